What follows belongs to an exercise in optimizing a design on an open flow for small area and few clock cycles; a production flow would make more cautious choices. Where RTL was checked, it was by simulation tests only, not by an equivalence proof against the original. The runs stand in the order in which they began. Some may have run side by side, so a run need not build on the results above it, and the first need not be the original design. Not every run is shown, and edits may drop behaviour that the tests do not exercise. Only the layout flow was run in runs 2 and 3; the RTL was not checked for function there.

### flow/config.mk
export PLATFORM = sky130hd
export DESIGN_NAME = rgb_led_blink_breathe_driver
export DESIGN_NICKNAME = rgb_led_blink_breathe_driver
export VERILOG_FILES = /design/flow/design.v
export SDC_FILE = /design/flow/constraint.sdc
export NUM_CORES = 4
export LEC_CHECK = 0
export CAP_MARGIN = 20
export CORE_MARGIN = 2
export CORE_UTILIZATION = 40
export SLEW_MARGIN = 20
### flow/constraint.sdc
create_clock -name core_clock -period 6.0 [get_ports {clk}]
set_input_delay 1.2000 -clock core_clock [delete_from_list [all_inputs] [get_ports {clk}]]
set_output_delay 1.2000 -clock core_clock [all_outputs]
set_load 0.01 [all_outputs]
### flow/design.v
`timescale 1ns / 1ps
module rgbd_fifo
#(
    parameter int WIDTH = 8,
    parameter int DEPTH = 4
)
(
    input  logic             clk,
    input  logic             rst_n,
    input  logic             push,
    input  logic [WIDTH-1:0] push_data,
    input  logic             pop,
    output logic [WIDTH-1:0] pop_data,
    output logic             full,
    output logic             empty
);
    localparam int PTR_BITS = (DEPTH > 1) ? $clog2(DEPTH) : 1;
    localparam int CNT_BITS = $clog2(DEPTH + 1);
    logic [WIDTH-1:0]    mem_reg [DEPTH];
    logic [PTR_BITS-1:0] wr_ptr_reg, rd_ptr_reg;
    logic [CNT_BITS-1:0] count_reg;
    logic                do_push, do_pop;
    assign full     = (count_reg == CNT_BITS'(DEPTH));
    assign empty    = (count_reg == '0);
    assign do_push  = push && !full;
    assign do_pop   = pop && !empty;
    assign pop_data = mem_reg[rd_ptr_reg];
    always_ff @(posedge clk)
    begin
        if (do_push) mem_reg[wr_ptr_reg] <= push_data;
    end
    always_ff @(posedge clk or negedge rst_n)
    begin
        if (!rst_n)
        begin
            wr_ptr_reg <= '0;
            rd_ptr_reg <= '0;
            count_reg  <= '0;
        end
        else
        begin
            if (do_push)
                wr_ptr_reg <= (wr_ptr_reg == PTR_BITS'(DEPTH - 1)) ? '0 : wr_ptr_reg + 1'b1;
            if (do_pop)
                rd_ptr_reg <= (rd_ptr_reg == PTR_BITS'(DEPTH - 1)) ? '0 : rd_ptr_reg + 1'b1;
            if (do_push && !do_pop)
                count_reg <= count_reg + 1'b1;
            else if (do_pop && !do_push)
                count_reg <= count_reg - 1'b1;
        end
    end
endmodule
`timescale 1ns / 1ps
module rgbd_front
#(
    parameter int PHASE_BITS     = 16,
    parameter int COS_TABLE_BITS = 8
)
(
    input  logic                      clk,
    input  logic                      rst_n,
    input  logic                      cmd_valid,
    output logic                      cmd_ready,
    input  logic [1:0]                cmd_func,
    input  logic [7:0]                cmd_red,
    input  logic [7:0]                cmd_green,
    input  logic [7:0]                cmd_blue,
    input  logic                      cfg_valid,
    output logic                      cfg_ready,
    input  logic                      cfg_addr,
    input  logic [15:0]               cfg_data,
    input  logic                      q_full,
    output logic                      push,
    output logic [24:0]               push_op,
    output logic [COS_TABLE_BITS-1:0] push_idx
);
    localparam logic [1:0] FUNC_TICK  = 2'd0;
    localparam logic [1:0] FUNC_SET   = 2'd1;
    localparam logic [1:0] FUNC_BLINK = 2'd2;
    localparam logic [1:0] FUNC_PULSE = 2'd3;
    localparam logic CFG_BLINK_TIME = 1'b0;
    localparam logic CFG_PULSE_STEP = 1'b1;
    localparam logic [15:0] BLINK_TIME_RESET = 16'd200;
    localparam logic [15:0] PULSE_STEP_RESET = 16'd33;
    localparam logic OP_DIRECT = 1'b0;
    localparam logic OP_WAVE   = 1'b1;
    logic [15:0]           blink_time_val_reg;
    logic [15:0]           pulse_step_reg;
    logic                  blink_on_reg, blink_on_next;
    logic [15:0]           blink_elapsed_reg, blink_elapsed_next;
    logic                  pulse_on_reg, pulse_on_next;
    logic [PHASE_BITS-1:0] phase_reg, phase_next;
    logic [23:0]           base_reg, base_next;
    logic [15:0]           elapsed_inc;
    logic                  accept;
    logic [23:0]           cmd_colour;
    logic                  push_kind;
    logic [23:0]           push_colour;
    assign cmd_ready  = !q_full;
    assign cfg_ready  = 1'b1;
    assign accept     = cmd_valid && cmd_ready;
    assign cmd_colour = {cmd_blue, cmd_green, cmd_red};
    assign push_op    = {push_kind, push_colour};
    assign elapsed_inc = (blink_elapsed_reg == 16'hFFFF) ? blink_elapsed_reg
                                                         : blink_elapsed_reg + 16'd1;
    always_comb
    begin
        blink_on_next      = blink_on_reg;
        blink_elapsed_next = blink_elapsed_reg;
        pulse_on_next      = pulse_on_reg;
        phase_next         = phase_reg;
        base_next          = base_reg;
        push               = 1'b0;
        push_kind          = OP_DIRECT;
        push_colour        = '0;
        if (accept)
        begin
            case (cmd_func)
                FUNC_TICK:
                begin
                    if (blink_on_reg)
                    begin
                        blink_elapsed_next = elapsed_inc;
                        if (elapsed_inc >= blink_time_val_reg)
                        begin
                            blink_on_next = 1'b0;
                            push          = 1'b1;
                        end
                    end
                    else if (pulse_on_reg)
                    begin
                        phase_next  = phase_reg + PHASE_BITS'(pulse_step_reg);
                        push        = 1'b1;
                        push_kind   = OP_WAVE;
                        push_colour = base_reg;
                    end
                end
                FUNC_SET:
                begin
                    push        = 1'b1;
                    push_colour = cmd_colour;
                end
                FUNC_BLINK:
                begin
                    blink_on_next      = 1'b1;
                    blink_elapsed_next = '0;
                    pulse_on_next      = 1'b0;
                    push               = 1'b1;
                    push_colour        = cmd_colour;
                end
                default:
                begin
                    blink_on_next = 1'b0;
                    if (cmd_colour == '0)
                    begin
                        pulse_on_next = 1'b0;
                        base_next     = '0;
                        push          = 1'b1;
                    end
                    else
                    begin
                        pulse_on_next = 1'b1;
                        phase_next    = {1'b1, {(PHASE_BITS-1){1'b0}}};
                        base_next     = cmd_colour;
                    end
                end
            endcase
        end
    end
    if (PHASE_BITS >= COS_TABLE_BITS)
    begin : g_idx_down
        assign push_idx = phase_next[PHASE_BITS-1 -: COS_TABLE_BITS];
    end
    else
    begin : g_idx_up
        assign push_idx = {phase_next, {(COS_TABLE_BITS-PHASE_BITS){1'b0}}};
    end
    always_ff @(posedge clk or negedge rst_n)
    begin
        if (!rst_n)
        begin
            blink_time_val_reg <= BLINK_TIME_RESET;
            pulse_step_reg     <= PULSE_STEP_RESET;
            blink_on_reg       <= 1'b0;
            blink_elapsed_reg  <= '0;
            pulse_on_reg       <= 1'b0;
            phase_reg          <= '0;
            base_reg           <= '0;
        end
        else
        begin
            if (cfg_valid && cfg_ready)
            begin
                if (cfg_addr == CFG_BLINK_TIME) blink_time_val_reg <= cfg_data;
                if (cfg_addr == CFG_PULSE_STEP) pulse_step_reg     <= cfg_data;
            end
            blink_on_reg      <= blink_on_next;
            blink_elapsed_reg <= blink_elapsed_next;
            pulse_on_reg      <= pulse_on_next;
            phase_reg         <= phase_next;
            base_reg          <= base_next;
        end
    end
endmodule
`timescale 1ns / 1ps
module rgbd_back
#(
    parameter int COS_TABLE_BITS = 8
)
(
    input  logic                      clk,
    input  logic                      rst_n,
    input  logic                      q_empty,
    input  logic [24:0]               q_op,
    input  logic [COS_TABLE_BITS-1:0] q_idx,
    output logic                      pop,
    output logic                      led_valid,
    input  logic                      led_ready,
    output logic [7:0]                led_duty_red,
    output logic [7:0]                led_duty_green,
    output logic [7:0]                led_duty_blue
);
    localparam logic [23:0] ROUND_BIAS = 24'd16383;
    localparam logic [15:0] DIV_CONST  = 16'd32767;
    localparam logic        OP_WAVE    = 1'b1;
    function automatic logic [15:0] cos_rom(input logic [7:0] k);
        case (k)
            8'd0  : cos_rom = 16'hfffe;
            8'd1  : cos_rom = 16'hfff4;
            8'd2  : cos_rom = 16'hffd7;
            8'd3  : cos_rom = 16'hffa5;
            8'd4  : cos_rom = 16'hff60;
            8'd5  : cos_rom = 16'hff08;
            8'd6  : cos_rom = 16'hfe9b;
            8'd7  : cos_rom = 16'hfe1c;
            8'd8  : cos_rom = 16'hfd88;
            8'd9  : cos_rom = 16'hfce2;
            8'd10 : cos_rom = 16'hfc28;
            8'd11 : cos_rom = 16'hfb5b;
            8'd12 : cos_rom = 16'hfa7b;
            8'd13 : cos_rom = 16'hf988;
            8'd14 : cos_rom = 16'hf883;
            8'd15 : cos_rom = 16'hf76a;
            8'd16 : cos_rom = 16'hf640;
            8'd17 : cos_rom = 16'hf503;
            8'd18 : cos_rom = 16'hf3b4;
            8'd19 : cos_rom = 16'hf253;
            8'd20 : cos_rom = 16'hf0e1;
            8'd21 : cos_rom = 16'hef5d;
            8'd22 : cos_rom = 16'hedc8;
            8'd23 : cos_rom = 16'hec22;
            8'd24 : cos_rom = 16'hea6c;
            8'd25 : cos_rom = 16'he8a5;
            8'd26 : cos_rom = 16'he6ce;
            8'd27 : cos_rom = 16'he4e7;
            8'd28 : cos_rom = 16'he2f0;
            8'd29 : cos_rom = 16'he0ea;
            8'd30 : cos_rom = 16'hded6;
            8'd31 : cos_rom = 16'hdcb2;
            8'd32 : cos_rom = 16'hda81;
            8'd33 : cos_rom = 16'hd841;
            8'd34 : cos_rom = 16'hd5f4;
            8'd35 : cos_rom = 16'hd39a;
            8'd36 : cos_rom = 16'hd132;
            8'd37 : cos_rom = 16'hcebe;
            8'd38 : cos_rom = 16'hcc3e;
            8'd39 : cos_rom = 16'hc9b3;
            8'd40 : cos_rom = 16'hc71b;
            8'd41 : cos_rom = 16'hc479;
            8'd42 : cos_rom = 16'hc1cd;
            8'd43 : cos_rom = 16'hbf16;
            8'd44 : cos_rom = 16'hbc55;
            8'd45 : cos_rom = 16'hb98b;
            8'd46 : cos_rom = 16'hb6b9;
            8'd47 : cos_rom = 16'hb3de;
            8'd48 : cos_rom = 16'hb0fa;
            8'd49 : cos_rom = 16'hae10;
            8'd50 : cos_rom = 16'hab1e;
            8'd51 : cos_rom = 16'ha825;
            8'd52 : cos_rom = 16'ha527;
            8'd53 : cos_rom = 16'ha222;
            8'd54 : cos_rom = 16'h9f19;
            8'd55 : cos_rom = 16'h9c0a;
            8'd56 : cos_rom = 16'h98f8;
            8'd57 : cos_rom = 16'h95e1;
            8'd58 : cos_rom = 16'h92c7;
            8'd59 : cos_rom = 16'h8faa;
            8'd60 : cos_rom = 16'h8c8b;
            8'd61 : cos_rom = 16'h8969;
            8'd62 : cos_rom = 16'h8647;
            8'd63 : cos_rom = 16'h8323;
            8'd64 : cos_rom = 16'h7fff;
            8'd65 : cos_rom = 16'h7cdb;
            8'd66 : cos_rom = 16'h79b7;
            8'd67 : cos_rom = 16'h7695;
            8'd68 : cos_rom = 16'h7373;
            8'd69 : cos_rom = 16'h7054;
            8'd70 : cos_rom = 16'h6d37;
            8'd71 : cos_rom = 16'h6a1d;
            8'd72 : cos_rom = 16'h6706;
            8'd73 : cos_rom = 16'h63f4;
            8'd74 : cos_rom = 16'h60e5;
            8'd75 : cos_rom = 16'h5ddc;
            8'd76 : cos_rom = 16'h5ad7;
            8'd77 : cos_rom = 16'h57d9;
            8'd78 : cos_rom = 16'h54e0;
            8'd79 : cos_rom = 16'h51ee;
            8'd80 : cos_rom = 16'h4f04;
            8'd81 : cos_rom = 16'h4c20;
            8'd82 : cos_rom = 16'h4945;
            8'd83 : cos_rom = 16'h4673;
            8'd84 : cos_rom = 16'h43a9;
            8'd85 : cos_rom = 16'h40e8;
            8'd86 : cos_rom = 16'h3e31;
            8'd87 : cos_rom = 16'h3b85;
            8'd88 : cos_rom = 16'h38e3;
            8'd89 : cos_rom = 16'h364b;
            8'd90 : cos_rom = 16'h33c0;
            8'd91 : cos_rom = 16'h3140;
            8'd92 : cos_rom = 16'h2ecc;
            8'd93 : cos_rom = 16'h2c64;
            8'd94 : cos_rom = 16'h2a0a;
            8'd95 : cos_rom = 16'h27bd;
            8'd96 : cos_rom = 16'h257d;
            8'd97 : cos_rom = 16'h234c;
            8'd98 : cos_rom = 16'h2128;
            8'd99 : cos_rom = 16'h1f14;
            8'd100: cos_rom = 16'h1d0e;
            8'd101: cos_rom = 16'h1b17;
            8'd102: cos_rom = 16'h1930;
            8'd103: cos_rom = 16'h1759;
            8'd104: cos_rom = 16'h1592;
            8'd105: cos_rom = 16'h13dc;
            8'd106: cos_rom = 16'h1236;
            8'd107: cos_rom = 16'h10a1;
            8'd108: cos_rom = 16'h0f1d;
            8'd109: cos_rom = 16'h0dab;
            8'd110: cos_rom = 16'h0c4a;
            8'd111: cos_rom = 16'h0afb;
            8'd112: cos_rom = 16'h09be;
            8'd113: cos_rom = 16'h0894;
            8'd114: cos_rom = 16'h077b;
            8'd115: cos_rom = 16'h0676;
            8'd116: cos_rom = 16'h0583;
            8'd117: cos_rom = 16'h04a3;
            8'd118: cos_rom = 16'h03d6;
            8'd119: cos_rom = 16'h031c;
            8'd120: cos_rom = 16'h0276;
            8'd121: cos_rom = 16'h01e2;
            8'd122: cos_rom = 16'h0163;
            8'd123: cos_rom = 16'h00f6;
            8'd124: cos_rom = 16'h009e;
            8'd125: cos_rom = 16'h0059;
            8'd126: cos_rom = 16'h0027;
            8'd127: cos_rom = 16'h000a;
            8'd128: cos_rom = 16'h0000;
            8'd129: cos_rom = 16'h000a;
            8'd130: cos_rom = 16'h0027;
            8'd131: cos_rom = 16'h0059;
            8'd132: cos_rom = 16'h009e;
            8'd133: cos_rom = 16'h00f6;
            8'd134: cos_rom = 16'h0163;
            8'd135: cos_rom = 16'h01e2;
            8'd136: cos_rom = 16'h0276;
            8'd137: cos_rom = 16'h031c;
            8'd138: cos_rom = 16'h03d6;
            8'd139: cos_rom = 16'h04a3;
            8'd140: cos_rom = 16'h0583;
            8'd141: cos_rom = 16'h0676;
            8'd142: cos_rom = 16'h077b;
            8'd143: cos_rom = 16'h0894;
            8'd144: cos_rom = 16'h09be;
            8'd145: cos_rom = 16'h0afb;
            8'd146: cos_rom = 16'h0c4a;
            8'd147: cos_rom = 16'h0dab;
            8'd148: cos_rom = 16'h0f1d;
            8'd149: cos_rom = 16'h10a1;
            8'd150: cos_rom = 16'h1236;
            8'd151: cos_rom = 16'h13dc;
            8'd152: cos_rom = 16'h1592;
            8'd153: cos_rom = 16'h1759;
            8'd154: cos_rom = 16'h1930;
            8'd155: cos_rom = 16'h1b17;
            8'd156: cos_rom = 16'h1d0e;
            8'd157: cos_rom = 16'h1f14;
            8'd158: cos_rom = 16'h2128;
            8'd159: cos_rom = 16'h234c;
            8'd160: cos_rom = 16'h257d;
            8'd161: cos_rom = 16'h27bd;
            8'd162: cos_rom = 16'h2a0a;
            8'd163: cos_rom = 16'h2c64;
            8'd164: cos_rom = 16'h2ecc;
            8'd165: cos_rom = 16'h3140;
            8'd166: cos_rom = 16'h33c0;
            8'd167: cos_rom = 16'h364b;
            8'd168: cos_rom = 16'h38e3;
            8'd169: cos_rom = 16'h3b85;
            8'd170: cos_rom = 16'h3e31;
            8'd171: cos_rom = 16'h40e8;
            8'd172: cos_rom = 16'h43a9;
            8'd173: cos_rom = 16'h4673;
            8'd174: cos_rom = 16'h4945;
            8'd175: cos_rom = 16'h4c20;
            8'd176: cos_rom = 16'h4f04;
            8'd177: cos_rom = 16'h51ee;
            8'd178: cos_rom = 16'h54e0;
            8'd179: cos_rom = 16'h57d9;
            8'd180: cos_rom = 16'h5ad7;
            8'd181: cos_rom = 16'h5ddc;
            8'd182: cos_rom = 16'h60e5;
            8'd183: cos_rom = 16'h63f4;
            8'd184: cos_rom = 16'h6706;
            8'd185: cos_rom = 16'h6a1d;
            8'd186: cos_rom = 16'h6d37;
            8'd187: cos_rom = 16'h7054;
            8'd188: cos_rom = 16'h7373;
            8'd189: cos_rom = 16'h7695;
            8'd190: cos_rom = 16'h79b7;
            8'd191: cos_rom = 16'h7cdb;
            8'd192: cos_rom = 16'h7fff;
            8'd193: cos_rom = 16'h8323;
            8'd194: cos_rom = 16'h8647;
            8'd195: cos_rom = 16'h8969;
            8'd196: cos_rom = 16'h8c8b;
            8'd197: cos_rom = 16'h8faa;
            8'd198: cos_rom = 16'h92c7;
            8'd199: cos_rom = 16'h95e1;
            8'd200: cos_rom = 16'h98f8;
            8'd201: cos_rom = 16'h9c0a;
            8'd202: cos_rom = 16'h9f19;
            8'd203: cos_rom = 16'ha222;
            8'd204: cos_rom = 16'ha527;
            8'd205: cos_rom = 16'ha825;
            8'd206: cos_rom = 16'hab1e;
            8'd207: cos_rom = 16'hae10;
            8'd208: cos_rom = 16'hb0fa;
            8'd209: cos_rom = 16'hb3de;
            8'd210: cos_rom = 16'hb6b9;
            8'd211: cos_rom = 16'hb98b;
            8'd212: cos_rom = 16'hbc55;
            8'd213: cos_rom = 16'hbf16;
            8'd214: cos_rom = 16'hc1cd;
            8'd215: cos_rom = 16'hc479;
            8'd216: cos_rom = 16'hc71b;
            8'd217: cos_rom = 16'hc9b3;
            8'd218: cos_rom = 16'hcc3e;
            8'd219: cos_rom = 16'hcebe;
            8'd220: cos_rom = 16'hd132;
            8'd221: cos_rom = 16'hd39a;
            8'd222: cos_rom = 16'hd5f4;
            8'd223: cos_rom = 16'hd841;
            8'd224: cos_rom = 16'hda81;
            8'd225: cos_rom = 16'hdcb2;
            8'd226: cos_rom = 16'hded6;
            8'd227: cos_rom = 16'he0ea;
            8'd228: cos_rom = 16'he2f0;
            8'd229: cos_rom = 16'he4e7;
            8'd230: cos_rom = 16'he6ce;
            8'd231: cos_rom = 16'he8a5;
            8'd232: cos_rom = 16'hea6c;
            8'd233: cos_rom = 16'hec22;
            8'd234: cos_rom = 16'hedc8;
            8'd235: cos_rom = 16'hef5d;
            8'd236: cos_rom = 16'hf0e1;
            8'd237: cos_rom = 16'hf253;
            8'd238: cos_rom = 16'hf3b4;
            8'd239: cos_rom = 16'hf503;
            8'd240: cos_rom = 16'hf640;
            8'd241: cos_rom = 16'hf76a;
            8'd242: cos_rom = 16'hf883;
            8'd243: cos_rom = 16'hf988;
            8'd244: cos_rom = 16'hfa7b;
            8'd245: cos_rom = 16'hfb5b;
            8'd246: cos_rom = 16'hfc28;
            8'd247: cos_rom = 16'hfce2;
            8'd248: cos_rom = 16'hfd88;
            8'd249: cos_rom = 16'hfe1c;
            8'd250: cos_rom = 16'hfe9b;
            8'd251: cos_rom = 16'hff08;
            8'd252: cos_rom = 16'hff60;
            8'd253: cos_rom = 16'hffa5;
            8'd254: cos_rom = 16'hffd7;
            8'd255: cos_rom = 16'hfff4;
            default: cos_rom = 16'h0000;
        endcase
    endfunction
    logic                 en;
    logic                 s1_v_reg, s2_v_reg, out_v_reg;
    logic [24:0]          s1_op_reg;
    logic [15:0]          s1_cos_reg;
    logic                 s2_kind_reg;
    logic [2:0][7:0]      s2_colour_reg;
    logic [2:0][22:0]     s2_prod_reg;
    logic [2:0][7:0]      intensity;
    logic [2:0][7:0]      duty_reg;
    assign en  = !out_v_reg || led_ready;
    assign pop = en && !q_empty;
    always_comb
    begin
        logic [23:0] n;
        logic [8:0]  q0;
        logic [15:0] rem;
        logic [8:0]  q;
        for (int ch = 0; ch < 3; ch++)
        begin
            n   = {1'b0, s2_prod_reg[ch]} + ROUND_BIAS;
            q0  = n[23:15];
            rem = {1'b0, n[14:0]} + {7'b0, q0};
            q   = q0 + {8'b0, (rem >= DIV_CONST)};
            intensity[ch] = (s2_kind_reg == OP_WAVE) ? q[7:0] : s2_colour_reg[ch];
        end
    end
    always_ff @(posedge clk or negedge rst_n)
    begin
        if (!rst_n)
        begin
            s1_v_reg  <= 1'b0;
            s2_v_reg  <= 1'b0;
            out_v_reg <= 1'b0;
        end
        else if (en)
        begin
            s1_v_reg  <= !q_empty;
            s2_v_reg  <= s1_v_reg;
            out_v_reg <= s2_v_reg;
        end
    end
    always_ff @(posedge clk)
    begin
        if (en)
        begin
            s1_op_reg     <= q_op;
            s1_cos_reg    <= cos_rom(8'(q_idx));
            s2_kind_reg   <= s1_op_reg[24];
            s2_colour_reg <= s1_op_reg[23:0];
            for (int ch = 0; ch < 3; ch++)
            begin
                s2_prod_reg[ch] <= s1_op_reg[ch*8+1 +: 7] * s1_cos_reg;
                duty_reg[ch]    <= ~intensity[ch];
            end
        end
    end
    assign led_valid      = out_v_reg;
    assign led_duty_red   = duty_reg[0];
    assign led_duty_green = duty_reg[1];
    assign led_duty_blue  = duty_reg[2];
endmodule
`timescale 1ns / 1ps
module rgb_led_blink_breathe_driver
#(
    parameter int PHASE_BITS     = 16,
    parameter int COS_TABLE_BITS = 8,
    parameter int QUEUE_DEPTH    = 4
)
(
    input  logic       clk,
    input  logic       rst_n,
    input  logic       cmd_valid,
    output logic       cmd_ready,
    input  logic [1:0] cmd_func,
    input  logic [7:0] cmd_red,
    input  logic [7:0] cmd_green,
    input  logic [7:0] cmd_blue,
    input  logic        cfg_valid,
    output logic        cfg_ready,
    input  logic        cfg_addr,
    input  logic [15:0] cfg_data,
    output logic       led_valid,
    input  logic       led_ready,
    output logic [7:0] led_duty_red,
    output logic [7:0] led_duty_green,
    output logic [7:0] led_duty_blue
);
    localparam int OP_BITS = 25;
    localparam int Q_WIDTH = OP_BITS + COS_TABLE_BITS;
    logic                      push;
    logic [OP_BITS-1:0]        push_op;
    logic [COS_TABLE_BITS-1:0] push_idx;
    logic                      q_full, q_empty, pop;
    logic [Q_WIDTH-1:0]        q_data;
    logic [OP_BITS-1:0]        q_op;
    logic [COS_TABLE_BITS-1:0] q_idx;
    rgbd_front #(
        .PHASE_BITS     (PHASE_BITS),
        .COS_TABLE_BITS (COS_TABLE_BITS)
    ) u_front (
        .clk       (clk),
        .rst_n     (rst_n),
        .cmd_valid (cmd_valid),
        .cmd_ready (cmd_ready),
        .cmd_func  (cmd_func),
        .cmd_red   (cmd_red),
        .cmd_green (cmd_green),
        .cmd_blue  (cmd_blue),
        .cfg_valid (cfg_valid),
        .cfg_ready (cfg_ready),
        .cfg_addr  (cfg_addr),
        .cfg_data  (cfg_data),
        .q_full    (q_full),
        .push      (push),
        .push_op   (push_op),
        .push_idx  (push_idx)
    );
    rgbd_fifo #(
        .WIDTH (Q_WIDTH),
        .DEPTH (QUEUE_DEPTH)
    ) u_fifo (
        .clk       (clk),
        .rst_n     (rst_n),
        .push      (push),
        .push_data ({push_op, push_idx}),
        .pop       (pop),
        .pop_data  (q_data),
        .full      (q_full),
        .empty     (q_empty)
    );
    assign q_op  = q_data[Q_WIDTH-1 -: OP_BITS];
    assign q_idx = q_data[COS_TABLE_BITS-1:0];
    rgbd_back #(
        .COS_TABLE_BITS (COS_TABLE_BITS)
    ) u_back (
        .clk            (clk),
        .rst_n          (rst_n),
        .q_empty        (q_empty),
        .q_op           (q_op),
        .q_idx          (q_idx),
        .pop            (pop),
        .led_valid      (led_valid),
        .led_ready      (led_ready),
        .led_duty_red   (led_duty_red),
        .led_duty_green (led_duty_green),
        .led_duty_blue  (led_duty_blue)
    );
endmodule
### flow/run.sh
#!/bin/bash
# synth_recipe.tcl (not shown) runs the flow's synth.tcl, then flattens the netlist and writes it again
# the make line also repeats each setting of config.mk as NAME=value (left out here)
make -C /OpenROAD-flow-scripts/flow DESIGN_CONFIG=/design/flow/config.mk WORK_HOME=/design/flow/orfs CLKGATE_MAP_FILE= SYNTH_SCRIPT=/design/flow/synth_recipe.tcl finish
==> summary.txt, run 1 <==
vias in the first global route about 26000; Max-slew headroom 22.4%; Gate Count Post-Synth 3409; RSZ-0062 raised after global routing false; Avg Cell Area, Syn 9.68 um^2; grt ovf 0; WP depth 16; post-layout min period between 5 and 6 ns; core area 0.0818 mm^2; Hold/Removal Path Class reg2reg; H-tree levels 2; count of buffer and inverter cells on the critical path 2; Critical Path RT about 6.3 ns; Final setup violation count 0; CTS tree done; Top delay family on crit path adder cells; routed wire length 89.3 mm; DPL Wire Length 65.7 mm; final worst-path cycle share 91.3%; Setup TNS Final 0 ns; Post-Synthesis Net Count 3889; Starting Density 40.3%; row cnt 105; dpl cell area 0.0351 mm^2; clock latency on the worst-skew pair 0.59 ns; area leader, netlist edfxtp_1; Register-to-Register Path Depth 16; Ports 75; cts bufs inserted 43; CP Cell Sequence nand2_1 > fa_1 > fa_1 > fa_1 > inv_1 > fa_1 > ha_1 > or3_1 > a21oi_1 > o2bb2ai_1 > o21ai_0 > o211a_1 > a2111oi_0 > buf_4 > a21oi_1 > xnor2_1; max incr delay on CP 0.62 ns; CP endpoint kind register; Crit Path Category reg2reg; post-synthesis cell area between 0.03 and 0.04 mm^2; Clock Tree Root clkbuf_16; count of clock tree sinks 391; Commonest cells post-synth nand2_1, edfxtp_1, inv_1; crit path max fanout 12; Hold Slack around 0.42 ns; IO buf count 73; Hold Crit Depth 0; via/cell ratio 5.71; Worst-Margin Slew roughly 1.2 ns; die height around 290 um; Final Hold Viols 0; register area share after synthesis 34.1%; Total Routing Usage GR between 20% and 30%; DRC errors left 0; fmax 183 MHz; status timing/DRC/antenna clean; TritonRoute pass-1 iters 7; CP arrival 5.81 ns; DRT iter0 DRCs between 2000 and 3000; Post-DRT Antenna Nets 0; die area 0.0848 mm^2; post-cts hold buffer count 0; Inst Count DP roughly 4400; first-pass GRT wire length between 100 and 150 mm; largest cells by area after synthesis edfxtp_1, fa_1, ha_1, dfrtp_1, nand2_1; Most Frequent Cell on Critical Path fa_1; max_cap viols 0; design area 0.0365 mm^2; clock tree buffer depth 3; post-synthesis register bit count approximately 390; max reg flops 132; Worst-path clk slew roughly 0.06 ns; final slew viol count 0; Routability Congestion just under 1; Critical Path Source Type register; Layout area overhead 10.7%; Slowest-stage cell, CP edfxtp_1; Synth async-reset ratio between 20% and 30%; predominant post-synthesis flop cell edfxtp_1; top-count cell post-synth nand2_1; Net count, final between 3000 and 4000; Horiz. Die Dim roughly 290 um; Post-synth EDFFs 291; Non-Filler Instances 4528; layout cell share with drive strength beyond 1 8.19%; initial antenna violation count 1; area fraction of the dominant cell type after synthesis 26.5%; largest net degree at the start of global routing 85; via count 25900; Routed WL per cell 19.7 um; yosys synthesis warning count 3; Clock Skews 0.0238 ns; synth unique cells 84
-- routing by layer --
metal	up-vias	global-route usage (%)	routed length, um
met1	12600	28.4	38700
li1	12000	-	-
met4	0	8.42	3550
met3	246	3.38	6270
met5	-	0	0
met2	1025	33.7	40800
-- per-stage QoR --
step,setup WS (ns),util [%]
detailed placement,0.406,42.9
global placement,0.498,42.9
floorplan,0.748,-
CTS,0.374,44.6
global route,0.0130,44.6
finish,0.523,44.6
-- final cells by class --
cell class              instances  area (um^2)
fillers                      7901        45300
flip-flops and latches        391        11200
diodes                          2         5.00
inverters                     259          977
multi-input cells            2569        20100
clock inverters                31          299
repair buffers                158         1430
clock buffers                  48         1090
well taps                    1070         1340
-- placed cells by master (no fill, tap or decap), drive strengths merged, types with 26 or more instances in the layout --
cell	synthesis	layout
nor2	216	216
nand2	484	484
clkdlybuf4s50	0	72
a21oi	178	178
o211ai	34	34
a22oi	35	35
ha	220	220
nor2b	26	26
edfxtp	291	291
a31oi	28	28
a21o	34	34
mux4	29	29
xnor2	110	110
nor3	61	61
buf	31	86
and2	105	105
mux2i	42	42
nand2b	31	31
dfrtp	95	95
clkbuf	159	48
inv	259	263
xor2	58	58
a211oi	34	34
nand3	69	69
fa	212	212
mux2	56	56
o21ai	182	182
and3	27	27
-- path summary, 6_finish.rpt --
path | from | endpoint | slack (ns)
min in group asynchronous | rst_n | u_front.blink_time_val_reg[2] | 0.60
min reg2reg | u_back.s1_op_reg[0] | u_back.s2_colour_reg[0] | 0.42
max in group asynchronous | rst_n | u_fifo.rd_ptr_reg[1] | 4.22
min | u_back.s1_op_reg[0] | u_back.s2_colour_reg[0] | 0.42
max | u_back.s1_cos_reg[1] | u_back.s2_prod_reg[68] | 0.52
max reg2reg | u_back.s1_cos_reg[1] | u_back.s2_prod_reg[68] | 0.52
-- cells by family (layout without fill, tap and decap cells) --
group / count (synthesis) / in the layout / share of synthesized area (%)
buffers and inverters: 449 / 496 / 5.15
XOR/XNOR: 169 / 169 / 4.59
multiplexers: 127 / 127 / 5.16
adder cells (fa/ha/maj): 432 / 432 / 21.2
AND/OR/NAND/NOR: 1126 / 1126 / 15.8
other: 1 / 3 / 0.0114
flip-flops: 391 / 391 / 34.1
AO/OA/AOI/OAI: 714 / 714 / 14.0
-- repair_timing --
item	in CTS	in global routing
setup buffers	0	2
resized for setup	0	8
endpoints found under the setup margin	0	10
Testbench counts, summed over its fixed seeds: cycles 20,232.
Power of run 1 is left out: the tool's default activity adds up to more than one toggle a clock period on the data nets, which glitch-free logic cannot reach.
==> run 2, diff against run 1 <==
==> flow/design.v (replaced) <==
`timescale 1ns / 1ps
module rgbd_add16
(
    input  logic [15:0] a,
    input  logic [15:0] b,
    input  logic        cin,
    output logic [15:0] s,
    output logic        cout
);
    wire [15:0] g, p;
    assign g = a & b;
    assign p = a ^ b;
    wire G0 = g[0] | (p[0] & cin);
    wire G1 = g[1] | (p[1] & G0);
    wire P1 = p[1] & p[0];
    wire G2 = g[3] | (p[3] & g[2]);
    wire P2 = p[3] & p[2];
    wire G3 = g[5] | (p[5] & g[4]);
    wire P3 = p[5] & p[4];
    wire G4 = g[7] | (p[7] & g[6]);
    wire P4 = p[7] & p[6];
    wire G5 = g[9] | (p[9] & g[8]);
    wire P5 = p[9] & p[8];
    wire G6 = g[11] | (p[11] & g[10]);
    wire P6 = p[11] & p[10];
    wire G7 = g[13] | (p[13] & g[12]);
    wire P7 = p[13] & p[12];
    wire G8 = g[15] | (p[15] & g[14]);
    wire P8 = p[15] & p[14];
    wire G9 = G2 | (P2 & G1);
    wire P9 = P2 & P1;
    wire G10 = G4 | (P4 & G3);
    wire P10 = P4 & P3;
    wire G11 = G6 | (P6 & G5);
    wire P11 = P6 & P5;
    wire G12 = G8 | (P8 & G7);
    wire P12 = P8 & P7;
    wire G13 = G10 | (P10 & G9);
    wire P13 = P10 & P9;
    wire G14 = G12 | (P12 & G11);
    wire P14 = P12 & P11;
    wire G15 = G14 | (P14 & G13);
    wire P15 = P14 & P13;
    wire G16 = G11 | (P11 & G13);
    wire P16 = P11 & P13;
    wire G17 = G3 | (P3 & G9);
    wire P17 = P3 & P9;
    wire G18 = G5 | (P5 & G13);
    wire P18 = P5 & P13;
    wire G19 = G7 | (P7 & G16);
    wire P19 = P7 & P16;
    wire G20 = g[2] | (p[2] & G1);
    wire P20 = p[2] & P1;
    wire G21 = g[4] | (p[4] & G9);
    wire P21 = p[4] & P9;
    wire G22 = g[6] | (p[6] & G17);
    wire P22 = p[6] & P17;
    wire G23 = g[8] | (p[8] & G13);
    wire P23 = p[8] & P13;
    wire G24 = g[10] | (p[10] & G18);
    wire P24 = p[10] & P18;
    wire G25 = g[12] | (p[12] & G16);
    wire P25 = p[12] & P16;
    wire G26 = g[14] | (p[14] & G19);
    wire P26 = p[14] & P19;
    assign s[0] = p[0] ^ cin;
    assign s[1] = p[1] ^ G0;
    assign s[2] = p[2] ^ G1;
    assign s[3] = p[3] ^ G20;
    assign s[4] = p[4] ^ G9;
    assign s[5] = p[5] ^ G21;
    assign s[6] = p[6] ^ G17;
    assign s[7] = p[7] ^ G22;
    assign s[8] = p[8] ^ G13;
    assign s[9] = p[9] ^ G23;
    assign s[10] = p[10] ^ G18;
    assign s[11] = p[11] ^ G24;
    assign s[12] = p[12] ^ G16;
    assign s[13] = p[13] ^ G25;
    assign s[14] = p[14] ^ G19;
    assign s[15] = p[15] ^ G26;
    assign cout = G15;
endmodule
module rgbd_add5
(
    input  logic [4:0] a,
    input  logic [4:0] b,
    input  logic        cin,
    output logic [4:0] s,
    output logic        cout
);
    wire [4:0] g, p;
    assign g = a & b;
    assign p = a ^ b;
    wire G0 = g[0] | (p[0] & cin);
    wire G1 = g[1] | (p[1] & G0);
    wire P1 = p[1] & p[0];
    wire G2 = g[3] | (p[3] & g[2]);
    wire P2 = p[3] & p[2];
    wire G3 = G2 | (P2 & G1);
    wire P3 = P2 & P1;
    wire G4 = g[2] | (p[2] & G1);
    wire P4 = p[2] & P1;
    wire G5 = g[4] | (p[4] & G3);
    wire P5 = p[4] & P3;
    assign s[0] = p[0] ^ cin;
    assign s[1] = p[1] ^ G0;
    assign s[2] = p[2] ^ G1;
    assign s[3] = p[3] ^ G4;
    assign s[4] = p[4] ^ G3;
    assign cout = G5;
endmodule
module rgbd_add6
(
    input  logic [5:0] a,
    input  logic [5:0] b,
    input  logic        cin,
    output logic [5:0] s,
    output logic        cout
);
    wire [5:0] g, p;
    assign g = a & b;
    assign p = a ^ b;
    wire G0 = g[0] | (p[0] & cin);
    wire G1 = g[1] | (p[1] & G0);
    wire P1 = p[1] & p[0];
    wire G2 = g[3] | (p[3] & g[2]);
    wire P2 = p[3] & p[2];
    wire G3 = g[5] | (p[5] & g[4]);
    wire P3 = p[5] & p[4];
    wire G4 = G2 | (P2 & G1);
    wire P4 = P2 & P1;
    wire G5 = G3 | (P3 & G4);
    wire P5 = P3 & P4;
    wire G6 = g[2] | (p[2] & G1);
    wire P6 = p[2] & P1;
    wire G7 = g[4] | (p[4] & G4);
    wire P7 = p[4] & P4;
    assign s[0] = p[0] ^ cin;
    assign s[1] = p[1] ^ G0;
    assign s[2] = p[2] ^ G1;
    assign s[3] = p[3] ^ G6;
    assign s[4] = p[4] ^ G4;
    assign s[5] = p[5] ^ G7;
    assign cout = G5;
endmodule
`timescale 1ns / 1ps
module rgbd_front
(
    input  logic        clk,
    input  logic        rst_n,
    input  logic        en,          
    input  logic        cmd_valid,
    output logic        cmd_ready,
    input  logic [1:0]  cmd_func,
    input  logic [23:0] cmd_colour,
    input  logic        cfg_valid,
    output logic        cfg_ready,
    input  logic        cfg_addr,
    input  logic [15:0] cfg_data,
    output logic        produce,     
    output logic        show_wave,   
    output logic [7:0]  next_idx,    
    output logic [20:0] half_base    
);
    localparam logic [1:0] FUNC_TICK  = 2'd0;
    localparam logic [1:0] FUNC_SET   = 2'd1;
    localparam logic [1:0] FUNC_BLINK = 2'd2;
    localparam logic [1:0] FUNC_PULSE = 2'd3;
    logic [15:0] blink_time_reg;
    logic [15:0] pulse_step_reg;
    logic        blink_on_reg;
    logic        pulse_on_reg;
    logic        stale_reg;
    logic [15:0] acc_reg;
    logic [20:0] half_base_reg;
    logic [15:0] acc_sum;
    logic        step_write;
    logic        undo_step;
    logic        accept;
    logic        tick;
    logic        blink_end;
    logic        colour_zero;
    assign cfg_ready   = !stale_reg;
    assign step_write  = cfg_valid && cfg_addr && !stale_reg;
    assign cmd_ready   = en && !stale_reg && !(cfg_valid && cfg_addr);
    assign accept      = cmd_valid && cmd_ready;
    assign tick        = accept && (cmd_func == FUNC_TICK);
    assign undo_step   = step_write && pulse_on_reg;
    assign colour_zero = (cmd_colour == 24'd0);
    assign half_base   = half_base_reg;
    rgbd_add16 u_add_step (
        .a    (acc_reg),
        .b    (blink_on_reg ? 16'd1 : undo_step ? ~pulse_step_reg : pulse_step_reg),
        .cin  (undo_step && !blink_on_reg),
        .s    (acc_sum),
        .cout ()
    );
    rgbd_add16 u_cmp_time (
        .a    (acc_reg),
        .b    (~blink_time_reg),
        .cin  (1'b1),
        .s    (),
        .cout (blink_end)
    );
    always_comb
    begin
        produce   = 1'b0;
        show_wave = 1'b0;
        next_idx  = acc_reg[15:8];
        if (stale_reg)
            next_idx = acc_sum[15:8];
        if (accept)
        begin
            case (cmd_func)
                FUNC_TICK:
                begin
                    produce   = blink_on_reg ? blink_end : pulse_on_reg;
                    show_wave = !blink_on_reg;
                    next_idx  = acc_sum[15:8];
                end
                FUNC_PULSE:
                begin
                    produce   = colour_zero;
                    next_idx  = {~pulse_step_reg[15], pulse_step_reg[14:8]};
                end
                default:
                    produce   = 1'b1;
            endcase
        end
    end
    always_ff @(posedge clk or negedge rst_n)
    begin
        if (!rst_n)
        begin
            blink_time_reg <= 16'd200;
            pulse_step_reg <= 16'd33;
            stale_reg      <= 1'b0;
        end
        else
        begin
            if (cfg_valid && cfg_ready)
            begin
                if (cfg_addr) pulse_step_reg <= cfg_data;
                else          blink_time_reg <= cfg_data;
            end
            stale_reg <= step_write;
        end
    end
    always_ff @(posedge clk or negedge rst_n)
    begin
        if (!rst_n)
        begin
            blink_on_reg <= 1'b0;
            pulse_on_reg <= 1'b0;
        end
        else if (accept)
        begin
            case (cmd_func)
                FUNC_TICK:
                    if (blink_on_reg && blink_end) blink_on_reg <= 1'b0;
                FUNC_SET:
                    ;
                FUNC_BLINK:
                begin
                    blink_on_reg <= 1'b1;
                    pulse_on_reg <= 1'b0;
                end
                default:
                begin
                    blink_on_reg <= 1'b0;
                    pulse_on_reg <= !colour_zero;
                end
            endcase
        end
    end
    always_ff @(posedge clk)
    begin
        if (tick || ((step_write || stale_reg) && !blink_on_reg))
            acc_reg <= acc_sum;
        else if (accept && cmd_func == FUNC_BLINK)
            acc_reg <= 16'h0001;
        else if (accept && cmd_func == FUNC_PULSE)
            acc_reg <= {~pulse_step_reg[15], pulse_step_reg[14:0]};
        if (accept && cmd_func == FUNC_PULSE)
            half_base_reg <= {cmd_colour[23:17], cmd_colour[15:9], cmd_colour[7:1]};
    end
endmodule
`timescale 1ns / 1ps
module rgbd_back
(
    input  logic [6:0]  h,       
    input  logic [13:0] w,       
    input  logic [15:0] w3,      
    input  logic        neg,     
    output logic [7:0]  duty     
);
    wire s1_0 = h[0] & ~h[1], s2_0 = ~h[0] & h[1], s3_0 = h[0] & h[1];
    wire s1_1 = h[2] & ~h[3], s2_1 = ~h[2] & h[3], s3_1 = h[2] & h[3];
    wire s1_2 = h[4] & ~h[5], s2_2 = ~h[4] & h[5], s3_2 = h[4] & h[5];
    wire [6:0] hx = h ^ {7{neg}};
    wire p0_6 = (s1_0 & w[6]) | (s2_0 & w[5]) | (s3_0 & w3[6]);
    wire p0_7 = (s1_0 & w[7]) | (s2_0 & w[6]) | (s3_0 & w3[7]);
    wire p0_8 = (s1_0 & w[8]) | (s2_0 & w[7]) | (s3_0 & w3[8]);
    wire p0_9 = (s1_0 & w[9]) | (s2_0 & w[8]) | (s3_0 & w3[9]);
    wire p0_10 = (s1_0 & w[10]) | (s2_0 & w[9]) | (s3_0 & w3[10]);
    wire p0_11 = (s1_0 & w[11]) | (s2_0 & w[10]) | (s3_0 & w3[11]);
    wire p0_12 = (s1_0 & w[12]) | (s2_0 & w[11]) | (s3_0 & w3[12]);
    wire p0_13 = (s1_0 & w[13]) | (s2_0 & w[12]) | (s3_0 & w3[13]);
    wire p0_14 = (s2_0 & w[13]) | (s3_0 & w3[14]);
    wire p0_15 = (s3_0 & w3[15]);
    wire p1_4 = (s1_1 & w[4]) | (s2_1 & w[3]) | (s3_1 & w3[4]);
    wire p1_5 = (s1_1 & w[5]) | (s2_1 & w[4]) | (s3_1 & w3[5]);
    wire p1_6 = (s1_1 & w[6]) | (s2_1 & w[5]) | (s3_1 & w3[6]);
    wire p1_7 = (s1_1 & w[7]) | (s2_1 & w[6]) | (s3_1 & w3[7]);
    wire p1_8 = (s1_1 & w[8]) | (s2_1 & w[7]) | (s3_1 & w3[8]);
    wire p1_9 = (s1_1 & w[9]) | (s2_1 & w[8]) | (s3_1 & w3[9]);
    wire p1_10 = (s1_1 & w[10]) | (s2_1 & w[9]) | (s3_1 & w3[10]);
    wire p1_11 = (s1_1 & w[11]) | (s2_1 & w[10]) | (s3_1 & w3[11]);
    wire p1_12 = (s1_1 & w[12]) | (s2_1 & w[11]) | (s3_1 & w3[12]);
    wire p1_13 = (s1_1 & w[13]) | (s2_1 & w[12]) | (s3_1 & w3[13]);
    wire p1_14 = (s2_1 & w[13]) | (s3_1 & w3[14]);
    wire p1_15 = (s3_1 & w3[15]);
    wire p2_2 = (s1_2 & w[2]) | (s2_2 & w[1]) | (s3_2 & w3[2]);
    wire p2_3 = (s1_2 & w[3]) | (s2_2 & w[2]) | (s3_2 & w3[3]);
    wire p2_4 = (s1_2 & w[4]) | (s2_2 & w[3]) | (s3_2 & w3[4]);
    wire p2_5 = (s1_2 & w[5]) | (s2_2 & w[4]) | (s3_2 & w3[5]);
    wire p2_6 = (s1_2 & w[6]) | (s2_2 & w[5]) | (s3_2 & w3[6]);
    wire p2_7 = (s1_2 & w[7]) | (s2_2 & w[6]) | (s3_2 & w3[7]);
    wire p2_8 = (s1_2 & w[8]) | (s2_2 & w[7]) | (s3_2 & w3[8]);
    wire p2_9 = (s1_2 & w[9]) | (s2_2 & w[8]) | (s3_2 & w3[9]);
    wire p2_10 = (s1_2 & w[10]) | (s2_2 & w[9]) | (s3_2 & w3[10]);
    wire p2_11 = (s1_2 & w[11]) | (s2_2 & w[10]) | (s3_2 & w3[11]);
    wire p2_12 = (s1_2 & w[12]) | (s2_2 & w[11]) | (s3_2 & w3[12]);
    wire p2_13 = (s1_2 & w[13]) | (s2_2 & w[12]) | (s3_2 & w3[13]);
    wire p2_14 = (s2_2 & w[13]) | (s3_2 & w3[14]);
    wire p2_15 = (s3_2 & w3[15]);
    wire p3_0 = h[6] & w[0];
    wire p3_1 = h[6] & w[1];
    wire p3_2 = h[6] & w[2];
    wire p3_3 = h[6] & w[3];
    wire p3_4 = h[6] & w[4];
    wire p3_5 = h[6] & w[5];
    wire p3_6 = h[6] & w[6];
    wire p3_7 = h[6] & w[7];
    wire p3_8 = h[6] & w[8];
    wire p3_9 = h[6] & w[9];
    wire p3_10 = h[6] & w[10];
    wire p3_11 = h[6] & w[11];
    wire p3_12 = h[6] & w[12];
    wire p3_13 = h[6] & w[13];
    wire n0 = p0_6 ^ p1_4;
    wire n1 = p0_6 & p1_4;
    wire n2 = p0_7 ^ p1_5;
    wire n3 = p0_7 & p1_5;
    wire n4 = p0_8 ^ p1_6;
    wire n5 = p0_8 & p1_6;
    wire n6 = p0_9 ^ p1_7;
    wire n7 = p0_9 & p1_7;
    wire n8 = p0_10 ^ p1_8;
    wire n9 = p0_10 & p1_8;
    wire n10 = p0_11 ^ p1_9;
    wire n11 = p0_11 & p1_9;
    wire n12 = p0_12 ^ p1_10;
    wire n13 = p0_12 & p1_10;
    wire n14 = p0_13 ^ p1_11;
    wire n15 = n14 ^ p2_9;
    wire n16 = (p0_13 & p1_11) | (p2_9 & n14);
    wire n17 = p0_14 ^ p1_12;
    wire n18 = n17 ^ p2_10;
    wire n19 = (p0_14 & p1_12) | (p2_10 & n17);
    wire n20 = p0_15 ^ p1_13;
    wire n21 = n20 ^ p2_11;
    wire n22 = (p0_15 & p1_13) | (p2_11 & n20);
    wire n23 = p1_14 ^ p2_12;
    wire n24 = p1_14 & p2_12;
    wire n25 = p1_15 ^ p2_13;
    wire n26 = p1_15 & p2_13;
    wire n27 = p2_2 ^ p3_0;
    wire n28 = p2_2 & p3_0;
    wire n29 = p2_3 ^ p3_1;
    wire n30 = n29 ^ n1;
    wire n31 = (p2_3 & p3_1) | (n1 & n29);
    wire n32 = p2_4 ^ p3_2;
    wire n33 = n32 ^ n3;
    wire n34 = (p2_4 & p3_2) | (n3 & n32);
    wire n35 = p2_5 ^ p3_3;
    wire n36 = n35 ^ n5;
    wire n37 = (p2_5 & p3_3) | (n5 & n35);
    wire n38 = p2_6 ^ p3_4;
    wire n39 = n38 ^ n7;
    wire n40 = (p2_6 & p3_4) | (n7 & n38);
    wire n41 = p2_7 ^ p3_5;
    wire n42 = n41 ^ n9;
    wire n43 = (p2_7 & p3_5) | (n9 & n41);
    wire n44 = p2_8 ^ p3_6;
    wire n45 = n44 ^ n11;
    wire n46 = (p2_8 & p3_6) | (n11 & n44);
    wire n47 = p3_7 ^ 1'b1;
    wire n48 = n47 ^ n13;
    wire n49 = (p3_7 & 1'b1) | (n13 & n47);
    wire n50 = p3_8 ^ hx[0];
    wire n51 = n50 ^ n16;
    wire n52 = (p3_8 & hx[0]) | (n16 & n50);
    wire n53 = p3_9 ^ hx[1];
    wire n54 = n53 ^ n19;
    wire n55 = (p3_9 & hx[1]) | (n19 & n53);
    wire n56 = p3_10 ^ hx[2];
    wire n57 = n56 ^ n22;
    wire n58 = (p3_10 & hx[2]) | (n22 & n56);
    wire n59 = p3_11 ^ hx[3];
    wire n60 = n59 ^ n24;
    wire n61 = (p3_11 & hx[3]) | (n24 & n59);
    wire n62 = p2_14 ^ p3_12;
    wire n63 = n62 ^ hx[4];
    wire n64 = (p2_14 & p3_12) | (hx[4] & n62);
    wire n65 = p2_15 ^ p3_13;
    wire n66 = p2_15 & p3_13;
    wire n67 = 1'b1 ^ n0;
    wire n68 = 1'b1 & n0;
    wire n69 = n2 ^ n28;
    wire n70 = n69 ^ n30;
    wire n71 = (n2 & n28) | (n30 & n69);
    wire n72 = n4 ^ n31;
    wire n73 = n72 ^ n33;
    wire n74 = (n4 & n31) | (n33 & n72);
    wire n75 = n6 ^ n34;
    wire n76 = n75 ^ n36;
    wire n77 = (n6 & n34) | (n36 & n75);
    wire n78 = n8 ^ n37;
    wire n79 = n78 ^ n39;
    wire n80 = (n8 & n37) | (n39 & n78);
    wire n81 = n10 ^ n40;
    wire n82 = n81 ^ n42;
    wire n83 = (n10 & n40) | (n42 & n81);
    wire n84 = n12 ^ n43;
    wire n85 = n84 ^ n45;
    wire n86 = (n12 & n43) | (n45 & n84);
    wire n87 = n15 ^ n46;
    wire n88 = n87 ^ n48;
    wire n89 = (n15 & n46) | (n48 & n87);
    wire n90 = n18 ^ n49;
    wire n91 = n90 ^ n51;
    wire n92 = (n18 & n49) | (n51 & n90);
    wire n93 = n21 ^ n52;
    wire n94 = n93 ^ n54;
    wire n95 = (n21 & n52) | (n54 & n93);
    wire n96 = n23 ^ n55;
    wire n97 = n96 ^ n57;
    wire n98 = (n23 & n55) | (n57 & n96);
    wire n99 = n25 ^ n58;
    wire n100 = n99 ^ n60;
    wire n101 = (n25 & n58) | (n60 & n99);
    wire n102 = n26 ^ n61;
    wire n103 = n102 ^ n63;
    wire n104 = (n26 & n61) | (n63 & n102);
    wire n105 = hx[5] ^ n64;
    wire n106 = n105 ^ n65;
    wire n107 = (hx[5] & n64) | (n65 & n105);
    wire n108 = hx[6] ^ n66;
    wire n109 = hx[6] & n66;
    wire [15:0] sum;
    rgbd_add16 u_add (
        .a    ({neg, n107, n104, n101, n98, n95, n92, n89, n86, n83, n80, n77, n74, n71, n68, n27}),
        .b    ({n109, n108, n106, n103, n100, n97, n94, n91, n88, n85, n82, n79, n76, n73, n70, n67}),
        .cin  (1'b0),
        .s    (sum),
        .cout ()
    );
    assign duty = sum[15:8] ^ {8{~neg}};
endmodule
module rgbd_slope
(
    input  logic [7:0]  k,       
    output logic [13:0] w,
    output logic [1:0]  c,       
    output logic        neg
);
    function automatic logic [15:0] slope_rom(input logic [6:0] j);
        case (j)
            7'd0  : slope_rom = 16'd49136;
            7'd1  : slope_rom = 16'd49136;
            7'd2  : slope_rom = 16'd49136;
            7'd3  : slope_rom = 16'd49104;
            7'd4  : slope_rom = 16'd49072;
            7'd5  : slope_rom = 16'd49028;
            7'd6  : slope_rom = 16'd48976;
            7'd7  : slope_rom = 16'd65293;
            7'd8  : slope_rom = 16'd48837;
            7'd9  : slope_rom = 16'd15984;
            7'd10 : slope_rom = 16'd15893;
            7'd11 : slope_rom = 16'd64943;
            7'd12 : slope_rom = 16'd32063;
            7'd13 : slope_rom = 16'd15556;
            7'd14 : slope_rom = 16'd15425;
            7'd15 : slope_rom = 16'd48053;
            7'd16 : slope_rom = 16'd64287;
            7'd17 : slope_rom = 16'd14978;
            7'd18 : slope_rom = 16'd63962;
            7'd19 : slope_rom = 16'd14634;
            7'd20 : slope_rom = 16'd14448;
            7'd21 : slope_rom = 16'd47024;
            7'd22 : slope_rom = 16'd46802;
            7'd23 : slope_rom = 16'd13842;
            7'd24 : slope_rom = 16'd30006;
            7'd25 : slope_rom = 16'd13395;
            7'd26 : slope_rom = 16'd45929;
            7'd27 : slope_rom = 16'd12916;
            7'd28 : slope_rom = 16'd61815;
            7'd29 : slope_rom = 16'd28790;
            7'd30 : slope_rom = 16'd61291;
            7'd31 : slope_rom = 16'd28248;
            7'd32 : slope_rom = 16'd11584;
            7'd33 : slope_rom = 16'd11298;
            7'd34 : slope_rom = 16'd60154;
            7'd35 : slope_rom = 16'd59854;
            7'd36 : slope_rom = 16'd26776;
            7'd37 : slope_rom = 16'd59230;
            7'd38 : slope_rom = 16'd26143;
            7'd39 : slope_rom = 16'd25815;
            7'd40 : slope_rom = 16'd41875;
            7'd41 : slope_rom = 16'd25147;
            7'd42 : slope_rom = 16'd8423;
            7'd43 : slope_rom = 16'd57227;
            7'd44 : slope_rom = 16'd7722;
            7'd45 : slope_rom = 16'd7366;
            7'd46 : slope_rom = 16'd56157;
            7'd47 : slope_rom = 16'd55791;
            7'd48 : slope_rom = 16'd22654;
            7'd49 : slope_rom = 16'd55052;
            7'd50 : slope_rom = 16'd54668;
            7'd51 : slope_rom = 16'd5140;
            7'd52 : slope_rom = 16'd4756;
            7'd53 : slope_rom = 16'd4372;
            7'd54 : slope_rom = 16'd53132;
            7'd55 : slope_rom = 16'd3588;
            7'd56 : slope_rom = 16'd19580;
            7'd57 : slope_rom = 16'd35568;
            7'd58 : slope_rom = 16'd35168;
            7'd59 : slope_rom = 16'd34773;
            7'd60 : slope_rom = 16'd1605;
            7'd61 : slope_rom = 16'd1205;
            7'd62 : slope_rom = 16'd33571;
            7'd63 : slope_rom = 16'd33170;
            7'd64 : slope_rom = 16'd18;
            default: slope_rom = 16'd0;
        endcase
    endfunction
    logic [6:0] j;
    assign j   = k[6] ? 7'd64 - {1'b0, k[5:0]} : {1'b0, k[5:0]};
    assign neg = k[7] ^ k[6];
    assign {c, w} = slope_rom(j);
endmodule
`timescale 1ns / 1ps
module rgb_led_blink_breathe_driver
(
    input  logic       clk,
    input  logic       rst_n,
    input  logic       cmd_valid,
    output logic       cmd_ready,
    input  logic [1:0] cmd_func,
    input  logic [7:0] cmd_red,
    input  logic [7:0] cmd_green,
    input  logic [7:0] cmd_blue,
    input  logic        cfg_valid,
    output logic        cfg_ready,
    input  logic        cfg_addr,
    input  logic [15:0] cfg_data,
    output logic       led_valid,
    input  logic       led_ready,
    output logic [7:0] led_duty_red,
    output logic [7:0] led_duty_green,
    output logic [7:0] led_duty_blue
);
    logic        en;
    logic [23:0] cmd_colour;
    logic        produce, show_wave;
    logic [7:0]  next_idx;
    logic [20:0] half_base;
    logic [14-1:0] slope;
    logic [1:0]  slope_c;
    logic [1:0]  slope_c_reg;
    logic        neg;
    logic [14-1:0] slope_reg;
    logic [14+1:0] slope3;
    logic        neg_reg;
    logic [2:0][7:0] wave_duty;
    logic [23:0] duty_next;
    logic        out_v_reg;
    logic [23:0] duty_reg;
    assign en         = !out_v_reg || led_ready;
    assign cmd_colour = {cmd_blue, cmd_green, cmd_red};
    rgbd_front u_front (
        .clk        (clk),
        .rst_n      (rst_n),
        .en         (en),
        .cmd_valid  (cmd_valid),
        .cmd_ready  (cmd_ready),
        .cmd_func   (cmd_func),
        .cmd_colour (cmd_colour),
        .cfg_valid  (cfg_valid),
        .cfg_addr   (cfg_addr),
        .cfg_data   (cfg_data),
        .cfg_ready  (cfg_ready),
        .produce    (produce),
        .show_wave  (show_wave),
        .next_idx   (next_idx),
        .half_base  (half_base)
    );
    rgbd_slope u_slope (
        .k   (next_idx),
        .w   (slope),
        .c   (slope_c),
        .neg (neg)
    );
    always_ff @(posedge clk)
    begin
        slope_reg <= slope;
        slope_c_reg <= slope_c;
        neg_reg   <= neg;
    end
    rgbd_add5 u_add_slope3_lo (
        .a    (slope_reg[4:0]),
        .b    ({slope_reg[3:0], 1'b0}),
        .cin  (1'b0),
        .s    (slope3[4:0]),
        .cout ()
    );
    rgbd_add5 u_add_slope3_mid (
        .a    (slope_reg[9:5]),
        .b    (slope_reg[8:4]),
        .cin  (slope_c_reg[0]),
        .s    (slope3[9:5]),
        .cout ()
    );
    rgbd_add6 u_add_slope3_hi (
        .a    ({2'd0, slope_reg[13:10]}),
        .b    ({1'd0, slope_reg[13:9]}),
        .cin  (slope_c_reg[1]),
        .s    (slope3[15:10]),
        .cout ()
    );
    for (genvar ch = 0; ch < 3; ch++)
    begin : g_ch
        rgbd_back u_back (
            .h    (half_base[ch*7 +: 7]),
            .w    (slope_reg),
            .w3   (slope3),
            .neg  (neg_reg),
            .duty (wave_duty[ch])
        );
    end
    assign duty_next = show_wave ? wave_duty
                     : (cmd_func == 2'd0) ? 24'hFFFFFF
                     : ~cmd_colour;
    always_ff @(posedge clk or negedge rst_n)
    begin
        if (!rst_n)
            out_v_reg <= 1'b0;
        else if (en)
            out_v_reg <= produce;
    end
    always_ff @(posedge clk)
    begin
        if (en) duty_reg <= duty_next;
    end
    assign led_valid      = out_v_reg;
    assign led_duty_red   = duty_reg[7:0];
    assign led_duty_green = duty_reg[15:8];
    assign led_duty_blue  = duty_reg[23:16];
endmodule
--- a/flow/config.mk
+++ b/flow/config.mk
@@ -6,4 +6,5 @@
 export NUM_CORES = 4
 export LEC_CHECK = 0
+export ABC_AREA = 1
 export CAP_MARGIN = 20
 export CORE_MARGIN = 2
==> summary.txt, run 2 <==
area fraction of the dominant cell type after synthesis 16.1%; max incr delay on CP 0.60 ns; Final setup violation count 0; predominant post-synthesis flop cell edfxtp_1; layout cell share with drive strength beyond 1 ~14%; TritonRoute pass-1 iters 6; die height 188 um; Crit Path Category reg2reg; largest net degree at the start of global routing 37; mux contribution to synthesized area 0%; final slew viol count 0; Slowest-stage cell, CP fa_1; Final Hold Viols 0; post-synthesis adder-cell area fraction 27.2%; count of clock tree sinks 114; Clock Tree Root clkbuf_16; Fill cells 3316; Horiz. Die Dim around 190 um; top-count cell post-synth nand2_1; Synth async-reset ratio 31.6%; count of buffer and inverter cells on the critical path 4; leading cell type in the layout, fill and taps excluded nand2_1; Worst-path clk slew 0.06 ns; Post-Synthesis Net Count 2006; Layout area overhead 20.9%; DRT iter0 DRCs a little under 1000; Clock Skews 0.0120 ns; yosys synthesis warning count 3; Net count, final 2180; Gate Count Post-Synth 1728; Top delay family on crit path adder cells; row cnt 67; CP endpoint kind register; Commonest cells post-synth nand2_1, inv_1, ha_1; Routed WL per cell 17.1 um; Most Frequent Cell on Critical Path fa_1; Ports 75; CP arrival 5.78 ns; Hold/Removal Path Class reg2reg; post-synthesis compound-gate area fraction 15.8%; via count 12500; vias in the first global route 12400; cts bufs inserted 17; fmax roughly 180 MHz; first-pass GRT wire length about 66 mm; IO buf count 74; synth unique cells 53; Post-DRT Antenna Nets 0; clock latency on the worst-skew pair 0.43 ns; Antenna Cells 0; post-synthesis register bit count 114; final worst-path cycle share between 90 and 100%; Max-slew headroom 37.6%; fraction of synthesized cell area in xor and xnor cells around 4.6%; most frequent cells in the layout nand2_1, inv_1, buf_4; grt ovf 0; routed wire length 40.3 mm; largest cells by area after synthesis fa_1, edfxtp_1, ha_1, nand2_1, inv_1; via/cell ratio 5.28; post-layout min period between 5 and 6 ns; core area between 0.03 and 0.04 mm^2; DPL Wire Length 32.0 mm; die area 0.0355 mm^2; register area share after synthesis 22.7%; worst slack at placement -0.348 ns; Routability Congestion 0.928; Post-synth EDFFs between 60 and 70; initial antenna violation count 0; clock tree buffer depth 2; Non-Filler Instances 2363; Critical Path RT 6.15 ns; area leader, netlist fa_1; Starting Density 40.5%; CP Cell Sequence fa_1 > inv_1 > fa_1 > fa_1 > xnor2_1 > nand2_1 > o221ai_1 > fa_1 > inv_1 > fa_1 > fa_1 > inv_1 > ha_1 > nand2_1 > nor2_1 > a211oi_1 > buf_4 > o21bai_1 > a31oi_2 > fa_1 > xnor2_1 > a22oi_1; H-tree levels 4; DRC errors left 0; status timing/DRC/antenna clean; Total Routing Usage GR 23.4%; post-synthesis cell area 0.0136 mm^2; Simple-Gate Fraction of Synth Area 18.8%; Avg Cell Area, Syn about 8 um^2; CTS tree done; Inst Count DP 2329; max_cap viols 0; crit path max fanout 4; Worst Setup Slack, final 0.364 ns; Worst-Margin Slew 0.928 ns; Setup TNS Final 0 ns; post-cts hold buffer count 0; Critical Path Source Type register; largest family of logic cells by synthesized area adder cells; max reg flops 24
==> run 2: cell types whose count changed in the layout (fill, tap and decap cells not counted), moves of 95 or more <==
| cell | delta |
|---|---|
| nor2_1 | -124 |
| ha_1 | -97 |
| nand2_1 | -95 |
| and2_1 | -105 |
| o21ai_0 | -103 |
| fa_1 | -105 |
| edfxtp_1 | -230 |
| a21oi_1 | -110 |
==> run 2: what timing repair did <==
item | CTS | global route
gates resized for setup | 0 | 39
endpoints found under the setup margin | 0 | 20
setup buffers | 0 | 1
==> run 2: logic make-up after synthesis <==
logic type,count (synthesis)
AND/OR/NAND/NOR,604
XOR/XNOR,70
adder cells (fa/ha/maj),230
AO/OA/AOI/OAI,332
flip-flops,114
buffers and inverters,378
==> run 2: per-stage QoR <==
stage | instance area [um^2] | util, % | hold slack [ns]
after floorplan | 13600 | - | 0.453
after global placement | 15700 | 47.0 | 0.469
after detailed placement | 15700 | 47.0 | 0.477
after CTS | 16300 | 48.6 | 0.491
after global routing | 16400 | 49.0 | 0.510
final | 16400 | 49.0 | 0.485
==> run 2: worst paths after layout <==
kind	slack, ns	startpoint	cells after the start	to
max	0.36	slope_c_reg[1]	22	duty_reg[22]
min	0.49	u_front.blink_time_reg[4]	2	u_front.blink_time_reg[4]
max reg2reg	0.36	slope_c_reg[1]	22	duty_reg[22]
min reg2reg	0.49	u_front.blink_time_reg[4]	2	u_front.blink_time_reg[4]
max in group asynchronous	4.54	rst_n	1	out_v_reg
min in group asynchronous	0.89	rst_n	1	u_front.pulse_step_reg[2]
==> run 2: area by class of cell <==
cell class	instances	area (um^2)	share of cell area [%]
multi-input combinational	1236	9160	55.7
clock buffer	17	425	2.59
sequential	114	3080	18.7
inverter	311	1170	7.15
clock inverter	15	108	0.655
tap	448	561	3.41
timing repair buffer	222	1930	11.7
==> run 2: tightest hold or removal path, delay by kind of cell (launching register included) <==
kind	cells	cell delay, ns
DFF	1	0.34
and+or+nand+nor	1	0.05
AOI/OAI and AO/OA	1	0.06
==> run 2: metal layers <==
metal / vias to the layer above / GRT usage [%] / part of all wire, %
met5: - / 0 / 0
met4: 0 / 6.94 / 2.5
met3: 67 / 3.30 / 6.2
met2: 415 / 37.9 / 46
met1: 5930 / 32.7 / 45
li1: 6062 / - / -
Power of run 2 is left out for the same reason.
==> run 3, diff against run 2 <==
==> flow/flow/run.sh (new file) <==
#!/bin/bash
# Own layout flow: the standard layout (standard.sh's make command, same
# settings and targets), except that the synthesis's final ABC technology
# mapping runs flow/area.abc instead of ORFS's abc_speed/abc_area script.
# Registers, their names and cell types are those of the standard synthesis:
# the change is only in how ABC maps the combinational logic.
set -euo pipefail
WORK=$(pwd)

# Synthesis script: synth_recipe.tcl with Yosys's abc command wrapped so that
# its -script argument names flow/area.abc.
{
  cat <<'TCL'
proc abc {args} {
  set i [lsearch -exact $args -script]
  if { $i >= 0 } {
    set args [lreplace $args [expr {$i + 1}] [expr {$i + 1}] $::env(OWN_ABC_SCRIPT)]
  }
  yosys abc {*}$args
}
TCL
  cat "$WORK/synth_recipe.tcl"
} > "$WORK/own_synth.tcl"
export OWN_ABC_SCRIPT="$WORK/flow/area.abc"

# standard.sh with the synthesis script swapped
sed "s|SYNTH_SCRIPT=[^ ]*|SYNTH_SCRIPT=$WORK/own_synth.tcl|" "$WORK/standard.sh" > "$WORK/own_standard.sh"
grep -q "SYNTH_SCRIPT=$WORK/own_synth.tcl" "$WORK/own_standard.sh"

bash "$WORK/own_standard.sh" finish > "$WORK/orfs_make.log" 2>&1
test -s "$WORK/out/final.def"
==> flow/flow/area.abc (new file) <==
strash
ifraig
scorr
dc2
dretime
strash
&get -n
&dch -f
&nf
&put
==> flow/standard.sh (new file) <==
#!/bin/bash
# synth_recipe.tcl (not shown) runs the flow's synth.tcl, then flattens the netlist and writes it again
# the make line also repeats each setting of config.mk as NAME=value (left out here)
make -C /OpenROAD-flow-scripts/flow DESIGN_CONFIG=/design/flow/config.mk WORK_HOME=/design/flow/orfs CLKGATE_MAP_FILE= SYNTH_SCRIPT=/design/flow/synth_recipe.tcl "${@:-finish}"
--- a/flow/config.mk
+++ b/flow/config.mk
@@ -6,5 +6,4 @@
 export NUM_CORES = 4
 export LEC_CHECK = 0
-export ABC_AREA = 1
 export CAP_MARGIN = 20
 export CORE_MARGIN = 2
removed: flow/run.sh
==> summary.txt, run 3 <==
core area ~0.031 mm^2; grt ovf 0; layout cell share with drive strength beyond 1 24.5%; die height 182 um; Worst-path clk slew 0.06 ns; yosys synthesis warning count 3; predominant post-synthesis flop cell edfxtp_1; Hold Crit Depth 2; vias in the first global route ~12000; largest net degree at the start of global routing 37; Blocking Checks setup timing; status failed layout checks; DRT iter0 DRCs 978; Routability Congestion 0.921; leading cell type in the layout, fill and taps excluded buf_4; Non-Filler Instances 2145; RSZ-0062 raised after global routing true; initial antenna violation count 0; area fraction of the dominant cell type after synthesis 17.3%; Total Routing Usage GR 25.3%; first-pass GRT wire length 65.8 mm; Clock Tree Root clkbuf_16; max incr delay on CP 0.50 ns; area leader, netlist fa_1; via count 12000; post-cts hold buffer count 0; Starting Density between 40 and 50%; CP endpoint kind register; post-layout min period 6.09 ns; DPL Wire Length 30.1 mm; register area share after synthesis 24.3%; Post-DRT Antenna Nets 0; clock tree buffer depth 2; Hold/Removal Path Class reg2reg; Critical Path Source Type input port; R2R setup slack approximately 0.050 ns; Clock Skews between 0.01 and 0.015 ns; Net count, final 2008; row cnt between 60 and 70; post-synthesis cell area ~0.013 mm^2; Routed WL per cell 18.9 um; fmax between 150 and 200 MHz; Horiz. Die Dim 182 um; Crit Path Category in2reg; Slowest-stage cell, CP fa_1; Ports 75; max_cap viols 0; dpl cell area around 0.016 mm^2; Gate Count Post-Synth approximately 1400; Worst Setup Slack, final -0.0860 ns; most frequent cells in the layout buf_4, nand2_1, clkinv_1; Register-to-Register Path Depth 27; H-tree levels 4; worst slack at placement -1.06 ns; design area between 0.015 and 0.02 mm^2; cts bufs inserted 17; routed wire length 40.5 mm; TritonRoute pass-1 iters 5; Antenna Cells 0; Inst Count DP 2079; max reg flops 24; Avg Cell Area, Syn 8.99 um^2; Critical Path RT 6.39 ns; Most Frequent Cell on Critical Path a21o_1; CTS tree done; post-synthesis register bit count ~110; Synth async-reset ratio between 30% and 40%; final worst-path cycle share 101%; DRC errors left 0; CP arrival 6.48 ns; clock latency on the worst-skew pair roughly 0.45 ns; synth unique cells 47; Post-synth EDFFs 61; via/cell ratio around 5.6; count of clock tree sinks 114; largest cells by area after synthesis fa_1, edfxtp_1, ha_1, dfrtp_1, nand2_1; crit path max fanout 6; Max-slew headroom 26.6%; top-count cell post-synth nand2_1; IO buf count 74; Worst-Margin Slew 1.10 ns; final slew viol count 0; Final Hold Viols 0; Layout area overhead 37.4%; Final setup violation count 10; die area 0.0331 mm^2; Post-Synthesis Net Count 1685; Commonest cells post-synth nand2_1, clkinv_1, ha_1
[run 3: area by class of cell]
| cell class | instances | area [um^2] |
|---|---|---|
| tap | 402 | 503 |
| multi-input combinational | 1115 | 9820 |
| clock inverter | 9 | 78.8 |
| sequential | 114 | 3090 |
| timing repair inverter | 1 | 8.76 |
| clock buffer | 23 | 500 |
| inverter | 178 | 694 |
| timing repair buffer | 303 | 2690 |
| fill | 2830 | 13900 |
[run 3: per-stage QoR]
stage / hold WS [ns] / TNS, ns / util [%]
floorplan: 0.453 / -10.19 / -
global placement: 0.469 / -16.10 / 50.2
detailed placement: 0.485 / -16.45 / 50.2
CTS: 0.495 / -0.638 / 53.7
global route: 0.503 / -4.20 / 55.5
finish: 0.491 / -0.450 / 55.5
[run 3: kinds of logic after synthesis]
kind of cell             synth area share, %
AO/OA/AOI/OAI                           19.9
XOR/XNOR                                6.58
adder cells (fa/ha/maj)                 29.2
buffers and inverters                   5.28
flip-flops                              24.3
multiplexers                           0.594
AND/OR/NAND/NOR                         14.1
[run 3: path summary, 6_finish.rpt]
| check | start | end |
|---|---|---|
| worst min-delay path | u_front.pulse_step_reg[5] | u_front.pulse_step_reg[5] |
| worst max-delay path | cfg_addr | slope_reg[1] |
| worst min register to register | u_front.pulse_step_reg[5] | u_front.pulse_step_reg[5] |
| min in group asynchronous | rst_n | u_front.pulse_step_reg[12] |
| max in group asynchronous | rst_n | u_front.blink_time_reg[0] |
| worst max register to register | slope_reg[4] | duty_reg[6] |
[run 3: per-layer routing]
| layer | vias up | wire [um] | share of wire (%) | track usage [%] |
|---|---|---|---|---|
| met3 | 103 | 2110 | 5.2 | 3.77 |
| li1 | 5610 | - | - | - |
| met4 | 0 | 1420 | 3.5 | 10.2 |
| met5 | - | 0 | 0 | 0 |
| met2 | 401 | 19900 | 49 | 43.4 |
| met1 | 5898 | 17000 | 42 | 32.2 |
[run 3: repair_timing]
item | 4_1_cts | 5_1_grt
setup buffers | 25 | 11
endpoints found under the hold margin | 0 | 0
cloned | 2 | 0
pin swaps | 61 | 110
gates resized for setup | 85 | 135
endpoints found under the setup margin | 24 | 31
[run 3: worst max-delay path: cells and delay by family]
family | cells | cell delay [ns]
buf+inv | 6 | 0.59
fa+ha+maj | 4 | 1.20
xor+xnor | 2 | 0.36
mux | 1 | 0.23
compound gates | 13 | 2.21
simple gates | 6 | 0.67
Power of run 3 is left out for the same reason.

==> static timing again, ports no longer ideal <==
The results above use ideal ports. As a check the final layouts listed here were re-extracted and re-timed, cells and wires unchanged. Step 1: set_driving_cell puts a clkbuf_16 on clk and a buf_2 on each other input, an assumption about the parent block. Step 2 moves the port delays by t, midway between the first and last clock arrival at a register: inputs arrive t later, outputs are due t later. That takes back most of the time a late clock gives input paths. a / b / c = no drivers / after step 1 / after step 2; a / b = the first two.
run	t, ns	setup slack, ns	worst register clock-pin slew, ns
run 1	0.640	0.523 / 0.523 / 0.523	0.07 / 0.07
run 2	0.477	0.364 / 0.364 / -0.067	0.06 / 0.06
run 3	0.496	-0.086 / -0.082 / -0.579	0.06 / 0.06
With both steps, setup timing fails in run 2, where it was met with ideal ports. The setup slack of run 3, which loses most, moves by +0.004 ns with the drivers and by -0.493 ns with both steps.
